Source: an optimization exercise on an open RTL-to-GDS flow (aim: small area, a short achievable clock period and few clock cycles per item). Production flows keep margins and buffers that such runs may drop. RTL that was checked went through simulation tests only; none was proved equivalent to the original. Order is by start time. A run may have started before the one above it ended, and the first run may already hold edits. The series may have gaps, and a smaller design here may also do less where the tests do not look. For runs 3, 4 and 6, only the layout was checked, not whether the RTL still works. Power and IR drop assume default switching activity.

==> design.v <==
module rv64m_mul_sequencer #(
  parameter int XLEN           = 64,
  parameter int BITS_PER_CYCLE = 2
) (
  input  logic                clk,
  input  logic                rst_n,
  input  logic                flush,
  input  logic                in_valid,
  output logic                in_ready,
  input  logic [1:0]          in_op,
  input  logic                in_word,
  input  logic [XLEN-1:0]     in_rs1,
  input  logic [XLEN-1:0]     in_rs2,
  output logic                out_valid,
  input  logic                out_ready,
  output logic [XLEN-1:0]     out_result,
  output logic [2*XLEN-1:0]   out_product,
  output logic                busy
);
  localparam int N     = XLEN / BITS_PER_CYCLE;
  localparam int CNT_W = $clog2(N + 1);
  localparam int SH_W  = $clog2(2 * XLEN);
  typedef enum logic [1:0] {
    IDLE = 2'd0,
    CALC = 2'd1,
    FIX  = 2'd2,
    DONE = 2'd3
  } state_t;
  localparam logic [1:0] OP_MUL    = 2'b00;
  localparam logic [1:0] OP_MULH   = 2'b01;
  localparam logic [1:0] OP_MULHSU = 2'b10;
  state_t             state;
  logic [CNT_W-1:0]   counter;
  logic [XLEN-1:0]    mag_a;
  logic [XLEN-1:0]    mplier;
  logic [2*XLEN-1:0]  acc;
  logic               neg;
  logic [1:0]         op;
  logic               word;
  assign in_ready = rst_n && !flush && (state == IDLE);
  assign busy     = rst_n && (state != IDLE);
  logic [XLEN-1:0] opnd_a, opnd_b;
  logic            a_signed, b_signed;
  logic            sign_a, sign_b;
  always_comb begin
    opnd_a   = in_rs1;
    opnd_b   = in_rs2;
    a_signed = (in_op == OP_MULH) || (in_op == OP_MULHSU);
    b_signed = (in_op == OP_MULH);
    if (in_word) begin
      opnd_a   = {{(XLEN-32){in_rs1[31]}}, in_rs1[31:0]};
      opnd_b   = {{(XLEN-32){in_rs2[31]}}, in_rs2[31:0]};
      a_signed = 1'b0;
      b_signed = 1'b0;
    end
    sign_a = a_signed && opnd_a[XLEN-1];
    sign_b = b_signed && opnd_b[XLEN-1];
  end
  logic [XLEN-1:0] abs_a, abs_b;
  assign abs_a = sign_a ? (~opnd_a + 1'b1) : opnd_a;
  assign abs_b = sign_b ? (~opnd_b + 1'b1) : opnd_b;
  logic [2*XLEN-1:0] digit_ext;
  logic [2*XLEN-1:0] partial;
  logic [2*XLEN-1:0] addend;
  logic [SH_W-1:0]   shamt;
  assign digit_ext = {{(2*XLEN-BITS_PER_CYCLE){1'b0}}, mplier[BITS_PER_CYCLE-1:0]};
  assign partial   = {{XLEN{1'b0}}, mag_a} * digit_ext;
  assign shamt     = SH_W'(counter) * SH_W'(BITS_PER_CYCLE);
  assign addend    = partial << shamt;
  logic [2*XLEN-1:0] fixed;
  logic [XLEN-1:0]   result_sel;
  assign fixed = neg ? (~acc + 1'b1) : acc;
  always_comb begin
    result_sel = fixed[2*XLEN-1:XLEN];
    if (word) begin
      result_sel = {{(XLEN-32){fixed[31]}}, fixed[31:0]};
    end else if (op == OP_MUL) begin
      result_sel = fixed[XLEN-1:0];
    end
  end
  always_ff @(posedge clk) begin
    if (!rst_n) begin
      state       <= IDLE;
      counter     <= '0;
      out_valid   <= 1'b0;
      out_result  <= '0;
      out_product <= '0;
    end else if (flush) begin
      state     <= IDLE;
      counter   <= '0;
      out_valid <= 1'b0;
    end else begin
      case (state)
        IDLE: begin
          if (in_valid) begin
            mag_a   <= abs_a;
            mplier  <= abs_b;
            neg     <= sign_a ^ sign_b;
            op      <= in_word ? OP_MUL : in_op;
            word    <= in_word;
            acc     <= '0;
            counter <= '0;
            state   <= CALC;
          end
        end
        CALC: begin
          if (counter == CNT_W'(N)) begin
            state <= FIX;
          end else begin
            acc     <= acc + addend;
            mplier  <= mplier >> BITS_PER_CYCLE;
            counter <= counter + 1'b1;
          end
        end
        FIX: begin
          out_product <= fixed;
          out_result  <= result_sel;
          out_valid   <= 1'b1;
          state       <= DONE;
        end
        DONE: begin
          if (out_ready) begin
            out_valid <= 1'b0;
            counter   <= '0;
            state     <= IDLE;
          end
        end
        default: state <= IDLE;
      endcase
    end
  end
endmodule
==> run.sh <==
#!/bin/bash
# synth_recipe.tcl (not shown) runs the flow's synth.tcl, then flattens the netlist and writes it again
# the make line also repeats each setting of config.mk as NAME=value (left out here)
make -C /OpenROAD-flow-scripts/flow DESIGN_CONFIG=/design/flow/config.mk WORK_HOME=/design/flow/orfs CLKGATE_MAP_FILE= SYNTH_SCRIPT=/design/flow/synth_recipe.tcl finish
==> config.mk <==
export PLATFORM = sky130hd
export DESIGN_NAME = rv64m_mul_sequencer
export DESIGN_NICKNAME = rv64m_mul_sequencer
export VERILOG_FILES = /design/flow/design.v
export SDC_FILE = /design/flow/constraint.sdc
export NUM_CORES = 4
export LEC_CHECK = 0
export CAP_MARGIN = 20
export CORE_MARGIN = 10
export CORE_UTILIZATION = 40
export SLEW_MARGIN = 20
==> constraint.sdc <==
create_clock -name core_clock -period 11.0 [get_ports {clk}]
set_input_delay 2.2000 -clock core_clock [delete_from_list [all_inputs] [get_ports {clk}]]
set_output_delay 2.2000 -clock core_clock [all_outputs]
set_load 0.01 [all_outputs]
==> results of run 1 <==
==> final timing paths <==
| check | slack, ps | from | end |
|---|---|---|---|
| setup / recovery | 1150 | mplier[1] | acc[126] |
| hold / removal | 460 | out_result[3] | out_result[3] |
| setup reg to reg | 1150 | mplier[1] | acc[126] |
| hold reg to reg | 460 | out_result[3] | out_result[3] |
==> critical path: cells and delay by family, from the launching register on <==
family,cells,cell delay (ps)
DFF,1,330
and+or+nand+nor,8,2370
muxes,2,1040
xor gates and xnor gates,1,190
buffers and inverters,2,450
adders and majority gates,3,1040
AOI/OAI and AO/OA,12,4230
==> state kept, by name, summed over array words and instances (netlist names) <==
| signal | cells |
|---|---|
| mplier | 64 |
| out_result | 64 |
| out_product | 128 |
| mag_a | 64 |
| out_valid | 1 |
| neg | 1 |
| op | 2 |
| word | 1 |
| state | 2 |
| acc | 128 |
| counter | 6 |
==> cell type report <==
class | count | area (sq um) | share of cell area (%)
multi-input cells | 4447 | 29000 | 59.6
flip-flops and latches | 461 | 11800 | 24.3
repair buffers | 395 | 3780 | 7.77
well taps | 1391 | 1740 | 3.57
clock buffers | 78 | 1620 | 3.33
inverters | 100 | 375 | 0.771
clock inverters | 24 | 302 | 0.619
==> per-layer routing <==
metal | global-route usage, % | vias to the layer above
li1 | - | 20000
met1 | 34.4 | 20200
met2 | 42.2 | 1750
met3 | 4.98 | 355
met4 | 13.0 | 2
met5 | 0 | -
==> per-stage QoR <==
step / hold WS [ps] / power [W] / utilization [%] / cells
after floorplan: 478 / 0.00278 / - / 5367
after detailed placement: 453 / 0.00321 / 44.3 / 6793
after CTS: 462 / 0.00516 / 46.2 / 6895
after global placement: 445 / 0.00320 / 44.3 / 6793
after global routing: 487 / 0.00536 / 46.2 / 6896
final: 461 / 0.00515 / 46.2 / 6896
==> cells in the mapped netlist, types with 37 or more instances <==
cell type,n
a21o_1,124
a21oi_1,441
a31oi_1,46
and2_1,275
and3_1,37
clkbuf_1,336
dfxtp_1,201
edfxtp_1,260
ha_1,200
inv_1,98
mux2_2,47
mux2i_1,85
nand2_1,601
nand2b_1,47
nand3_1,83
nand4_1,86
nor2_1,459
nor2b_1,44
nor3_1,106
nor3b_1,46
nor4_1,44
o211a_1,95
o211ai_1,63
o21ai_0,417
o21bai_1,52
o31ai_1,75
or3_1,50
xnor2_1,206
xor2_1,196
==> kinds of logic after synthesis <==
group | share of synthesized area (%)
AOI/OAI and AO/OA | 26.3
xor gates and xnor gates | 8.28
adders and majority gates | 5.98
buffers and inverters | 4.05
DFF | 27.8
muxes | 4.70
and+or+nand+nor | 22.9
==> power by group through the flow <==
stage | Clock, W | Combinational (W) | Sequential, W
after detailed placement | 0 | 0.00123 | 0.00198
final | 0.00194 | 0.00126 | 0.00195
after CTS | 0.00198 | 0.00123 | 0.00194
after global placement | 0 | 0.00122 | 0.00198
after floorplan | 0 | 0.000814 | 0.00196
after global routing | 0.00204 | 0.00136 | 0.00195
==> impl_metrics.env, run 1 <==
export IMPL_status="no timing/DRC/antenna violations"
export IMPL_place_hpwl_microns=133000
export IMPL_wl_per_cell_microns=24.3
export IMPL_rr_worst_depth=28
export IMPL_ys_async_sr_fraction_pct=0
export IMPL_grt_pass1_vias=39500
export IMPL_grt_max_degree=110
export IMPL_p_switching_w=0.00167
export IMPL_ir_worst_vdd_uv=120
export IMPL_ys_types=92
export IMPL_end_kind="register"
export IMPL_dieArea_sq_mm=0.120
export IMPL_cts_resized=0
export IMPL_cts_setup_buffers=0
export IMPL_clkTransAtPathRegs_ps=60
export IMPL_die_w_microns=346
export IMPL_hold_path_cell_count=2
export IMPL_first_pass_iters=6
export IMPL_p_int_w=0.00348
export IMPL_dr_wl_met3_microns=12200
export IMPL_viasPerCell=6.13
export IMPL_layout_common_cells="601 x nand2_1, 456 x nor2_1, 441 x a21oi_1"
export IMPL_clock_latency_ps=710
export IMPL_cap_violations=0
export IMPL_drive_gt1_share_pct=5.50
export IMPL_fin_skew_ps=51.0
export IMPL_p_sw_share_pct=32.4
export IMPL_synth_edf_count=260
export IMPL_finalSetupTns_ps=0
export IMPL_seq_area_frac_synth_pct=27.8
export IMPL_wl_met1_microns=72200
export IMPL_crit_type="register to register"
export IMPL_fin_area_sq_mm=0.0487
export IMPL_cts_sinks=461
export IMPL_vias=42300
export IMPL_top_layer="met5"
export IMPL_timing_fmax_ghz=0.102
export IMPL_final_nets=5798
export IMPL_routed_wl_microns=168000
export IMPL_row_count=119
export IMPL_finalCriticalPeriod_ps=9850
export IMPL_core_area_sq_mm=0.105
export IMPL_pre_cts_ws_ps=1430
export IMPL_cts_tree="done"
export IMPL_io_buffer_count=330
export IMPL_netlist_area_sq_mm=0.0425
export IMPL_n_fill_cell=10500
export IMPL_syn_area_per_cell_sq_um=7.92
export IMPL_cts_root_buffer="clkbuf_16"
export IMPL_pin_count=331
export IMPL_antenna_cells=0
export IMPL_synth_top_area_cell="edfxtp_1"
export IMPL_finalHoldViolations=0
export IMPL_power_frac_clock_pct=37.7
export IMPL_synth_seq_cells=461
export IMPL_ys_top_cells_by_area="edfxtp_1 18%, dfxtp_1 9.5%, ha_1 5.9%"
export IMPL_rsz0062_at_grt="no"
export IMPL_drc=0
export IMPL_power_frac_comb_pct=24.5
export IMPL_tightest_slew_ps=1250
export IMPL_p_seq_share_pct=37.8
export IMPL_final_common_cell="nand2_1"
export IMPL_synth_top_area_share_pct=18.4
export IMPL_grt_use_total_pct=26.6
export IMPL_critical_path_peak_fanout=65
export IMPL_finalSetupViolCount=0
export IMPL_hold_class="register to register"
export IMPL_hold_buffers=0
export IMPL_slowest_delay_ps=650
export IMPL_drt_initial_drc_count=4196
export IMPL_cp_start_kind="register"
export IMPL_period_share_pct=89.5
export IMPL_path_common_cell="a211oi_1"
export IMPL_postRouteAntennaNets=0
export IMPL_ys_flop_type="edfxtp_1"
export IMPL_cp_required_ps=11540
export IMPL_worstPathArrival_ps=10390
export IMPL_grt_pass1_wl_microns=251000
export IMPL_fp_dieH_microns=346
export IMPL_slew_headroom_pct=15.9
export IMPL_placed_area_sq_mm=0.0467
export IMPL_antenna_found_initial=1
export IMPL_ys_warn_count=1
export IMPL_cts_buffers=55
export IMPL_area_growth_pct=14.5
export IMPL_cts_max_path_buffers=3
export IMPL_overflow=0
export IMPL_dr_wl_met2_microns=74000
export IMPL_initial_utilization_pct=40.3
export IMPL_drv_slew=0
export IMPL_crit_path_top_delay_cell="or4b_2"
export IMPL_p_leak_nw=19.2
export IMPL_fin_ws_ps=1150
export IMPL_htreeDepth=2
export IMPL_syn_inst=5367
export IMPL_power_density_mw_per_mm2=106
export IMPL_place_congestion=1.05
Testbench counts, summed over its fixed seeds: cycles 115,200, items 3,200.
--- run 2: outline of the changes from run 1 ---
design.v: 132 -> 5694 lines; modules unchanged: 0
  rv64m_mul_sequencer: edited, 132 -> 2690 lines, shown in part
  mul_bsel: new, 10 lines
  mul_fa: new, 10 lines
  mul_add_r: new, 660 lines
  mul_add_f: new, 2266 lines, not shown
  mul_inv: new, 6 lines
  mul_nand2: new, 7 lines
  mul_nor2: new, 7 lines
  mul_xor2: new, 7 lines
  mul_xnor2: new, 7 lines
  mul_aoi21: new, 8 lines
  mul_oai21: new, 8 lines
  mul_ao21: new, 8 lines
==> module rv64m_mul_sequencer, changes in run 2, first 54 of 2814 lines <==
@@ -1,131 +1,2689 @@
-module rv64m_mul_sequencer #(
-  parameter int XLEN           = 64,
-  parameter int BITS_PER_CYCLE = 2
-) (
-  input  logic                clk,
-  input  logic                rst_n,
-  input  logic                flush,
-  input  logic                in_valid,
-  output logic                in_ready,
-  input  logic [1:0]          in_op,
-  input  logic                in_word,
-  input  logic [XLEN-1:0]     in_rs1,
-  input  logic [XLEN-1:0]     in_rs2,
-  output logic                out_valid,
-  input  logic                out_ready,
-  output logic [XLEN-1:0]     out_result,
-  output logic [2*XLEN-1:0]   out_product,
-  output logic                busy
+module rv64m_mul_sequencer (
+  input  logic          clk,
+  input  logic          rst_n,
+  input  logic          flush,
+  input  logic          in_valid,
+  output logic          in_ready,
+  input  logic [1:0]    in_op,
+  input  logic          in_word,
+  input  logic [63:0]   in_rs1,
+  input  logic [63:0]   in_rs2,
+  output logic          out_valid,
+  input  logic          out_ready,
+  output logic [63:0]   out_result,
+  output logic [127:0]  out_product,
+  output logic          busy
 );
-  localparam int N     = XLEN / BITS_PER_CYCLE;
-  localparam int CNT_W = $clog2(N + 1);
-  localparam int SH_W  = $clog2(2 * XLEN);
-  typedef enum logic [1:0] {
-    IDLE = 2'd0,
-    CALC = 2'd1,
-    FIX  = 2'd2,
-    DONE = 2'd3
-  } state_t;
-  localparam logic [1:0] OP_MUL    = 2'b00;
-  localparam logic [1:0] OP_MULH   = 2'b01;
-  localparam logic [1:0] OP_MULHSU = 2'b10;
-  state_t             state;
-  logic [CNT_W-1:0]   counter;
-  logic [XLEN-1:0]    mag_a;
-  logic [XLEN-1:0]    mplier;
-  logic [2*XLEN-1:0]  acc;
-  logic               neg;
-  logic [1:0]         op;
==> module mul_bsel as of run 2 <==
module mul_bsel (
  input  logic a0,     
  input  logic a1,     
  input  logic one,
  input  logic two,
  input  logic neg,
  output logic pp
);
  assign pp = ((a0 & one) | (a1 & two)) ^ neg;
endmodule
==> module mul_fa as of run 2 <==
module mul_fa (
  input  logic a,
  input  logic b,
  input  logic c,
  output logic s,
  output logic co
);
  assign s  = a ^ b ^ c;
  assign co = (a & b) | (a & c) | (b & c);
endmodule
==> module mul_add_r as of run 2 <==
module mul_add_r (
  input  logic [31:0] a,
  input  logic [31:0] b,
  input  logic        ci,
  output logic [32:0]   s
);
  logic n1;
  mul_nand2 u_n1 (.a(a[0]), .b(b[0]), .y(n1));
  logic n2;
  mul_nor2 u_n2 (.a(a[0]), .b(b[0]), .y(n2));
  logic n3;
  mul_xor2 u_n3 (.a(a[0]), .b(b[0]), .y(n3));
  logic n4;
  mul_nand2 u_n4 (.a(a[1]), .b(b[1]), .y(n4));
  logic n5;
  mul_nor2 u_n5 (.a(a[1]), .b(b[1]), .y(n5));
  logic n6;
  mul_xor2 u_n6 (.a(a[1]), .b(b[1]), .y(n6));
  logic n7;
  mul_nand2 u_n7 (.a(a[2]), .b(b[2]), .y(n7));
  logic n8;
  mul_nor2 u_n8 (.a(a[2]), .b(b[2]), .y(n8));
  logic n9;
  mul_xor2 u_n9 (.a(a[2]), .b(b[2]), .y(n9));
  logic n10;
  mul_nand2 u_n10 (.a(a[3]), .b(b[3]), .y(n10));
  logic n11;
  mul_nor2 u_n11 (.a(a[3]), .b(b[3]), .y(n11));
  logic n12;
  mul_xor2 u_n12 (.a(a[3]), .b(b[3]), .y(n12));
  logic n13;
  mul_nand2 u_n13 (.a(a[4]), .b(b[4]), .y(n13));
  logic n14;
  mul_nor2 u_n14 (.a(a[4]), .b(b[4]), .y(n14));
  logic n15;
  mul_xor2 u_n15 (.a(a[4]), .b(b[4]), .y(n15));
  logic n16;
  mul_nand2 u_n16 (.a(a[5]), .b(b[5]), .y(n16));
  logic n17;
  mul_nor2 u_n17 (.a(a[5]), .b(b[5]), .y(n17));
  logic n18;
  mul_xor2 u_n18 (.a(a[5]), .b(b[5]), .y(n18));
  logic n19;
  mul_nand2 u_n19 (.a(a[6]), .b(b[6]), .y(n19));
  logic n20;
  mul_nor2 u_n20 (.a(a[6]), .b(b[6]), .y(n20));
  logic n21;
  mul_xor2 u_n21 (.a(a[6]), .b(b[6]), .y(n21));
  logic n22;
  mul_nand2 u_n22 (.a(a[7]), .b(b[7]), .y(n22));
  logic n23;
  mul_nor2 u_n23 (.a(a[7]), .b(b[7]), .y(n23));
  logic n24;
  mul_xor2 u_n24 (.a(a[7]), .b(b[7]), .y(n24));
  logic n25;
  mul_nand2 u_n25 (.a(a[8]), .b(b[8]), .y(n25));
  logic n26;
  mul_nor2 u_n26 (.a(a[8]), .b(b[8]), .y(n26));
  logic n27;
  mul_xor2 u_n27 (.a(a[8]), .b(b[8]), .y(n27));
  logic n28;
  mul_nand2 u_n28 (.a(a[9]), .b(b[9]), .y(n28));
  logic n29;
  mul_nor2 u_n29 (.a(a[9]), .b(b[9]), .y(n29));
  logic n30;
  mul_xor2 u_n30 (.a(a[9]), .b(b[9]), .y(n30));
  logic n31;
  mul_nand2 u_n31 (.a(a[10]), .b(b[10]), .y(n31));
  logic n32;
  mul_nor2 u_n32 (.a(a[10]), .b(b[10]), .y(n32));
  logic n33;
  mul_xor2 u_n33 (.a(a[10]), .b(b[10]), .y(n33));
  logic n34;
  mul_nand2 u_n34 (.a(a[11]), .b(b[11]), .y(n34));
  logic n35;
  mul_nor2 u_n35 (.a(a[11]), .b(b[11]), .y(n35));
  logic n36;
  mul_xor2 u_n36 (.a(a[11]), .b(b[11]), .y(n36));
  logic n37;
  mul_nand2 u_n37 (.a(a[12]), .b(b[12]), .y(n37));
  logic n38;
  mul_nor2 u_n38 (.a(a[12]), .b(b[12]), .y(n38));
  logic n39;
  mul_xor2 u_n39 (.a(a[12]), .b(b[12]), .y(n39));
  logic n40;
  mul_nand2 u_n40 (.a(a[13]), .b(b[13]), .y(n40));
  logic n41;
  mul_nor2 u_n41 (.a(a[13]), .b(b[13]), .y(n41));
  logic n42;
  mul_xor2 u_n42 (.a(a[13]), .b(b[13]), .y(n42));
  logic n43;
  mul_nand2 u_n43 (.a(a[14]), .b(b[14]), .y(n43));
  logic n44;
  mul_nor2 u_n44 (.a(a[14]), .b(b[14]), .y(n44));
  logic n45;
  mul_xor2 u_n45 (.a(a[14]), .b(b[14]), .y(n45));
  logic n46;
  mul_nand2 u_n46 (.a(a[15]), .b(b[15]), .y(n46));
  logic n47;
  mul_nor2 u_n47 (.a(a[15]), .b(b[15]), .y(n47));
  logic n48;
  mul_xor2 u_n48 (.a(a[15]), .b(b[15]), .y(n48));
  logic n49;
  mul_nand2 u_n49 (.a(a[16]), .b(b[16]), .y(n49));
  logic n50;
  mul_nor2 u_n50 (.a(a[16]), .b(b[16]), .y(n50));
  logic n51;
  mul_xor2 u_n51 (.a(a[16]), .b(b[16]), .y(n51));
  logic n52;
  mul_nand2 u_n52 (.a(a[17]), .b(b[17]), .y(n52));
  logic n53;
  mul_nor2 u_n53 (.a(a[17]), .b(b[17]), .y(n53));
  logic n54;
  mul_xor2 u_n54 (.a(a[17]), .b(b[17]), .y(n54));
  logic n55;
  mul_nand2 u_n55 (.a(a[18]), .b(b[18]), .y(n55));
  logic n56;
  mul_nor2 u_n56 (.a(a[18]), .b(b[18]), .y(n56));
  logic n57;
  mul_xor2 u_n57 (.a(a[18]), .b(b[18]), .y(n57));
  logic n58;
  mul_nand2 u_n58 (.a(a[19]), .b(b[19]), .y(n58));
  logic n59;
  mul_nor2 u_n59 (.a(a[19]), .b(b[19]), .y(n59));
  logic n60;
  mul_xor2 u_n60 (.a(a[19]), .b(b[19]), .y(n60));
  logic n61;
  mul_nand2 u_n61 (.a(a[20]), .b(b[20]), .y(n61));
  logic n62;
  mul_nor2 u_n62 (.a(a[20]), .b(b[20]), .y(n62));
  logic n63;
  mul_xor2 u_n63 (.a(a[20]), .b(b[20]), .y(n63));
  logic n64;
  mul_nand2 u_n64 (.a(a[21]), .b(b[21]), .y(n64));
  logic n65;
  mul_nor2 u_n65 (.a(a[21]), .b(b[21]), .y(n65));
  logic n66;
  mul_xor2 u_n66 (.a(a[21]), .b(b[21]), .y(n66));
  logic n67;
  mul_nand2 u_n67 (.a(a[22]), .b(b[22]), .y(n67));
  logic n68;
  mul_nor2 u_n68 (.a(a[22]), .b(b[22]), .y(n68));
  logic n69;
  mul_xor2 u_n69 (.a(a[22]), .b(b[22]), .y(n69));
  logic n70;
  mul_nand2 u_n70 (.a(a[23]), .b(b[23]), .y(n70));
  logic n71;
  mul_nor2 u_n71 (.a(a[23]), .b(b[23]), .y(n71));
  logic n72;
  mul_xor2 u_n72 (.a(a[23]), .b(b[23]), .y(n72));
  logic n73;
  mul_nand2 u_n73 (.a(a[24]), .b(b[24]), .y(n73));
  logic n74;
  mul_nor2 u_n74 (.a(a[24]), .b(b[24]), .y(n74));
  logic n75;
  mul_xor2 u_n75 (.a(a[24]), .b(b[24]), .y(n75));
  logic n76;
  mul_nand2 u_n76 (.a(a[25]), .b(b[25]), .y(n76));
  logic n77;
  mul_nor2 u_n77 (.a(a[25]), .b(b[25]), .y(n77));
  logic n78;
  mul_xor2 u_n78 (.a(a[25]), .b(b[25]), .y(n78));
  logic n79;
  mul_nand2 u_n79 (.a(a[26]), .b(b[26]), .y(n79));
  logic n80;
  mul_nor2 u_n80 (.a(a[26]), .b(b[26]), .y(n80));
  logic n81;
  mul_xor2 u_n81 (.a(a[26]), .b(b[26]), .y(n81));
  logic n82;
  mul_nand2 u_n82 (.a(a[27]), .b(b[27]), .y(n82));
  logic n83;
  mul_nor2 u_n83 (.a(a[27]), .b(b[27]), .y(n83));
  logic n84;
  mul_xor2 u_n84 (.a(a[27]), .b(b[27]), .y(n84));
  logic n85;
  mul_nand2 u_n85 (.a(a[28]), .b(b[28]), .y(n85));
  logic n86;
  mul_nor2 u_n86 (.a(a[28]), .b(b[28]), .y(n86));
  logic n87;
  mul_xor2 u_n87 (.a(a[28]), .b(b[28]), .y(n87));
  logic n88;
  mul_nand2 u_n88 (.a(a[29]), .b(b[29]), .y(n88));
  logic n89;
  mul_nor2 u_n89 (.a(a[29]), .b(b[29]), .y(n89));
  logic n90;
  mul_xor2 u_n90 (.a(a[29]), .b(b[29]), .y(n90));
  logic n91;
  mul_nand2 u_n91 (.a(a[30]), .b(b[30]), .y(n91));
  logic n92;
  mul_nor2 u_n92 (.a(a[30]), .b(b[30]), .y(n92));
  logic n93;
  mul_xor2 u_n93 (.a(a[30]), .b(b[30]), .y(n93));
  logic n94;
  mul_nand2 u_n94 (.a(a[31]), .b(b[31]), .y(n94));
  logic n95;
  mul_nor2 u_n95 (.a(a[31]), .b(b[31]), .y(n95));
  logic n96;
  mul_xor2 u_n96 (.a(a[31]), .b(b[31]), .y(n96));
  logic n97;
  mul_inv u_n97 (.a(n1), .y(n97));
  logic n98;
  mul_inv u_n98 (.a(n2), .y(n98));
  logic n99;
  mul_aoi21 u_n99 (.a1(n98), .a2(ci), .b1(n97), .y(n99));
  logic n100;
  mul_oai21 u_n100 (.a1(n8), .a2(n4), .b1(n7), .y(n100));
  logic n101;
  mul_nor2 u_n101 (.a(n8), .b(n5), .y(n101));
  logic n102;
  mul_oai21 u_n102 (.a1(n14), .a2(n10), .b1(n13), .y(n102));
  logic n103;
  mul_nor2 u_n103 (.a(n14), .b(n11), .y(n103));
  logic n104;
  mul_oai21 u_n104 (.a1(n20), .a2(n16), .b1(n19), .y(n104));
  logic n105;
  mul_nor2 u_n105 (.a(n20), .b(n17), .y(n105));
  logic n106;
  mul_oai21 u_n106 (.a1(n26), .a2(n22), .b1(n25), .y(n106));
  logic n107;
  mul_nor2 u_n107 (.a(n26), .b(n23), .y(n107));
  logic n108;
  mul_oai21 u_n108 (.a1(n32), .a2(n28), .b1(n31), .y(n108));
  logic n109;
  mul_nor2 u_n109 (.a(n32), .b(n29), .y(n109));
  logic n110;
  mul_oai21 u_n110 (.a1(n38), .a2(n34), .b1(n37), .y(n110));
  logic n111;
  mul_nor2 u_n111 (.a(n38), .b(n35), .y(n111));
  logic n112;
  mul_oai21 u_n112 (.a1(n44), .a2(n40), .b1(n43), .y(n112));
  logic n113;
  mul_nor2 u_n113 (.a(n44), .b(n41), .y(n113));
  logic n114;
  mul_oai21 u_n114 (.a1(n50), .a2(n46), .b1(n49), .y(n114));
  logic n115;
  mul_nor2 u_n115 (.a(n50), .b(n47), .y(n115));
  logic n116;
  mul_oai21 u_n116 (.a1(n56), .a2(n52), .b1(n55), .y(n116));
  logic n117;
  mul_nor2 u_n117 (.a(n56), .b(n53), .y(n117));
  logic n118;
  mul_oai21 u_n118 (.a1(n62), .a2(n58), .b1(n61), .y(n118));
  logic n119;
  mul_nor2 u_n119 (.a(n62), .b(n59), .y(n119));
  logic n120;
  mul_oai21 u_n120 (.a1(n68), .a2(n64), .b1(n67), .y(n120));
  logic n121;
  mul_nor2 u_n121 (.a(n68), .b(n65), .y(n121));
  logic n122;
  mul_oai21 u_n122 (.a1(n74), .a2(n70), .b1(n73), .y(n122));
  logic n123;
  mul_nor2 u_n123 (.a(n74), .b(n71), .y(n123));
  logic n124;
  mul_oai21 u_n124 (.a1(n80), .a2(n76), .b1(n79), .y(n124));
  logic n125;
  mul_nor2 u_n125 (.a(n80), .b(n77), .y(n125));
  logic n126;
  mul_oai21 u_n126 (.a1(n86), .a2(n82), .b1(n85), .y(n126));
  logic n127;
  mul_nor2 u_n127 (.a(n86), .b(n83), .y(n127));
  logic n128;
  mul_oai21 u_n128 (.a1(n92), .a2(n88), .b1(n91), .y(n128));
  logic n129;
  mul_nor2 u_n129 (.a(n92), .b(n89), .y(n129));
  logic n130;
  mul_oai21 u_n130 (.a1(n5), .a2(n99), .b1(n4), .y(n130));
  logic n131;
  mul_inv u_n131 (.a(n100), .y(n131));
  logic n132;
  mul_inv u_n132 (.a(n101), .y(n132));
  logic n133;
  mul_oai21 u_n133 (.a1(n132), .a2(n99), .b1(n131), .y(n133));
  logic n134;
  mul_inv u_n134 (.a(n16), .y(n134));
  logic n135;
  mul_inv u_n135 (.a(n17), .y(n135));
  logic n136;
  mul_aoi21 u_n136 (.a1(n135), .a2(n102), .b1(n134), .y(n136));
  logic n137;
  mul_nand2 u_n137 (.a(n135), .b(n103), .y(n137));
  logic n138;
  mul_aoi21 u_n138 (.a1(n105), .a2(n102), .b1(n104), .y(n138));
  logic n139;
  mul_nand2 u_n139 (.a(n105), .b(n103), .y(n139));
  logic n140;
  mul_inv u_n140 (.a(n28), .y(n140));
  logic n141;
  mul_inv u_n141 (.a(n29), .y(n141));
  logic n142;
  mul_aoi21 u_n142 (.a1(n141), .a2(n106), .b1(n140), .y(n142));
  logic n143;
  mul_nand2 u_n143 (.a(n141), .b(n107), .y(n143));
  logic n144;
  mul_aoi21 u_n144 (.a1(n109), .a2(n106), .b1(n108), .y(n144));
  logic n145;
  mul_nand2 u_n145 (.a(n109), .b(n107), .y(n145));
  logic n146;
  mul_inv u_n146 (.a(n40), .y(n146));
  logic n147;
  mul_inv u_n147 (.a(n41), .y(n147));
  logic n148;
  mul_aoi21 u_n148 (.a1(n147), .a2(n110), .b1(n146), .y(n148));
  logic n149;
  mul_nand2 u_n149 (.a(n147), .b(n111), .y(n149));
  logic n150;
  mul_aoi21 u_n150 (.a1(n113), .a2(n110), .b1(n112), .y(n150));
  logic n151;
  mul_nand2 u_n151 (.a(n113), .b(n111), .y(n151));
  logic n152;
  mul_inv u_n152 (.a(n52), .y(n152));
  logic n153;
  mul_inv u_n153 (.a(n53), .y(n153));
  logic n154;
  mul_aoi21 u_n154 (.a1(n153), .a2(n114), .b1(n152), .y(n154));
  logic n155;
  mul_nand2 u_n155 (.a(n153), .b(n115), .y(n155));
  logic n156;
  mul_aoi21 u_n156 (.a1(n117), .a2(n114), .b1(n116), .y(n156));
  logic n157;
  mul_nand2 u_n157 (.a(n117), .b(n115), .y(n157));
  logic n158;
  mul_inv u_n158 (.a(n64), .y(n158));
  logic n159;
  mul_inv u_n159 (.a(n65), .y(n159));
  logic n160;
  mul_aoi21 u_n160 (.a1(n159), .a2(n118), .b1(n158), .y(n160));
  logic n161;
  mul_nand2 u_n161 (.a(n159), .b(n119), .y(n161));
  logic n162;
  mul_aoi21 u_n162 (.a1(n121), .a2(n118), .b1(n120), .y(n162));
  logic n163;
  mul_nand2 u_n163 (.a(n121), .b(n119), .y(n163));
  logic n164;
  mul_inv u_n164 (.a(n76), .y(n164));
  logic n165;
  mul_inv u_n165 (.a(n77), .y(n165));
  logic n166;
  mul_aoi21 u_n166 (.a1(n165), .a2(n122), .b1(n164), .y(n166));
  logic n167;
  mul_nand2 u_n167 (.a(n165), .b(n123), .y(n167));
  logic n168;
  mul_aoi21 u_n168 (.a1(n125), .a2(n122), .b1(n124), .y(n168));
  logic n169;
  mul_nand2 u_n169 (.a(n125), .b(n123), .y(n169));
  logic n170;
  mul_inv u_n170 (.a(n88), .y(n170));
  logic n171;
  mul_inv u_n171 (.a(n89), .y(n171));
  logic n172;
  mul_aoi21 u_n172 (.a1(n171), .a2(n126), .b1(n170), .y(n172));
  logic n173;
  mul_nand2 u_n173 (.a(n171), .b(n127), .y(n173));
  logic n174;
  mul_aoi21 u_n174 (.a1(n129), .a2(n126), .b1(n128), .y(n174));
  logic n175;
  mul_nand2 u_n175 (.a(n129), .b(n127), .y(n175));
  logic n176;
  mul_inv u_n176 (.a(n10), .y(n176));
  logic n177;
  mul_inv u_n177 (.a(n11), .y(n177));
  logic n178;
  mul_aoi21 u_n178 (.a1(n177), .a2(n133), .b1(n176), .y(n178));
  logic n179;
  mul_aoi21 u_n179 (.a1(n103), .a2(n133), .b1(n102), .y(n179));
  logic n180;
  mul_inv u_n180 (.a(n136), .y(n180));
  logic n181;
  mul_inv u_n181 (.a(n137), .y(n181));
  logic n182;
  mul_aoi21 u_n182 (.a1(n181), .a2(n133), .b1(n180), .y(n182));
  logic n183;
  mul_inv u_n183 (.a(n138), .y(n183));
  logic n184;
  mul_inv u_n184 (.a(n139), .y(n184));
  logic n185;
  mul_aoi21 u_n185 (.a1(n184), .a2(n133), .b1(n183), .y(n185));
  logic n186;
  mul_oai21 u_n186 (.a1(n35), .a2(n144), .b1(n34), .y(n186));
  logic n187;
  mul_nor2 u_n187 (.a(n35), .b(n145), .y(n187));
  logic n188;
  mul_inv u_n188 (.a(n110), .y(n188));
  logic n189;
  mul_inv u_n189 (.a(n111), .y(n189));
  logic n190;
  mul_oai21 u_n190 (.a1(n189), .a2(n144), .b1(n188), .y(n190));
  logic n191;
  mul_nor2 u_n191 (.a(n189), .b(n145), .y(n191));
  logic n192;
  mul_oai21 u_n192 (.a1(n149), .a2(n144), .b1(n148), .y(n192));
  logic n193;
  mul_nor2 u_n193 (.a(n149), .b(n145), .y(n193));
  logic n194;
  mul_oai21 u_n194 (.a1(n151), .a2(n144), .b1(n150), .y(n194));
  logic n195;
  mul_nor2 u_n195 (.a(n151), .b(n145), .y(n195));
  logic n196;
  mul_oai21 u_n196 (.a1(n59), .a2(n156), .b1(n58), .y(n196));
  logic n197;
  mul_nor2 u_n197 (.a(n59), .b(n157), .y(n197));
  logic n198;
  mul_inv u_n198 (.a(n118), .y(n198));
  logic n199;
  mul_inv u_n199 (.a(n119), .y(n199));
  logic n200;
  mul_oai21 u_n200 (.a1(n199), .a2(n156), .b1(n198), .y(n200));
  logic n201;
  mul_nor2 u_n201 (.a(n199), .b(n157), .y(n201));
  logic n202;
  mul_oai21 u_n202 (.a1(n161), .a2(n156), .b1(n160), .y(n202));
  logic n203;
  mul_nor2 u_n203 (.a(n161), .b(n157), .y(n203));
  logic n204;
  mul_oai21 u_n204 (.a1(n163), .a2(n156), .b1(n162), .y(n204));
  logic n205;
  mul_nor2 u_n205 (.a(n163), .b(n157), .y(n205));
  logic n206;
  mul_oai21 u_n206 (.a1(n83), .a2(n168), .b1(n82), .y(n206));
  logic n207;
  mul_nor2 u_n207 (.a(n83), .b(n169), .y(n207));
  logic n208;
  mul_inv u_n208 (.a(n126), .y(n208));
  logic n209;
  mul_inv u_n209 (.a(n127), .y(n209));
  logic n210;
  mul_oai21 u_n210 (.a1(n209), .a2(n168), .b1(n208), .y(n210));
  logic n211;
  mul_nor2 u_n211 (.a(n209), .b(n169), .y(n211));
  logic n212;
  mul_oai21 u_n212 (.a1(n173), .a2(n168), .b1(n172), .y(n212));
  logic n213;
  mul_nor2 u_n213 (.a(n173), .b(n169), .y(n213));
  logic n214;
  mul_oai21 u_n214 (.a1(n175), .a2(n168), .b1(n174), .y(n214));
  logic n215;
  mul_nor2 u_n215 (.a(n175), .b(n169), .y(n215));
  logic n216;
  mul_oai21 u_n216 (.a1(n23), .a2(n185), .b1(n22), .y(n216));
  logic n217;
  mul_inv u_n217 (.a(n106), .y(n217));
  logic n218;
  mul_inv u_n218 (.a(n107), .y(n218));
  logic n219;
  mul_oai21 u_n219 (.a1(n218), .a2(n185), .b1(n217), .y(n219));
  logic n220;
  mul_oai21 u_n220 (.a1(n143), .a2(n185), .b1(n142), .y(n220));
  logic n221;
  mul_oai21 u_n221 (.a1(n145), .a2(n185), .b1(n144), .y(n221));
  logic n222;
  mul_inv u_n222 (.a(n186), .y(n222));
  logic n223;
  mul_inv u_n223 (.a(n187), .y(n223));
  logic n224;
  mul_oai21 u_n224 (.a1(n223), .a2(n185), .b1(n222), .y(n224));
  logic n225;
  mul_inv u_n225 (.a(n190), .y(n225));
  logic n226;
  mul_inv u_n226 (.a(n191), .y(n226));
  logic n227;
  mul_oai21 u_n227 (.a1(n226), .a2(n185), .b1(n225), .y(n227));
  logic n228;
  mul_inv u_n228 (.a(n192), .y(n228));
  logic n229;
  mul_inv u_n229 (.a(n193), .y(n229));
  logic n230;
  mul_oai21 u_n230 (.a1(n229), .a2(n185), .b1(n228), .y(n230));
  logic n231;
  mul_inv u_n231 (.a(n194), .y(n231));
  logic n232;
  mul_inv u_n232 (.a(n195), .y(n232));
  logic n233;
  mul_oai21 u_n233 (.a1(n232), .a2(n185), .b1(n231), .y(n233));
  logic n234;
  mul_inv u_n234 (.a(n70), .y(n234));
  logic n235;
  mul_inv u_n235 (.a(n71), .y(n235));
  logic n236;
  mul_aoi21 u_n236 (.a1(n235), .a2(n204), .b1(n234), .y(n236));
  logic n237;
  mul_nand2 u_n237 (.a(n235), .b(n205), .y(n237));
  logic n238;
  mul_aoi21 u_n238 (.a1(n123), .a2(n204), .b1(n122), .y(n238));
  logic n239;
  mul_nand2 u_n239 (.a(n123), .b(n205), .y(n239));
  logic n240;
  mul_inv u_n240 (.a(n166), .y(n240));
  logic n241;
  mul_inv u_n241 (.a(n167), .y(n241));
  logic n242;
  mul_aoi21 u_n242 (.a1(n241), .a2(n204), .b1(n240), .y(n242));
  logic n243;
  mul_nand2 u_n243 (.a(n241), .b(n205), .y(n243));
  logic n244;
  mul_inv u_n244 (.a(n168), .y(n244));
  logic n245;
  mul_inv u_n245 (.a(n169), .y(n245));
  logic n246;
  mul_aoi21 u_n246 (.a1(n245), .a2(n204), .b1(n244), .y(n246));
  logic n247;
  mul_nand2 u_n247 (.a(n245), .b(n205), .y(n247));
  logic n248;
  mul_aoi21 u_n248 (.a1(n207), .a2(n204), .b1(n206), .y(n248));
  logic n249;
  mul_nand2 u_n249 (.a(n207), .b(n205), .y(n249));
  logic n250;
  mul_aoi21 u_n250 (.a1(n211), .a2(n204), .b1(n210), .y(n250));
  logic n251;
  mul_nand2 u_n251 (.a(n211), .b(n205), .y(n251));
  logic n252;
  mul_aoi21 u_n252 (.a1(n213), .a2(n204), .b1(n212), .y(n252));
  logic n253;
  mul_nand2 u_n253 (.a(n213), .b(n205), .y(n253));
  logic n254;
  mul_aoi21 u_n254 (.a1(n215), .a2(n204), .b1(n214), .y(n254));
  logic n255;
  mul_nand2 u_n255 (.a(n215), .b(n205), .y(n255));
  logic n256;
  mul_inv u_n256 (.a(n46), .y(n256));
  logic n257;
  mul_inv u_n257 (.a(n47), .y(n257));
  logic n258;
  mul_aoi21 u_n258 (.a1(n257), .a2(n233), .b1(n256), .y(n258));
  logic n259;
  mul_aoi21 u_n259 (.a1(n115), .a2(n233), .b1(n114), .y(n259));
  logic n260;
  mul_inv u_n260 (.a(n154), .y(n260));
  logic n261;
  mul_inv u_n261 (.a(n155), .y(n261));
  logic n262;
  mul_aoi21 u_n262 (.a1(n261), .a2(n233), .b1(n260), .y(n262));
  logic n263;
  mul_inv u_n263 (.a(n156), .y(n263));
  logic n264;
  mul_inv u_n264 (.a(n157), .y(n264));
  logic n265;
  mul_aoi21 u_n265 (.a1(n264), .a2(n233), .b1(n263), .y(n265));
  logic n266;
  mul_aoi21 u_n266 (.a1(n197), .a2(n233), .b1(n196), .y(n266));
  logic n267;
  mul_aoi21 u_n267 (.a1(n201), .a2(n233), .b1(n200), .y(n267));
  logic n268;
  mul_aoi21 u_n268 (.a1(n203), .a2(n233), .b1(n202), .y(n268));
  logic n269;
  mul_aoi21 u_n269 (.a1(n205), .a2(n233), .b1(n204), .y(n269));
  logic n270;
  mul_inv u_n270 (.a(n236), .y(n270));
  logic n271;
  mul_inv u_n271 (.a(n237), .y(n271));
  logic n272;
  mul_aoi21 u_n272 (.a1(n271), .a2(n233), .b1(n270), .y(n272));
  logic n273;
  mul_inv u_n273 (.a(n238), .y(n273));
  logic n274;
  mul_inv u_n274 (.a(n239), .y(n274));
  logic n275;
  mul_aoi21 u_n275 (.a1(n274), .a2(n233), .b1(n273), .y(n275));
  logic n276;
  mul_inv u_n276 (.a(n242), .y(n276));
  logic n277;
  mul_inv u_n277 (.a(n243), .y(n277));
  logic n278;
  mul_aoi21 u_n278 (.a1(n277), .a2(n233), .b1(n276), .y(n278));
  logic n279;
  mul_inv u_n279 (.a(n246), .y(n279));
  logic n280;
  mul_inv u_n280 (.a(n247), .y(n280));
  logic n281;
  mul_aoi21 u_n281 (.a1(n280), .a2(n233), .b1(n279), .y(n281));
  logic n282;
  mul_inv u_n282 (.a(n248), .y(n282));
  logic n283;
  mul_inv u_n283 (.a(n249), .y(n283));
  logic n284;
  mul_aoi21 u_n284 (.a1(n283), .a2(n233), .b1(n282), .y(n284));
  logic n285;
  mul_inv u_n285 (.a(n250), .y(n285));
  logic n286;
  mul_inv u_n286 (.a(n251), .y(n286));
  logic n287;
  mul_aoi21 u_n287 (.a1(n286), .a2(n233), .b1(n285), .y(n287));
  logic n288;
  mul_inv u_n288 (.a(n252), .y(n288));
  logic n289;
  mul_inv u_n289 (.a(n253), .y(n289));
  logic n290;
  mul_aoi21 u_n290 (.a1(n289), .a2(n233), .b1(n288), .y(n290));
  logic n291;
  mul_inv u_n291 (.a(n254), .y(n291));
  logic n292;
  mul_inv u_n292 (.a(n255), .y(n292));
  logic n293;
  mul_aoi21 u_n293 (.a1(n292), .a2(n233), .b1(n291), .y(n293));
  logic n294;
  mul_oai21 u_n294 (.a1(n95), .a2(n293), .b1(n94), .y(n294));
  logic n295;
  mul_xor2 u_n295 (.a(n3), .b(ci), .y(n295));
  logic n296;
  mul_xnor2 u_n296 (.a(n6), .b(n99), .y(n296));
  logic n297;
  mul_xor2 u_n297 (.a(n9), .b(n130), .y(n297));
  logic n298;
  mul_xor2 u_n298 (.a(n12), .b(n133), .y(n298));
  logic n299;
  mul_xnor2 u_n299 (.a(n15), .b(n178), .y(n299));
  logic n300;
  mul_xnor2 u_n300 (.a(n18), .b(n179), .y(n300));
  logic n301;
  mul_xnor2 u_n301 (.a(n21), .b(n182), .y(n301));
  logic n302;
  mul_xnor2 u_n302 (.a(n24), .b(n185), .y(n302));
  logic n303;
  mul_xor2 u_n303 (.a(n27), .b(n216), .y(n303));
  logic n304;
  mul_xor2 u_n304 (.a(n30), .b(n219), .y(n304));
  logic n305;
  mul_xor2 u_n305 (.a(n33), .b(n220), .y(n305));
  logic n306;
  mul_xor2 u_n306 (.a(n36), .b(n221), .y(n306));
  logic n307;
  mul_xor2 u_n307 (.a(n39), .b(n224), .y(n307));
  logic n308;
  mul_xor2 u_n308 (.a(n42), .b(n227), .y(n308));
  logic n309;
  mul_xor2 u_n309 (.a(n45), .b(n230), .y(n309));
  logic n310;
  mul_xor2 u_n310 (.a(n48), .b(n233), .y(n310));
  logic n311;
  mul_xnor2 u_n311 (.a(n51), .b(n258), .y(n311));
  logic n312;
  mul_xnor2 u_n312 (.a(n54), .b(n259), .y(n312));
  logic n313;
  mul_xnor2 u_n313 (.a(n57), .b(n262), .y(n313));
  logic n314;
  mul_xnor2 u_n314 (.a(n60), .b(n265), .y(n314));
  logic n315;
  mul_xnor2 u_n315 (.a(n63), .b(n266), .y(n315));
  logic n316;
  mul_xnor2 u_n316 (.a(n66), .b(n267), .y(n316));
  logic n317;
  mul_xnor2 u_n317 (.a(n69), .b(n268), .y(n317));
  logic n318;
  mul_xnor2 u_n318 (.a(n72), .b(n269), .y(n318));
  logic n319;
  mul_xnor2 u_n319 (.a(n75), .b(n272), .y(n319));
  logic n320;
  mul_xnor2 u_n320 (.a(n78), .b(n275), .y(n320));
  logic n321;
  mul_xnor2 u_n321 (.a(n81), .b(n278), .y(n321));
  logic n322;
  mul_xnor2 u_n322 (.a(n84), .b(n281), .y(n322));
  logic n323;
  mul_xnor2 u_n323 (.a(n87), .b(n284), .y(n323));
  logic n324;
  mul_xnor2 u_n324 (.a(n90), .b(n287), .y(n324));
  logic n325;
  mul_xnor2 u_n325 (.a(n93), .b(n290), .y(n325));
  logic n326;
  mul_xnor2 u_n326 (.a(n96), .b(n293), .y(n326));
  assign s = {n294, n326, n325, n324, n323, n322, n321, n320, n319, n318, n317, n316, n315, n314, n313, n312, n311, n310, n309, n308, n307, n306, n305, n304, n303, n302, n301, n300, n299, n298, n297, n296, n295};
endmodule
==> module mul_inv as of run 2 <==
module mul_inv (
  input  logic a,
  output logic y
);
  assign y = ~a;
endmodule
==> module mul_nand2 as of run 2 <==
module mul_nand2 (
  input  logic a,
  input  logic b,
  output logic y
);
  assign y = ~(a & b);
endmodule
==> module mul_nor2 as of run 2 <==
module mul_nor2 (
  input  logic a,
  input  logic b,
  output logic y
);
  assign y = ~(a | b);
endmodule
==> module mul_xor2 as of run 2 <==
module mul_xor2 (
  input  logic a,
  input  logic b,
  output logic y
);
  assign y = a ^ b;
endmodule
==> module mul_xnor2 as of run 2 <==
module mul_xnor2 (
  input  logic a,
  input  logic b,
  output logic y
);
  assign y = ~(a ^ b);
endmodule
==> module mul_aoi21 as of run 2 <==
module mul_aoi21 (
  input  logic a1,
  input  logic a2,
  input  logic b1,
  output logic y
);
  assign y = ~((a1 & a2) | b1);
endmodule
==> module mul_oai21 as of run 2 <==
module mul_oai21 (
  input  logic a1,
  input  logic a2,
  input  logic b1,
  output logic y
);
  assign y = ~((a1 | a2) & b1);
endmodule
==> module mul_ao21 as of run 2 <==
module mul_ao21 (
  input  logic a1,
  input  logic a2,
  input  logic b1,
  output logic y
);
  assign y = (a1 & a2) | b1;
endmodule
--- a/config.mk
+++ b/config.mk
@@ -8,4 +8,7 @@
 export CAP_MARGIN = 20
 export CORE_MARGIN = 10
-export CORE_UTILIZATION = 40
+export CORE_UTILIZATION = 55
+export SETUP_SLACK_MARGIN = 5
 export SLEW_MARGIN = 20
+export SYNTH_HIERARCHICAL = 1
+export SYNTH_MINIMUM_KEEP_SIZE = 0
==> impl_metrics.env, run 2 <==
export IMPL_cts_max_path_buffers=3
export IMPL_io_buffer_count=330
export IMPL_layout_common_cells="1118 x xnor2_1, 1107 x fa_1, 1040 x a22oi_2"
export IMPL_status="no timing/DRC/antenna violations"
export IMPL_syn_inst=6059
export IMPL_clock_latency_ps=670
export IMPL_drt_initial_drc_count=6357
export IMPL_period_share_pct=55.4
export IMPL_finalNonFillerCells=8172
export IMPL_cts_root_buffer="clkbuf_16"
export IMPL_place_congestion=0.971
export IMPL_postRouteAntennaNets=0
export IMPL_finalHoldViolations=0
export IMPL_finalSetupTns_ps=0
export IMPL_cts_tree="done"
export IMPL_cts_sinks=351
export IMPL_finalCriticalPeriod_ps=6100
export IMPL_area_growth_pct=12.8
export IMPL_initial_utilization_pct=55.6
export IMPL_dp_cells=7950
export IMPL_drv_slew=0
export IMPL_core_area_sq_mm=0.124
export IMPL_final_nets=7781
export IMPL_end_kind="output port"
export IMPL_final_common_cell="xnor2_1"
export IMPL_hold_class="register to register"
export IMPL_vias=55700
export IMPL_cts_buffers=48
export IMPL_fin_ws_ps=4900
export IMPL_tightest_slew_ps=1170
export IMPL_grt_use_total_pct=41.1
export IMPL_fin_skew_ps=36.2
export IMPL_dieArea_sq_mm=0.140
export IMPL_met1_usage_pct=49.1
export IMPL_grt_pass1_wl_microns=421000
export IMPL_drive_gt1_share_pct=27.0
export IMPL_grt_max_degree=170
export IMPL_drc=0
export IMPL_largest_register="acc_c"
export IMPL_reg_top3="acc_c (66), acc_s (65), a_q (64)"
export IMPL_cap_violations=0
export IMPL_clkTransAtPathRegs_ps=60
export IMPL_crit_type="register to output port"
export IMPL_pre_cts_ws_ps=4150
export IMPL_cp_start_kind="register"
export IMPL_fin_area_sq_mm=0.0779
export IMPL_wl_per_cell_microns=36.1
export IMPL_fp_dieH_microns=374
export IMPL_first_pass_iters=6
export IMPL_met3_usage_pct=12.7
export IMPL_placed_area_sq_mm=0.0743
export IMPL_ys_warn_count=7
export IMPL_viasPerCell=6.82
export IMPL_overflow=0
export IMPL_row_count=129
export IMPL_routed_wl_microns=295000
export IMPL_grt_pass1_vias=58400
export IMPL_pin_count=331
export IMPL_cp_required_ps=8800
export IMPL_antenna_found_initial=13
export IMPL_die_w_microns=374
export IMPL_netlist_area_sq_mm=0.0691
export IMPL_critical_path_peak_fanout=17
export IMPL_rsz0062_at_grt="yes"
export IMPL_largest_reg_flops=66
export IMPL_grt_busiest_layer="met2"
export IMPL_syn_area_per_cell_sq_um=11.4
export IMPL_timing_fmax_ghz=0.164
export IMPL_grtUsageMet2_pct=63.4
export IMPL_worstPathArrival_ps=3900
export IMPL_slew_headroom_pct=21.7
export IMPL_place_hpwl_microns=193000
export IMPL_htreeDepth=2
export IMPL_finalSetupViolCount=0
run 2: cell count changes in the layout (fill, tap and decap cells not counted), moves of 212 or more:
cell     before   now
and2_1      274     2
o21ai_0     416    66
a22oi_2       0  1040
o21ai_1       5   217
a21oi_1     441    36
nand2_1     601   365
xnor2_1     206  1118
fa_1          2  1107
inv_1        96   334
run 2: layer usage:
layer  part of all wire (%)  vias up
li1                       -    21800
met1                     35    28200
met2                     44     4323
met3                     12     1391
met4                    8.6        4
met5                  0.016        -
run 2: critical path: stages (launching register included):
cell and delay [ps]:
edfxtp_1 450, nor2_1 180, o21ai_1 150, a21oi_2 340, o21ai_4 100, a21oi_2 150
buf_6 220, o21ai_1 100, inv_1 90, o21ai_4 100, buf_12 150, clkbuf_16 180
a21oi_4 150, xnor2_2 160, a21o_1 140, clkdlybuf4s50_1 530
run 2: timing repair:
item                                    4_1_cts  5_1_grt
endpoints found under the setup margin      145      106
pin swaps                                    21       18
hold buffers                                  0        0
resized for setup                           112      100
cloned                                        1        2
setup buffers                                58       67
run 2: final timing paths:
check | start | endpoint | slack (ps) | depth (start not counted)
max | acc_s[0] | out_result[40] | 4900 | 15
min reg2reg | active | active | 530 | 2
min | active | active | 530 | 2
max reg2reg | first_q | acc_s[31] | 5250 | 9
run 2: stage by stage:
step	util, %	hold WS (ps)
after floorplan	-	459
after global placement	59.8	519
after detailed placement	59.8	520
after CTS	62.0	534
after global routing	62.7	564
final	62.7	530
run 2: layout make-up:
class                           count  area [sq um]
Antenna cell                        5          12.5
Clock buffer                       59          1280
Clock inverter                     30           388
Fill cell                       10200         46300
Inverter                          336          1260
Multi-Input combinational cell   5151         57100
Sequential cell                   351         10200
Tap cell                         1637          2050
Timing Repair Buffer              603          5610
Testbench counts for the RTL of run 2, summed over its fixed seeds: cycles 9,608, items 3,200.
Power of run 2 is left out: the tool's default activity adds up to more than one toggle a clock period on the data nets, which glitch-free logic cannot reach.
## Run 3: large edit since run 2, in outline
design.v: 5694 -> 5360 lines; modules unchanged: 11
  mul_add_r: edited, 660 -> 580 lines
  mul_add_f: edited, 2266 -> 2012 lines, shown in part
==> module mul_add_r as of run 3 <==
module mul_add_r (
  input  logic [31:0] a,
  input  logic [31:0] b,
  input  logic        ci,
  output logic [32:0]   s
);
  logic n1;
  mul_nand2 u_n1 (.a(a[0]), .b(b[0]), .y(n1));
  logic n2;
  mul_nor2 u_n2 (.a(a[0]), .b(b[0]), .y(n2));
  logic n3;
  mul_xor2 u_n3 (.a(a[0]), .b(b[0]), .y(n3));
  logic n4;
  mul_nand2 u_n4 (.a(a[1]), .b(b[1]), .y(n4));
  logic n5;
  mul_nor2 u_n5 (.a(a[1]), .b(b[1]), .y(n5));
  logic n6;
  mul_xor2 u_n6 (.a(a[1]), .b(b[1]), .y(n6));
  logic n7;
  mul_nand2 u_n7 (.a(a[2]), .b(b[2]), .y(n7));
  logic n8;
  mul_nor2 u_n8 (.a(a[2]), .b(b[2]), .y(n8));
  logic n9;
  mul_xor2 u_n9 (.a(a[2]), .b(b[2]), .y(n9));
  logic n10;
  mul_nand2 u_n10 (.a(a[3]), .b(b[3]), .y(n10));
  logic n11;
  mul_nor2 u_n11 (.a(a[3]), .b(b[3]), .y(n11));
  logic n12;
  mul_xor2 u_n12 (.a(a[3]), .b(b[3]), .y(n12));
  logic n13;
  mul_nand2 u_n13 (.a(a[4]), .b(b[4]), .y(n13));
  logic n14;
  mul_nor2 u_n14 (.a(a[4]), .b(b[4]), .y(n14));
  logic n15;
  mul_xor2 u_n15 (.a(a[4]), .b(b[4]), .y(n15));
  logic n16;
  mul_nand2 u_n16 (.a(a[5]), .b(b[5]), .y(n16));
  logic n17;
  mul_nor2 u_n17 (.a(a[5]), .b(b[5]), .y(n17));
  logic n18;
  mul_xor2 u_n18 (.a(a[5]), .b(b[5]), .y(n18));
  logic n19;
  mul_nand2 u_n19 (.a(a[6]), .b(b[6]), .y(n19));
  logic n20;
  mul_nor2 u_n20 (.a(a[6]), .b(b[6]), .y(n20));
  logic n21;
  mul_xor2 u_n21 (.a(a[6]), .b(b[6]), .y(n21));
  logic n22;
  mul_nand2 u_n22 (.a(a[7]), .b(b[7]), .y(n22));
  logic n23;
  mul_nor2 u_n23 (.a(a[7]), .b(b[7]), .y(n23));
  logic n24;
  mul_xor2 u_n24 (.a(a[7]), .b(b[7]), .y(n24));
  logic n25;
  mul_nand2 u_n25 (.a(a[8]), .b(b[8]), .y(n25));
  logic n26;
  mul_nor2 u_n26 (.a(a[8]), .b(b[8]), .y(n26));
  logic n27;
  mul_xor2 u_n27 (.a(a[8]), .b(b[8]), .y(n27));
  logic n28;
  mul_nand2 u_n28 (.a(a[9]), .b(b[9]), .y(n28));
  logic n29;
  mul_nor2 u_n29 (.a(a[9]), .b(b[9]), .y(n29));
  logic n30;
  mul_xor2 u_n30 (.a(a[9]), .b(b[9]), .y(n30));
  logic n31;
  mul_nand2 u_n31 (.a(a[10]), .b(b[10]), .y(n31));
  logic n32;
  mul_nor2 u_n32 (.a(a[10]), .b(b[10]), .y(n32));
  logic n33;
  mul_xor2 u_n33 (.a(a[10]), .b(b[10]), .y(n33));
  logic n34;
  mul_nand2 u_n34 (.a(a[11]), .b(b[11]), .y(n34));
  logic n35;
  mul_nor2 u_n35 (.a(a[11]), .b(b[11]), .y(n35));
  logic n36;
  mul_xor2 u_n36 (.a(a[11]), .b(b[11]), .y(n36));
  logic n37;
  mul_nand2 u_n37 (.a(a[12]), .b(b[12]), .y(n37));
  logic n38;
  mul_nor2 u_n38 (.a(a[12]), .b(b[12]), .y(n38));
  logic n39;
  mul_xor2 u_n39 (.a(a[12]), .b(b[12]), .y(n39));
  logic n40;
  mul_nand2 u_n40 (.a(a[13]), .b(b[13]), .y(n40));
  logic n41;
  mul_nor2 u_n41 (.a(a[13]), .b(b[13]), .y(n41));
  logic n42;
  mul_xor2 u_n42 (.a(a[13]), .b(b[13]), .y(n42));
  logic n43;
  mul_nand2 u_n43 (.a(a[14]), .b(b[14]), .y(n43));
  logic n44;
  mul_nor2 u_n44 (.a(a[14]), .b(b[14]), .y(n44));
  logic n45;
  mul_xor2 u_n45 (.a(a[14]), .b(b[14]), .y(n45));
  logic n46;
  mul_nand2 u_n46 (.a(a[15]), .b(b[15]), .y(n46));
  logic n47;
  mul_nor2 u_n47 (.a(a[15]), .b(b[15]), .y(n47));
  logic n48;
  mul_xor2 u_n48 (.a(a[15]), .b(b[15]), .y(n48));
  logic n49;
  mul_nand2 u_n49 (.a(a[16]), .b(b[16]), .y(n49));
  logic n50;
  mul_nor2 u_n50 (.a(a[16]), .b(b[16]), .y(n50));
  logic n51;
  mul_xor2 u_n51 (.a(a[16]), .b(b[16]), .y(n51));
  logic n52;
  mul_nand2 u_n52 (.a(a[17]), .b(b[17]), .y(n52));
  logic n53;
  mul_nor2 u_n53 (.a(a[17]), .b(b[17]), .y(n53));
  logic n54;
  mul_xor2 u_n54 (.a(a[17]), .b(b[17]), .y(n54));
  logic n55;
  mul_nand2 u_n55 (.a(a[18]), .b(b[18]), .y(n55));
  logic n56;
  mul_nor2 u_n56 (.a(a[18]), .b(b[18]), .y(n56));
  logic n57;
  mul_xor2 u_n57 (.a(a[18]), .b(b[18]), .y(n57));
  logic n58;
  mul_nand2 u_n58 (.a(a[19]), .b(b[19]), .y(n58));
  logic n59;
  mul_nor2 u_n59 (.a(a[19]), .b(b[19]), .y(n59));
  logic n60;
  mul_xor2 u_n60 (.a(a[19]), .b(b[19]), .y(n60));
  logic n61;
  mul_nand2 u_n61 (.a(a[20]), .b(b[20]), .y(n61));
  logic n62;
  mul_nor2 u_n62 (.a(a[20]), .b(b[20]), .y(n62));
  logic n63;
  mul_xor2 u_n63 (.a(a[20]), .b(b[20]), .y(n63));
  logic n64;
  mul_nand2 u_n64 (.a(a[21]), .b(b[21]), .y(n64));
  logic n65;
  mul_nor2 u_n65 (.a(a[21]), .b(b[21]), .y(n65));
  logic n66;
  mul_xor2 u_n66 (.a(a[21]), .b(b[21]), .y(n66));
  logic n67;
  mul_nand2 u_n67 (.a(a[22]), .b(b[22]), .y(n67));
  logic n68;
  mul_nor2 u_n68 (.a(a[22]), .b(b[22]), .y(n68));
  logic n69;
  mul_xor2 u_n69 (.a(a[22]), .b(b[22]), .y(n69));
  logic n70;
  mul_nand2 u_n70 (.a(a[23]), .b(b[23]), .y(n70));
  logic n71;
  mul_nor2 u_n71 (.a(a[23]), .b(b[23]), .y(n71));
  logic n72;
  mul_xor2 u_n72 (.a(a[23]), .b(b[23]), .y(n72));
  logic n73;
  mul_nand2 u_n73 (.a(a[24]), .b(b[24]), .y(n73));
  logic n74;
  mul_nor2 u_n74 (.a(a[24]), .b(b[24]), .y(n74));
  logic n75;
  mul_xor2 u_n75 (.a(a[24]), .b(b[24]), .y(n75));
  logic n76;
  mul_nand2 u_n76 (.a(a[25]), .b(b[25]), .y(n76));
  logic n77;
  mul_nor2 u_n77 (.a(a[25]), .b(b[25]), .y(n77));
  logic n78;
  mul_xor2 u_n78 (.a(a[25]), .b(b[25]), .y(n78));
  logic n79;
  mul_nand2 u_n79 (.a(a[26]), .b(b[26]), .y(n79));
  logic n80;
  mul_nor2 u_n80 (.a(a[26]), .b(b[26]), .y(n80));
  logic n81;
  mul_xor2 u_n81 (.a(a[26]), .b(b[26]), .y(n81));
  logic n82;
  mul_nand2 u_n82 (.a(a[27]), .b(b[27]), .y(n82));
  logic n83;
  mul_nor2 u_n83 (.a(a[27]), .b(b[27]), .y(n83));
  logic n84;
  mul_xor2 u_n84 (.a(a[27]), .b(b[27]), .y(n84));
  logic n85;
  mul_nand2 u_n85 (.a(a[28]), .b(b[28]), .y(n85));
  logic n86;
  mul_nor2 u_n86 (.a(a[28]), .b(b[28]), .y(n86));
  logic n87;
  mul_xor2 u_n87 (.a(a[28]), .b(b[28]), .y(n87));
  logic n88;
  mul_nand2 u_n88 (.a(a[29]), .b(b[29]), .y(n88));
  logic n89;
  mul_nor2 u_n89 (.a(a[29]), .b(b[29]), .y(n89));
  logic n90;
  mul_xor2 u_n90 (.a(a[29]), .b(b[29]), .y(n90));
  logic n91;
  mul_nand2 u_n91 (.a(a[30]), .b(b[30]), .y(n91));
  logic n92;
  mul_nor2 u_n92 (.a(a[30]), .b(b[30]), .y(n92));
  logic n93;
  mul_xor2 u_n93 (.a(a[30]), .b(b[30]), .y(n93));
  logic n94;
  mul_nand2 u_n94 (.a(a[31]), .b(b[31]), .y(n94));
  logic n95;
  mul_nor2 u_n95 (.a(a[31]), .b(b[31]), .y(n95));
  logic n96;
  mul_xor2 u_n96 (.a(a[31]), .b(b[31]), .y(n96));
  logic n97;
  mul_inv u_n97 (.a(ci), .y(n97));
  logic n98;
  mul_oai21 u_n98 (.a1(n2), .a2(n97), .b1(n1), .y(n98));
  logic n99;
  mul_oai21 u_n99 (.a1(n8), .a2(n4), .b1(n7), .y(n99));
  logic n100;
  mul_nor2 u_n100 (.a(n8), .b(n5), .y(n100));
  logic n101;
  mul_oai21 u_n101 (.a1(n14), .a2(n10), .b1(n13), .y(n101));
  logic n102;
  mul_nor2 u_n102 (.a(n14), .b(n11), .y(n102));
  logic n103;
  mul_oai21 u_n103 (.a1(n20), .a2(n16), .b1(n19), .y(n103));
  logic n104;
  mul_nor2 u_n104 (.a(n20), .b(n17), .y(n104));
  logic n105;
  mul_oai21 u_n105 (.a1(n26), .a2(n22), .b1(n25), .y(n105));
  logic n106;
  mul_nor2 u_n106 (.a(n26), .b(n23), .y(n106));
  logic n107;
  mul_oai21 u_n107 (.a1(n32), .a2(n28), .b1(n31), .y(n107));
  logic n108;
  mul_nor2 u_n108 (.a(n32), .b(n29), .y(n108));
  logic n109;
  mul_oai21 u_n109 (.a1(n38), .a2(n34), .b1(n37), .y(n109));
  logic n110;
  mul_nor2 u_n110 (.a(n38), .b(n35), .y(n110));
  logic n111;
  mul_oai21 u_n111 (.a1(n44), .a2(n40), .b1(n43), .y(n111));
  logic n112;
  mul_nor2 u_n112 (.a(n44), .b(n41), .y(n112));
  logic n113;
  mul_oai21 u_n113 (.a1(n50), .a2(n46), .b1(n49), .y(n113));
  logic n114;
  mul_nor2 u_n114 (.a(n50), .b(n47), .y(n114));
  logic n115;
  mul_oai21 u_n115 (.a1(n56), .a2(n52), .b1(n55), .y(n115));
  logic n116;
  mul_nor2 u_n116 (.a(n56), .b(n53), .y(n116));
  logic n117;
  mul_oai21 u_n117 (.a1(n62), .a2(n58), .b1(n61), .y(n117));
  logic n118;
  mul_nor2 u_n118 (.a(n62), .b(n59), .y(n118));
  logic n119;
  mul_oai21 u_n119 (.a1(n68), .a2(n64), .b1(n67), .y(n119));
  logic n120;
  mul_nor2 u_n120 (.a(n68), .b(n65), .y(n120));
  logic n121;
  mul_oai21 u_n121 (.a1(n74), .a2(n70), .b1(n73), .y(n121));
  logic n122;
  mul_nor2 u_n122 (.a(n74), .b(n71), .y(n122));
  logic n123;
  mul_oai21 u_n123 (.a1(n80), .a2(n76), .b1(n79), .y(n123));
  logic n124;
  mul_nor2 u_n124 (.a(n80), .b(n77), .y(n124));
  logic n125;
  mul_oai21 u_n125 (.a1(n86), .a2(n82), .b1(n85), .y(n125));
  logic n126;
  mul_nor2 u_n126 (.a(n86), .b(n83), .y(n126));
  logic n127;
  mul_oai21 u_n127 (.a1(n92), .a2(n88), .b1(n91), .y(n127));
  logic n128;
  mul_nor2 u_n128 (.a(n92), .b(n89), .y(n128));
  logic n129;
  mul_aoi21 u_n129 (.a1(n100), .a2(n98), .b1(n99), .y(n129));
  logic n130;
  mul_aoi21 u_n130 (.a1(n102), .a2(n99), .b1(n101), .y(n130));
  logic n131;
  mul_nand2 u_n131 (.a(n102), .b(n100), .y(n131));
  logic n132;
  mul_aoi21 u_n132 (.a1(n104), .a2(n101), .b1(n103), .y(n132));
  logic n133;
  mul_nand2 u_n133 (.a(n104), .b(n102), .y(n133));
  logic n134;
  mul_aoi21 u_n134 (.a1(n106), .a2(n103), .b1(n105), .y(n134));
  logic n135;
  mul_nand2 u_n135 (.a(n106), .b(n104), .y(n135));
  logic n136;
  mul_aoi21 u_n136 (.a1(n108), .a2(n105), .b1(n107), .y(n136));
  logic n137;
  mul_nand2 u_n137 (.a(n108), .b(n106), .y(n137));
  logic n138;
  mul_aoi21 u_n138 (.a1(n110), .a2(n107), .b1(n109), .y(n138));
  logic n139;
  mul_nand2 u_n139 (.a(n110), .b(n108), .y(n139));
  logic n140;
  mul_aoi21 u_n140 (.a1(n112), .a2(n109), .b1(n111), .y(n140));
  logic n141;
  mul_nand2 u_n141 (.a(n112), .b(n110), .y(n141));
  logic n142;
  mul_aoi21 u_n142 (.a1(n114), .a2(n111), .b1(n113), .y(n142));
  logic n143;
  mul_nand2 u_n143 (.a(n114), .b(n112), .y(n143));
  logic n144;
  mul_aoi21 u_n144 (.a1(n116), .a2(n113), .b1(n115), .y(n144));
  logic n145;
  mul_nand2 u_n145 (.a(n116), .b(n114), .y(n145));
  logic n146;
  mul_aoi21 u_n146 (.a1(n118), .a2(n115), .b1(n117), .y(n146));
  logic n147;
  mul_nand2 u_n147 (.a(n118), .b(n116), .y(n147));
  logic n148;
  mul_aoi21 u_n148 (.a1(n120), .a2(n117), .b1(n119), .y(n148));
  logic n149;
  mul_nand2 u_n149 (.a(n120), .b(n118), .y(n149));
  logic n150;
  mul_aoi21 u_n150 (.a1(n122), .a2(n119), .b1(n121), .y(n150));
  logic n151;
  mul_nand2 u_n151 (.a(n122), .b(n120), .y(n151));
  logic n152;
  mul_aoi21 u_n152 (.a1(n124), .a2(n121), .b1(n123), .y(n152));
  logic n153;
  mul_nand2 u_n153 (.a(n124), .b(n122), .y(n153));
  logic n154;
  mul_aoi21 u_n154 (.a1(n126), .a2(n123), .b1(n125), .y(n154));
  logic n155;
  mul_nand2 u_n155 (.a(n126), .b(n124), .y(n155));
  logic n156;
  mul_aoi21 u_n156 (.a1(n128), .a2(n125), .b1(n127), .y(n156));
  logic n157;
  mul_nand2 u_n157 (.a(n128), .b(n126), .y(n157));
  logic n158;
  mul_inv u_n158 (.a(n98), .y(n158));
  logic n159;
  mul_oai21 u_n159 (.a1(n131), .a2(n158), .b1(n130), .y(n159));
  logic n160;
  mul_oai21 u_n160 (.a1(n133), .a2(n129), .b1(n132), .y(n160));
  logic n161;
  mul_oai21 u_n161 (.a1(n135), .a2(n130), .b1(n134), .y(n161));
  logic n162;
  mul_nor2 u_n162 (.a(n135), .b(n131), .y(n162));
  logic n163;
  mul_oai21 u_n163 (.a1(n137), .a2(n132), .b1(n136), .y(n163));
  logic n164;
  mul_nor2 u_n164 (.a(n137), .b(n133), .y(n164));
  logic n165;
  mul_oai21 u_n165 (.a1(n139), .a2(n134), .b1(n138), .y(n165));
  logic n166;
  mul_nor2 u_n166 (.a(n139), .b(n135), .y(n166));
  logic n167;
  mul_oai21 u_n167 (.a1(n141), .a2(n136), .b1(n140), .y(n167));
  logic n168;
  mul_nor2 u_n168 (.a(n141), .b(n137), .y(n168));
  logic n169;
  mul_oai21 u_n169 (.a1(n143), .a2(n138), .b1(n142), .y(n169));
  logic n170;
  mul_nor2 u_n170 (.a(n143), .b(n139), .y(n170));
  logic n171;
  mul_oai21 u_n171 (.a1(n145), .a2(n140), .b1(n144), .y(n171));
  logic n172;
  mul_nor2 u_n172 (.a(n145), .b(n141), .y(n172));
  logic n173;
  mul_oai21 u_n173 (.a1(n147), .a2(n142), .b1(n146), .y(n173));
  logic n174;
  mul_nor2 u_n174 (.a(n147), .b(n143), .y(n174));
  logic n175;
  mul_oai21 u_n175 (.a1(n149), .a2(n144), .b1(n148), .y(n175));
  logic n176;
  mul_nor2 u_n176 (.a(n149), .b(n145), .y(n176));
  logic n177;
  mul_oai21 u_n177 (.a1(n151), .a2(n146), .b1(n150), .y(n177));
  logic n178;
  mul_nor2 u_n178 (.a(n151), .b(n147), .y(n178));
  logic n179;
  mul_oai21 u_n179 (.a1(n153), .a2(n148), .b1(n152), .y(n179));
  logic n180;
  mul_nor2 u_n180 (.a(n153), .b(n149), .y(n180));
  logic n181;
  mul_oai21 u_n181 (.a1(n155), .a2(n150), .b1(n154), .y(n181));
  logic n182;
  mul_nor2 u_n182 (.a(n155), .b(n151), .y(n182));
  logic n183;
  mul_oai21 u_n183 (.a1(n157), .a2(n152), .b1(n156), .y(n183));
  logic n184;
  mul_nor2 u_n184 (.a(n157), .b(n153), .y(n184));
  logic n185;
  mul_aoi21 u_n185 (.a1(n162), .a2(n98), .b1(n161), .y(n185));
  logic n186;
  mul_inv u_n186 (.a(n129), .y(n186));
  logic n187;
  mul_aoi21 u_n187 (.a1(n164), .a2(n186), .b1(n163), .y(n187));
  logic n188;
  mul_aoi21 u_n188 (.a1(n166), .a2(n159), .b1(n165), .y(n188));
  logic n189;
  mul_aoi21 u_n189 (.a1(n168), .a2(n160), .b1(n167), .y(n189));
  logic n190;
  mul_aoi21 u_n190 (.a1(n170), .a2(n161), .b1(n169), .y(n190));
  logic n191;
  mul_nand2 u_n191 (.a(n170), .b(n162), .y(n191));
  logic n192;
  mul_aoi21 u_n192 (.a1(n172), .a2(n163), .b1(n171), .y(n192));
  logic n193;
  mul_nand2 u_n193 (.a(n172), .b(n164), .y(n193));
  logic n194;
  mul_aoi21 u_n194 (.a1(n174), .a2(n165), .b1(n173), .y(n194));
  logic n195;
  mul_nand2 u_n195 (.a(n174), .b(n166), .y(n195));
  logic n196;
  mul_aoi21 u_n196 (.a1(n176), .a2(n167), .b1(n175), .y(n196));
  logic n197;
  mul_nand2 u_n197 (.a(n176), .b(n168), .y(n197));
  logic n198;
  mul_aoi21 u_n198 (.a1(n178), .a2(n169), .b1(n177), .y(n198));
  logic n199;
  mul_nand2 u_n199 (.a(n178), .b(n170), .y(n199));
  logic n200;
  mul_aoi21 u_n200 (.a1(n180), .a2(n171), .b1(n179), .y(n200));
  logic n201;
  mul_nand2 u_n201 (.a(n180), .b(n172), .y(n201));
  logic n202;
  mul_aoi21 u_n202 (.a1(n182), .a2(n173), .b1(n181), .y(n202));
  logic n203;
  mul_nand2 u_n203 (.a(n182), .b(n174), .y(n203));
  logic n204;
  mul_aoi21 u_n204 (.a1(n184), .a2(n175), .b1(n183), .y(n204));
  logic n205;
  mul_nand2 u_n205 (.a(n184), .b(n176), .y(n205));
  logic n206;
  mul_oai21 u_n206 (.a1(n191), .a2(n158), .b1(n190), .y(n206));
  logic n207;
  mul_oai21 u_n207 (.a1(n193), .a2(n129), .b1(n192), .y(n207));
  logic n208;
  mul_inv u_n208 (.a(n159), .y(n208));
  logic n209;
  mul_oai21 u_n209 (.a1(n195), .a2(n208), .b1(n194), .y(n209));
  logic n210;
  mul_inv u_n210 (.a(n160), .y(n210));
  logic n211;
  mul_oai21 u_n211 (.a1(n197), .a2(n210), .b1(n196), .y(n211));
  logic n212;
  mul_oai21 u_n212 (.a1(n199), .a2(n185), .b1(n198), .y(n212));
  logic n213;
  mul_oai21 u_n213 (.a1(n201), .a2(n187), .b1(n200), .y(n213));
  logic n214;
  mul_oai21 u_n214 (.a1(n203), .a2(n188), .b1(n202), .y(n214));
  logic n215;
  mul_oai21 u_n215 (.a1(n205), .a2(n189), .b1(n204), .y(n215));
  logic n216;
  mul_inv u_n216 (.a(n4), .y(n216));
  logic n217;
  mul_inv u_n217 (.a(n5), .y(n217));
  logic n218;
  mul_aoi21 u_n218 (.a1(n217), .a2(n98), .b1(n216), .y(n218));
  logic n219;
  mul_oai21 u_n219 (.a1(n11), .a2(n129), .b1(n10), .y(n219));
  logic n220;
  mul_inv u_n220 (.a(n16), .y(n220));
  logic n221;
  mul_inv u_n221 (.a(n17), .y(n221));
  logic n222;
  mul_aoi21 u_n222 (.a1(n221), .a2(n159), .b1(n220), .y(n222));
  logic n223;
  mul_inv u_n223 (.a(n22), .y(n223));
  logic n224;
  mul_inv u_n224 (.a(n23), .y(n224));
  logic n225;
  mul_aoi21 u_n225 (.a1(n224), .a2(n160), .b1(n223), .y(n225));
  logic n226;
  mul_oai21 u_n226 (.a1(n29), .a2(n185), .b1(n28), .y(n226));
  logic n227;
  mul_oai21 u_n227 (.a1(n35), .a2(n187), .b1(n34), .y(n227));
  logic n228;
  mul_oai21 u_n228 (.a1(n41), .a2(n188), .b1(n40), .y(n228));
  logic n229;
  mul_oai21 u_n229 (.a1(n47), .a2(n189), .b1(n46), .y(n229));
  logic n230;
  mul_inv u_n230 (.a(n52), .y(n230));
  logic n231;
  mul_inv u_n231 (.a(n53), .y(n231));
  logic n232;
  mul_aoi21 u_n232 (.a1(n231), .a2(n206), .b1(n230), .y(n232));
  logic n233;
  mul_inv u_n233 (.a(n58), .y(n233));
  logic n234;
  mul_inv u_n234 (.a(n59), .y(n234));
  logic n235;
  mul_aoi21 u_n235 (.a1(n234), .a2(n207), .b1(n233), .y(n235));
  logic n236;
  mul_inv u_n236 (.a(n64), .y(n236));
  logic n237;
  mul_inv u_n237 (.a(n65), .y(n237));
  logic n238;
  mul_aoi21 u_n238 (.a1(n237), .a2(n209), .b1(n236), .y(n238));
  logic n239;
  mul_inv u_n239 (.a(n70), .y(n239));
  logic n240;
  mul_inv u_n240 (.a(n71), .y(n240));
  logic n241;
  mul_aoi21 u_n241 (.a1(n240), .a2(n211), .b1(n239), .y(n241));
  logic n242;
  mul_inv u_n242 (.a(n76), .y(n242));
  logic n243;
  mul_inv u_n243 (.a(n77), .y(n243));
  logic n244;
  mul_aoi21 u_n244 (.a1(n243), .a2(n212), .b1(n242), .y(n244));
  logic n245;
  mul_inv u_n245 (.a(n82), .y(n245));
  logic n246;
  mul_inv u_n246 (.a(n83), .y(n246));
  logic n247;
  mul_aoi21 u_n247 (.a1(n246), .a2(n213), .b1(n245), .y(n247));
  logic n248;
  mul_inv u_n248 (.a(n88), .y(n248));
  logic n249;
  mul_inv u_n249 (.a(n89), .y(n249));
  logic n250;
  mul_aoi21 u_n250 (.a1(n249), .a2(n214), .b1(n248), .y(n250));
  logic n251;
  mul_inv u_n251 (.a(n94), .y(n251));
  logic n252;
  mul_inv u_n252 (.a(n95), .y(n252));
  logic n253;
  mul_aoi21 u_n253 (.a1(n252), .a2(n215), .b1(n251), .y(n253));
  logic n254;
  mul_xor2 u_n254 (.a(n3), .b(ci), .y(n254));
  logic n255;
  mul_xor2 u_n255 (.a(n6), .b(n98), .y(n255));
  logic n256;
  mul_xnor2 u_n256 (.a(n9), .b(n218), .y(n256));
  logic n257;
  mul_xnor2 u_n257 (.a(n12), .b(n129), .y(n257));
  logic n258;
  mul_xor2 u_n258 (.a(n15), .b(n219), .y(n258));
  logic n259;
  mul_xor2 u_n259 (.a(n18), .b(n159), .y(n259));
  logic n260;
  mul_xnor2 u_n260 (.a(n21), .b(n222), .y(n260));
  logic n261;
  mul_xor2 u_n261 (.a(n24), .b(n160), .y(n261));
  logic n262;
  mul_xnor2 u_n262 (.a(n27), .b(n225), .y(n262));
  logic n263;
  mul_xnor2 u_n263 (.a(n30), .b(n185), .y(n263));
  logic n264;
  mul_xor2 u_n264 (.a(n33), .b(n226), .y(n264));
  logic n265;
  mul_xnor2 u_n265 (.a(n36), .b(n187), .y(n265));
  logic n266;
  mul_xor2 u_n266 (.a(n39), .b(n227), .y(n266));
  logic n267;
  mul_xnor2 u_n267 (.a(n42), .b(n188), .y(n267));
  logic n268;
  mul_xor2 u_n268 (.a(n45), .b(n228), .y(n268));
  logic n269;
  mul_xnor2 u_n269 (.a(n48), .b(n189), .y(n269));
  logic n270;
  mul_xor2 u_n270 (.a(n51), .b(n229), .y(n270));
  logic n271;
  mul_xor2 u_n271 (.a(n54), .b(n206), .y(n271));
  logic n272;
  mul_xnor2 u_n272 (.a(n57), .b(n232), .y(n272));
  logic n273;
  mul_xor2 u_n273 (.a(n60), .b(n207), .y(n273));
  logic n274;
  mul_xnor2 u_n274 (.a(n63), .b(n235), .y(n274));
  logic n275;
  mul_xor2 u_n275 (.a(n66), .b(n209), .y(n275));
  logic n276;
  mul_xnor2 u_n276 (.a(n69), .b(n238), .y(n276));
  logic n277;
  mul_xor2 u_n277 (.a(n72), .b(n211), .y(n277));
  logic n278;
  mul_xnor2 u_n278 (.a(n75), .b(n241), .y(n278));
  logic n279;
  mul_xor2 u_n279 (.a(n78), .b(n212), .y(n279));
  logic n280;
  mul_xnor2 u_n280 (.a(n81), .b(n244), .y(n280));
  logic n281;
  mul_xor2 u_n281 (.a(n84), .b(n213), .y(n281));
  logic n282;
  mul_xnor2 u_n282 (.a(n87), .b(n247), .y(n282));
  logic n283;
  mul_xor2 u_n283 (.a(n90), .b(n214), .y(n283));
  logic n284;
  mul_xnor2 u_n284 (.a(n93), .b(n250), .y(n284));
  logic n285;
  mul_xor2 u_n285 (.a(n96), .b(n215), .y(n285));
  logic n286;
  mul_inv u_n286 (.a(n253), .y(n286));
  assign s = {n286, n285, n284, n283, n282, n281, n280, n279, n278, n277, n276, n275, n274, n273, n272, n271, n270, n269, n268, n267, n266, n265, n264, n263, n262, n261, n260, n259, n258, n257, n256, n255, n254};
endmodule
==> module mul_add_f, changes in run 3, first 43 of 2401 lines <==
@@ -582,1685 +582,1431 @@
   mul_xor2 u_n288 (.a(a[95]), .b(b[95]), .y(n288));
   logic n289;
-  mul_inv u_n289 (.a(n1), .y(n289));
+  mul_inv u_n289 (.a(ci), .y(n289));
   logic n290;
-  mul_inv u_n290 (.a(n2), .y(n290));
+  mul_oai21 u_n290 (.a1(n2), .a2(n289), .b1(n1), .y(n290));
   logic n291;
-  mul_aoi21 u_n291 (.a1(n290), .a2(ci), .b1(n289), .y(n291));
+  mul_oai21 u_n291 (.a1(n8), .a2(n4), .b1(n7), .y(n291));
   logic n292;
-  mul_oai21 u_n292 (.a1(n8), .a2(n4), .b1(n7), .y(n292));
+  mul_nor2 u_n292 (.a(n8), .b(n5), .y(n292));
   logic n293;
-  mul_nor2 u_n293 (.a(n8), .b(n5), .y(n293));
+  mul_oai21 u_n293 (.a1(n14), .a2(n10), .b1(n13), .y(n293));
   logic n294;
-  mul_oai21 u_n294 (.a1(n14), .a2(n10), .b1(n13), .y(n294));
+  mul_nor2 u_n294 (.a(n14), .b(n11), .y(n294));
   logic n295;
-  mul_nor2 u_n295 (.a(n14), .b(n11), .y(n295));
+  mul_oai21 u_n295 (.a1(n20), .a2(n16), .b1(n19), .y(n295));
   logic n296;
-  mul_oai21 u_n296 (.a1(n20), .a2(n16), .b1(n19), .y(n296));
+  mul_nor2 u_n296 (.a(n20), .b(n17), .y(n296));
   logic n297;
-  mul_nor2 u_n297 (.a(n20), .b(n17), .y(n297));
+  mul_oai21 u_n297 (.a1(n26), .a2(n22), .b1(n25), .y(n297));
   logic n298;
-  mul_oai21 u_n298 (.a1(n26), .a2(n22), .b1(n25), .y(n298));
+  mul_nor2 u_n298 (.a(n26), .b(n23), .y(n298));
   logic n299;
-  mul_nor2 u_n299 (.a(n26), .b(n23), .y(n299));
+  mul_oai21 u_n299 (.a1(n32), .a2(n28), .b1(n31), .y(n299));
   logic n300;
-  mul_oai21 u_n300 (.a1(n32), .a2(n28), .b1(n31), .y(n300));
+  mul_nor2 u_n300 (.a(n32), .b(n29), .y(n300));
   logic n301;
-  mul_nor2 u_n301 (.a(n32), .b(n29), .y(n301));
+  mul_oai21 u_n301 (.a1(n38), .a2(n34), .b1(n37), .y(n301));
   logic n302;
-  mul_oai21 u_n302 (.a1(n38), .a2(n34), .b1(n37), .y(n302));
removed: run.sh
==> flow/run.sh (new file) <==
#!/bin/bash
# The standard layout (standard.sh, all of ORFS from synthesis to the final
# DEF) with three changes to how the layout is made:
#  - the port buffers are buf_2 cells (the default picks a slow delay cell);
#  - at the end of floorplan, flow/downsize.tcl gives every logic cell its
#    smallest drive strength, so that repair sizes up only what needs it;
#  - timing repair aims for 6.2 ns more setup slack than the clock needs.
# ORFS's own logs stay under orfs/logs; make's output goes to standard.log.
set -euo pipefail
here=$(pwd)
bash standard.sh \
  "BUFFER_PORTS_ARGS=-buffer_cell sky130_fd_sc_hd__buf_2" \
  "POST_FLOORPLAN_TCL=$here/flow/downsize.tcl" \
  SETUP_SLACK_MARGIN=6.2 \
  finish > standard.log 2>&1
==> flow/downsize.tcl (new file) <==
# Runs at the end of ORFS's floorplan step (POST_FLOORPLAN_TCL): gives every
# logic cell the smallest drive strength of its kind. The later repair steps
# (repair_design, repair_timing) size up what timing, slew and load need.
set dont [split $::env(DONT_USE_CELLS)]
set smallest [dict create]
set n 0
foreach inst [get_cells *] {
  set ref [get_property $inst ref_name]
  if {![regexp {^(sky130_fd_sc_hd__[a-z0-9]+)_([0-9]+)$} $ref -> base drv]} { continue }
  if {[regexp {tap|conb|fill|decap|clk|dly} $base]} { continue }
  if {![dict exists $smallest $base]} {
    set best ""
    set ba 1e9
    foreach lc [get_lib_cells ${base}_*] {
      set nm [get_name $lc]
      if {![regexp "^${base}_\[0-9\]+\$" $nm]} { continue }
      if {[lsearch -exact $dont $nm] >= 0} { continue }
      set a [get_property $lc area]
      if {$a < $ba} { set ba $a; set best $nm }
    }
    dict set smallest $base $best
  }
  set best [dict get $smallest $base]
  if {$best ne "" && $best ne $ref} {
    replace_cell $inst $best
    incr n
  }
}
puts "downsize.tcl: $n cells given their smallest drive strength"
==> standard.sh (new file) <==
#!/bin/bash
# synth_recipe.tcl (not shown) runs the flow's synth.tcl, then flattens the netlist and writes it again
# the make line also repeats each setting of config.mk as NAME=value (left out here)
make -C /OpenROAD-flow-scripts/flow DESIGN_CONFIG=/design/flow/config.mk WORK_HOME=/design/flow/orfs CLKGATE_MAP_FILE= SYNTH_SCRIPT=/design/flow/synth_recipe.tcl "${@:-finish}"
--- a/config.mk
+++ b/config.mk
@@ -9,5 +9,6 @@
 export CORE_MARGIN = 10
 export CORE_UTILIZATION = 55
-export SETUP_SLACK_MARGIN = 5
+export CTS_CLUSTER_DIAMETER = 100
+export CTS_CLUSTER_SIZE = 30
 export SLEW_MARGIN = 20
 export SYNTH_HIERARCHICAL = 1
==> impl_metrics.env, run 3 <==
export IMPL_status="no timing/DRC/antenna violations"
export IMPL_finalSetupViolCount=0
export IMPL_finalCriticalPeriod_ps=5650
export IMPL_vias=58600
export IMPL_antenna_found_initial=22
export IMPL_io_buffer_count=330
export IMPL_grt_use_total_pct=44.8
export IMPL_rrSetupSlack_ps=6150
export IMPL_ys_warn_count=7
export IMPL_drive_gt1_share_pct=25.6
export IMPL_reg_top3="acc_c (66), acc_s (65), a_q (64)"
export IMPL_finalHoldViolations=0
export IMPL_cts_root_buffer="clkbuf_16"
export IMPL_finalSetupTns_ps=0
export IMPL_end_kind="output port"
export IMPL_grt_pass1_vias=60100
export IMPL_wl_per_cell_microns=39.6
export IMPL_drt_initial_drc_count=8611
export IMPL_cts_buffers=28
export IMPL_place_hpwl_microns=211000
export IMPL_final_nets=7942
export IMPL_largest_register="acc_c"
export IMPL_n_fill_cell=10100
export IMPL_viasPerCell=7.04
export IMPL_core_area_sq_mm=0.124
export IMPL_dieArea_sq_mm=0.139
export IMPL_layout_common_cells="1104 x fa_1, 1093 x xnor2_1, 1040 x a22oi_1"
export IMPL_clkTransAtPathRegs_ps=120
export IMPL_rsz0062_at_grt="yes"
export IMPL_cts_max_path_buffers=3
export IMPL_row_count=129
export IMPL_drc=0
export IMPL_first_pass_iters=10
export IMPL_htreeDepth=1
export IMPL_crit_type="register to output port"
export IMPL_pin_count=331
export IMPL_grt_pass1_wl_microns=449000
export IMPL_syn_area_per_cell_sq_um=11.6
export IMPL_cp_start_kind="register"
export IMPL_die_w_microns=373
export IMPL_postRouteAntennaNets=0
export IMPL_fp_dieH_microns=373
export IMPL_fin_skew_ps=46.8
export IMPL_syn_inst=5896
export IMPL_tightest_slew_ps=1170
export IMPL_hold_buffers=0
export IMPL_cts_sinks=351
export IMPL_cts_tree="done"
export IMPL_period_share_pct=51.4
export IMPL_routed_wl_microns=330000
export IMPL_final_common_cell="fa_1"
export IMPL_largest_reg_flops=66
export IMPL_cp_required_ps=8800
export IMPL_grt_max_degree=104
export IMPL_worstPathArrival_ps=3450
export IMPL_drv_slew=0
export IMPL_critical_path_peak_fanout=2
export IMPL_hold_class="register to register"
export IMPL_netlist_area_sq_mm=0.0685
export IMPL_initial_utilization_pct=55.4
export IMPL_timing_fmax_ghz=0.177
export IMPL_overflow=0
export IMPL_clock_latency_ps=720
export IMPL_area_growth_pct=12.9
export IMPL_place_congestion=1.03
export IMPL_slew_headroom_pct=20.9
export IMPL_cap_violations=0
run 3: final cells by class:
type | instances | area, sq um | share of cell area, %
Antenna cell | 12 | 30.0 | 0.0388
Clock buffer | 29 | 704 | 0.911
Clock inverter | 23 | 524 | 0.678
Inverter | 141 | 544 | 0.704
Multi-Input combinational cell | 5182 | 54900 | 71.0
Sequential cell | 351 | 10200 | 13.1
Tap cell | 1637 | 2050 | 2.65
Timing Repair Buffer | 948 | 8450 | 10.9
run 3: timing repair:
item,4_1_cts,5_1_grt
setup buffers,311,131
pin swaps,139,104
gates resized for setup,1043,429
cloned,1,10
setup endpoints to repair,290,224
run 3: metal layers:
metal | track usage, % | wire length [microns] | part of all wire, % | up-vias
li1 | - | - | - | 22200
met1 | 51.2 | 107000 | 32 | 29200
met2 | 66.9 | 139000 | 42 | 5403
met3 | 17.5 | 48100 | 15 | 1816
met4 | 35.4 | 36000 | 11 | 10
met5 | 0 | 370 | 0.11 | -
run 3: metrics by stage:
| step | instance area [sq um] | setup WS (ps) | std cells | hold WS [ps] | utilization, % |
|---|---|---|---|---|---|
| global placement | 66100 | 4320 | 7806 | 515 | 53.4 |
| finish | 77400 | 5350 | 8323 | 562 | 62.5 |
| global route | 77300 | 5340 | 8315 | 579 | 62.5 |
| floorplan | 68700 | 5740 | 5906 | 459 | - |
| detailed placement | 66100 | 4200 | 7806 | 500 | 53.4 |
| CTS | 73900 | 5490 | 8170 | 548 | 59.7 |
run 3: path summary, 6_finish.rpt:
kind	start	to	cells after the start
hold / removal	active	active	2
hold reg to reg	active	active	2
setup reg to reg	two[2]	acc_c[13]	9
setup / recovery	acc_c[32]	out_result[41]	12
run 3: worst max-delay path, stage by stage (launching register included):
cell      delay, ps
edfxtp_1        540
nor2_1          230
o21ai_1         140
a21oi_2         220
o21ai_2         120
a21oi_2         230
o21ai_2         120
a21oi_2         190
o21ai_4         140
buf_12          160
xor2_4          310
a21o_1          180
buf_2           130
Power of run 3 is left out for the same reason.
==> inputs of run 4 (changes only) <==
--- a/config.mk
+++ b/config.mk
@@ -9,6 +9,4 @@
 export CORE_MARGIN = 10
 export CORE_UTILIZATION = 55
-export CTS_CLUSTER_DIAMETER = 100
-export CTS_CLUSTER_SIZE = 30
 export SLEW_MARGIN = 20
 export SYNTH_HIERARCHICAL = 1
==> impl_metrics.env, run 4 <==
export IMPL_drt_initial_drc_count=8650
export IMPL_period_share_pct=51.5
export IMPL_core_area_sq_mm=0.124
export IMPL_postRouteAntennaNets=0
export IMPL_place_hpwl_microns=211000
export IMPL_slew_headroom_pct=24.7
export IMPL_critical_path_peak_fanout=3
export IMPL_row_count=129
export IMPL_syn_inst=5896
export IMPL_syn_area_per_cell_sq_um=11.6
export IMPL_slowest_delay_ps=640
export IMPL_hold_class="register to register"
export IMPL_viasPerCell=7.07
export IMPL_htreeDepth=2
export IMPL_crit_type="register to output port"
export IMPL_antenna_found_initial=18
export IMPL_timing_fmax_ghz=0.176
export IMPL_cts_root_buffer="clkbuf_16"
export IMPL_crit_path_top_delay_cell="edfxtp_1"
export IMPL_rrSetupSlack_ps=6150
export IMPL_drv_slew=0
export IMPL_grt_pass1_vias=60300
export IMPL_finalHoldViolations=0
export IMPL_drive_gt1_share_pct=25.1
export IMPL_crit_path_cell_trace="nor2_4 > nor2_4 > nand2_2 > nor2_4 > nand2_2 > nor2_4 > nand2_1 > o21ai_4 > buf_12 > xor2_4 > a21o_1 > buf_2"
export IMPL_area_growth_pct=12.3
export IMPL_largest_register="acc_c"
export IMPL_finalSetupViolCount=0
export IMPL_netlist_area_sq_mm=0.0685
export IMPL_rr_worst_depth=9
export IMPL_reg_top3="acc_c (66), acc_s (65), a_q (64)"
export IMPL_place_congestion=1.03
export IMPL_dieArea_sq_mm=0.139
export IMPL_cap_violations=0
export IMPL_layout_common_cells="1106 x fa_1, 1095 x xnor2_1, 1040 x a22oi_1"
export IMPL_hold_buffers=0
export IMPL_holdPathEnd="active"
export IMPL_cts_tree="done"
export IMPL_clock_latency_ps=700
export IMPL_finalSetupTns_ps=0
export IMPL_largest_reg_flops=66
export IMPL_cp_required_ps=8800
export IMPL_tightest_slew_ps=1120
export IMPL_vias=58800
export IMPL_grt_max_degree=104
export IMPL_grt_pass1_wl_microns=448000
export IMPL_clkTransAtPathRegs_ps=70
export IMPL_path_common_cell="nor2_4"
export IMPL_final_nets=7918
export IMPL_rr_startpoint="one[2]"
export IMPL_ys_warn_count=7
export IMPL_initial_utilization_pct=55.4
export IMPL_hold_path_cell_count=2
export IMPL_overflow=0
export IMPL_grt_use_total_pct=44.7
export IMPL_first_pass_iters=9
export IMPL_finalCriticalPeriod_ps=5670
export IMPL_io_buffer_count=330
export IMPL_die_w_microns=373
export IMPL_status="no timing/DRC/antenna violations"
export IMPL_cts_buffers=48
export IMPL_end_kind="output port"
export IMPL_cts_max_path_buffers=3
export IMPL_final_common_cell="fa_1"
export IMPL_drc=0
export IMPL_cp_start_kind="register"
export IMPL_reg2reg_to="acc_c[13]"
export IMPL_routed_wl_microns=328000
export IMPL_fin_skew_ps=35.2
export IMPL_cts_sinks=351
export IMPL_min_from="active"
export IMPL_wl_per_cell_microns=39.4
export IMPL_worstPathArrival_ps=3470
export IMPL_rsz0062_at_grt="yes"
export IMPL_fp_dieH_microns=373
export IMPL_pin_count=331
[run 4: metrics by stage]
step | area, sq um | utilization (%) | setup WS (ps) | hold slack (ps) | cells
4_1_cts | 74100 | 59.8 | 5540 | 533 | 8189
3_5_place_dp | 66100 | 53.4 | 4200 | 500 | 7806
6_report | 77000 | 62.2 | 5330 | 552 | 8317
2_1_floorplan | 68700 | - | 5740 | 459 | 5906
3_3_place_gp | 66100 | 53.4 | 4320 | 515 | 7806
5_1_grt | 76900 | 62.1 | 5320 | 570 | 8307
[run 4: critical path, delay by kind of cell, from the launching register on]
family          cells  cell delay (ps)
simple gates        7             1050
xor+xnor            1              310
flops               1              640
buf+inv             2              290
compound gates      2              470
[run 4: how the worst max path moves through the flow]
stage	startpoint	to	slack [ps]	cells after the start
global route	acc_c[12]	out_result[14]	5320	13
CTS	lo_s[25]	out_result[41]	5540	12
detailed placement	lo_c[0]	out_result[62]	4200	12
global placement	lo_c[0]	out_result[38]	4320	10
floorplan	a_sx	acc_c[38]	5740	9
finish	acc_c[12]	out_result[41]	5330	12
[run 4: what timing repair did]
item                                   in CTS  in global routing
gates cloned                                0                 10
setup buffers                             293                106
resized for setup                        1028                359
pin swaps                                 146                110
endpoints found under the hold margin       0                  0
setup endpoints to repair                 286                212
[run 4: per-layer routing]
layer | wire (microns) | up-vias | global-route usage, % | part of all wire [%]
met5 | 257 | - | 0 | 0.078
met4 | 34500 | 10 | 35.7 | 11
met3 | 48400 | 1777 | 17.6 | 15
met2 | 138000 | 5563 | 66.1 | 42
met1 | 106000 | 29300 | 51.4 | 32
li1 | - | 22100 | - | -
[run 4: final cells by class]
class,count,area (sq um)
clock buffer,59,1330
inverter,141,537
timing repair buffer,904,7930
antenna,12,30.0
tap,1637,2050
clock inverter,31,374
multi-input combinational,5182,54600
sequential,351,10200
fill,10200,46800
Power of run 4 is left out for the same reason.
==> inputs of run 5 (changes only) <==
==> design.v: back to that of run 2 <==
==> impl_metrics.env, run 5 <==
export IMPL_row_count=129
export IMPL_io_buffer_count=330
export IMPL_period_share_pct=52.0
export IMPL_drive_gt1_share_pct=15.2
export IMPL_holdPathEnd="active"
export IMPL_critical_path_peak_fanout=7
export IMPL_fp_dieH_microns=374
export IMPL_cts_max_path_buffers=3
export IMPL_multi_input_area_sq_mm=0.0516
export IMPL_reg2reg_to="acc_c[32]"
export IMPL_fin_skew_ps=49.0
export IMPL_rr_startpoint="neg[5]"
export IMPL_overflow=0
export IMPL_place_congestion=0.925
export IMPL_min_from="active"
export IMPL_grt_use_total_pct=39.6
export IMPL_finalHoldViolations=0
export IMPL_largest_register="acc_c"
export IMPL_initial_utilization_pct=55.6
export IMPL_wl_per_cell_microns=35.3
export IMPL_timing_fmax_ghz=0.175
export IMPL_status="no timing/DRC/antenna violations"
export IMPL_grt_pass1_vias=58600
export IMPL_clock_latency_ps=710
export IMPL_n_fill_cell=10600
export IMPL_hold_buffers=0
export IMPL_finalSetupViolCount=0
export IMPL_place_hpwl_microns=176000
export IMPL_largest_reg_flops=66
export IMPL_seq_area_sq_mm=0.0102
export IMPL_routed_wl_microns=292000
export IMPL_syn_area_per_cell_sq_um=11.4
export IMPL_cts_root_buffer="clkbuf_16"
export IMPL_vias=56700
export IMPL_postRouteAntennaNets=0
export IMPL_die_w_microns=374
export IMPL_viasPerCell=6.86
export IMPL_slew_headroom_pct=25.7
export IMPL_drt_initial_drc_count=8306
export IMPL_final_common_cell="xnor2_1"
export IMPL_cts_tree="done"
export IMPL_syn_inst=6059
export IMPL_finalCriticalPeriod_ps=5720
export IMPL_fin_ws_ps=5280
export IMPL_drv_slew=0
export IMPL_pre_cts_ws_ps=4150
export IMPL_antenna_found_initial=15
export IMPL_cts_sinks=351
export IMPL_layout_common_cells="1110 x xnor2_1, 1107 x fa_1, 1040 x a22oi_1"
export IMPL_htreeDepth=2
export IMPL_tightest_slew_ps=1110
export IMPL_grt_pass1_wl_microns=408000
export IMPL_clkTransAtPathRegs_ps=60
export IMPL_pin_count=331
export IMPL_core_area_sq_mm=0.124
export IMPL_rrSetupSlack_ps=6170
export IMPL_grt_max_degree=170
export IMPL_end_kind="output port"
export IMPL_hold_class="register to register"
export IMPL_crit_type="register to output port"
export IMPL_dieArea_sq_mm=0.140
export IMPL_rsz0062_at_grt="yes"
export IMPL_reg_top3="acc_c (66), acc_s (65), a_q (64)"
export IMPL_cp_start_kind="register"
export IMPL_worstPathArrival_ps=3520
export IMPL_area_growth_pct=4.92
export IMPL_netlist_area_sq_mm=0.0691
export IMPL_final_nets=7874
export IMPL_rr_worst_depth=8
export IMPL_ys_warn_count=7
export IMPL_cap_violations=0
export IMPL_first_pass_iters=9
export IMPL_finalSetupTns_ps=0
export IMPL_hold_path_cell_count=2
export IMPL_hold_ws_ps=535
export IMPL_drc=0
export IMPL_cp_required_ps=8800
export IMPL_cts_buffers=48
==> run 5: critical path, cell delays in order (launching register included) <==
cell and delay, ps:
edfxtp_1 420, nor2_1 240, o21ai_2 130, a21oi_4 250
o21ai_4 90, a21oi_4 160, buf_8 180, o21ai_0 120
inv_1 120, o21ai_4 80, buf_12 170, buf_16 170
a21oi_4 200, xnor2_4 180, a21o_1 170, buf_6 110
==> run 5: what timing repair did <==
action                                  in CTS  in global routing
setup buffers                              127                 70
gates cloned                                 5                  4
gates resized for setup                    268                239
pin swaps                                   55                 39
endpoints found under the setup margin     269                233
==> run 5: worst max-delay path by stage <==
stage             start  depth (start not counted)             end
2_1_floorplan   lo_c[0]                         12  out_result[39]
3_3_place_gp    lo_c[0]                         15  out_result[38]
3_5_place_dp    lo_c[0]                         15  out_result[38]
4_1_cts        lo_c[11]                         16  out_result[36]
5_1_grt        acc_c[2]                         15  out_result[38]
6_report       acc_s[0]                         15  out_result[38]
==> run 5: metal layers <==
metal | part of all wire (%) | track usage (%) | up-vias
met4 | 8.9 | 26.7 | 14
li1 | - | - | 22000
met1 | 34 | 46.5 | 28000
met3 | 15 | 15.7 | 1703
met5 | 0.087 | 0.686 | -
met2 | 43 | 59.5 | 5009
==> run 5: cell type report <==
| cell class | instances | area share, % |
|---|---|---|
| Clock buffer | 60 | 1.79 |
| Tap cell | 1637 | 2.82 |
| Inverter | 336 | 1.74 |
| Sequential cell | 351 | 14.0 |
| Antenna cell | 5 | 0.0173 |
| Timing Repair Buffer | 697 | 8.04 |
| Multi-Input combinational cell | 5150 | 71.1 |
| Clock inverter | 30 | 0.468 |
==> run 5: metrics by stage <==
step                      cell area, sq um  util [%]  instances
after floorplan                      69400         -       6069
after global placement               66700      53.7       7963
after detailed placement             66700      53.7       7964
after CTS                            70700      56.9       8186
after global routing                 72500      58.3       8264
final                                72500      58.3       8266
Testbench counts for the RTL of run 5, summed over its fixed seeds: cycles 9,608, items 3,200.
Power of run 5 is left out for the same reason.
==> inputs of run 6 (changes only) <==
==> design.v: back to that of run 3 <==
--- a/flow/run.sh
+++ b/flow/run.sh
@@ -5,5 +5,5 @@
 #  - at the end of floorplan, flow/downsize.tcl gives every logic cell its
 #    smallest drive strength, so that repair sizes up only what needs it;
-#  - timing repair aims for 6.2 ns more setup slack than the clock needs.
+#  - timing repair aims for 6.15 ns more setup slack than the clock needs.
 # ORFS's own logs stay under orfs/logs; make's output goes to standard.log.
 set -euo pipefail
@@ -12,4 +12,4 @@
   "BUFFER_PORTS_ARGS=-buffer_cell sky130_fd_sc_hd__buf_2" \
   "POST_FLOORPLAN_TCL=$here/flow/downsize.tcl" \
-  SETUP_SLACK_MARGIN=6.2 \
+  SETUP_SLACK_MARGIN=6.15 \
   finish > standard.log 2>&1
--- a/config.mk
+++ b/config.mk
@@ -12,2 +12,3 @@
 export SYNTH_HIERARCHICAL = 1
 export SYNTH_MINIMUM_KEEP_SIZE = 0
+export TNS_END_PERCENT = 0
==> impl_metrics.env, run 6 <==
export IMPL_status="no timing/DRC/antenna violations"
export IMPL_drt_initial_drc_count=8406
export IMPL_wl_per_cell_microns=38.9
export IMPL_critical_path_peak_fanout=52
export IMPL_clkTransAtPathRegs_ps=60
export IMPL_worstPathArrival_ps=5940
export IMPL_finalCriticalPeriod_ps=5580
export IMPL_area_growth_pct=7.10
export IMPL_row_count=129
export IMPL_finalSetupTns_ps=0
export IMPL_pin_count=331
export IMPL_cts_tree="done"
export IMPL_grt_pass1_vias=60300
export IMPL_fin_skew_ps=29.8
export IMPL_rr_startpoint="one[8]"
export IMPL_hold_ws_ps=541
export IMPL_postRouteAntennaNets=0
export IMPL_hold_buffers=0
export IMPL_cts_buffers=47
export IMPL_crit_path_top_delay_cell="dfxtp_2"
export IMPL_drc=0
export IMPL_overflow=0
export IMPL_drv_slew=0
export IMPL_layout_common_cells="1108 x xnor2_1, 1107 x fa_1, 1040 x a22oi_1"
export IMPL_placed_area_sq_mm=0.0661
export IMPL_finalSetupViolCount=0
export IMPL_crit_buf_inv=1
export IMPL_crit_type="register to register"
export IMPL_rr_worst_depth=9
export IMPL_path_common_cell="fa_1"
export IMPL_cp_startpoint="one[8]"
export IMPL_cp_start_kind="register"
export IMPL_slew_headroom_pct=23.7
export IMPL_final_nets=7786
export IMPL_clock_latency_ps=670
export IMPL_core_area_sq_mm=0.124
export IMPL_reg2reg_to="acc_c[19]"
export IMPL_reg_top3="acc_c (66), acc_s (65), a_q (64)"
export IMPL_io_buffer_count=330
export IMPL_cts_root_buffer="clkbuf_16"
export IMPL_multi_input_area_sq_mm=0.0538
export IMPL_crit_cells=9
export IMPL_syn_inst=5896
export IMPL_routed_wl_microns=318000
export IMPL_antenna_found_initial=15
export IMPL_place_hpwl_microns=212000
export IMPL_grt_use_total_pct=44.4
export IMPL_finalHoldViolations=0
export IMPL_period_share_pct=50.8
export IMPL_crit_path_cell_trace="buf_4 > a22oi_1 > xnor2_1 > fa_1 > fa_1 > fa_1 > fa_1 > fa_1 > fa_1"
export IMPL_cts_sinks=351
export IMPL_slowest_delay_ps=860
export IMPL_initial_utilization_pct=55.4
export IMPL_end_kind="register"
export IMPL_hold_class="register to register"
export IMPL_hold_path_cell_count=2
export IMPL_dieArea_sq_mm=0.139
export IMPL_place_congestion=1.04
export IMPL_cap_violations=0
export IMPL_fp_dieH_microns=373
export IMPL_tightest_slew_ps=1140
export IMPL_drive_gt1_share_pct=21.8
export IMPL_viasPerCell=7.09
export IMPL_seq_area_sq_mm=0.0101
export IMPL_first_pass_iters=9
export IMPL_grt_pass1_wl_microns=446000
export IMPL_largest_reg_flops=66
export IMPL_n_fill_cell=10600
export IMPL_rsz0062_at_grt="yes"
export IMPL_final_common_cell="xnor2_1"
export IMPL_holdPathEnd="active"
export IMPL_min_from="active"
export IMPL_largest_register="acc_c"
export IMPL_rrSetupSlack_ps=5420
export IMPL_cts_max_path_buffers=3
export IMPL_crit_family="adder cells"
export IMPL_syn_area_per_cell_sq_um=11.6
export IMPL_fin_area_sq_mm=0.0734
export IMPL_grt_max_degree=174
export IMPL_netlist_area_sq_mm=0.0685
export IMPL_cp_required_ps=11360
export IMPL_die_w_microns=373
export IMPL_vias=58000
export IMPL_htreeDepth=2
export IMPL_timing_fmax_ghz=0.179
export IMPL_ys_warn_count=7
[run 6: per-layer routing]
metal | global-route usage [%] | up-vias | wire (microns)
met5 | 1.51 | - | 184
met4 | 35.5 | 6 | 34200
met3 | 16.0 | 1792 | 44800
met2 | 65.7 | 5335 | 134000
met1 | 51.7 | 29000 | 105000
li1 | - | 21800 | -
[run 6: what timing repair did]
action | 4_1_cts | 5_1_grt
gates resized for setup | 668 | 270
setup endpoints to repair | 280 | 282
setup buffers | 221 | 63
pin swaps | 117 | 107
[run 6: area by class of cell]
type,count,area share (%)
multi-input combinational,5182,73.3
clock buffer,59,1.66
sequential,351,13.8
antenna,11,0.0375
inverter,141,0.728
timing repair buffer,773,7.11
clock inverter,29,0.614
tap,1637,2.79
[run 6: metrics by stage]
stage	utilization [%]	setup WS, ps	instances
after floorplan	-	5100	5906
after global placement	53.4	4230	7800
after detailed placement	53.4	4140	7800
after CTS	57.9	5520	8109
after global routing	59.3	5420	8173
final	59.3	5420	8183
[run 6: worst max-delay path by stage]
stage | to | slack (ps)
floorplan | acc_c[37] | 5100
global placement | out_result[32] | 4230
detailed placement | out_result[56] | 4140
CTS | out_result[38] | 5520
global route | out_result[34] | 5420
finish | acc_c[19] | 5420
[run 6: worst register-to-register path: stages, from the launching register on]
cell and delay [ps]:
dfxtp_2 860, buf_4 840, a22oi_1 330, xnor2_1 200, fa_1 440, fa_1 430
fa_1 540, fa_1 530, fa_1 540, fa_1 590
Power of run 6 is left out for the same reason.
==> inputs of run 7 (changes only) <==
==> design.v: back to that of run 2 <==
--- a/config.mk
+++ b/config.mk
@@ -8,5 +8,5 @@
 export CAP_MARGIN = 20
 export CORE_MARGIN = 10
-export CORE_UTILIZATION = 55
+export CORE_UTILIZATION = 70
 export SLEW_MARGIN = 20
 export SYNTH_HIERARCHICAL = 1
==> impl_metrics.env, run 7 <==
export IMPL_area_growth_pct=0.741
export IMPL_worstPathArrival_ps=6040
export IMPL_end_kind="register"
export IMPL_pre_cts_ws_ps=4790
export IMPL_row_count=115
export IMPL_overflow=0
export IMPL_io_buffer_count=330
export IMPL_die_w_microns=334
export IMPL_grt_use_total_pct=47.2
export IMPL_fin_skew_ps=50.5
export IMPL_place_congestion=0.988
export IMPL_largest_register="acc_c"
export IMPL_fp_dieH_microns=334
export IMPL_slowest_delay_ps=950
export IMPL_dr_wl_met3_microns=42800
export IMPL_timing_fmax_ghz=0.176
export IMPL_tightest_slew_ps=1290
export IMPL_wl_per_cell_microns=34.3
export IMPL_core_area_sq_mm=0.0981
export IMPL_syn_area_per_cell_sq_um=11.4
export IMPL_status="no timing/DRC/antenna violations"
export IMPL_period_share_pct=51.6
export IMPL_critical_path_peak_fanout=47
export IMPL_drive_gt1_share_pct=13.2
export IMPL_finalCriticalPeriod_ps=5670
export IMPL_dieArea_sq_mm=0.112
export IMPL_cap_violations=0
export IMPL_rr_worst_depth=9
export IMPL_finalSetupTns_ps=0
export IMPL_postRouteAntennaNets=0
export IMPL_place_hpwl_microns=170000
export IMPL_crit_path_top_delay_cell="dfxtp_2"
export IMPL_cp_start_kind="register"
export IMPL_largest_reg_flops=66
export IMPL_rsz0062_at_grt="yes"
export IMPL_reg_top3="acc_c (66), acc_s (65), a_q (64)"
export IMPL_cts_tree="done"
export IMPL_drt_initial_drc_count=8932
export IMPL_rr_startpoint="two[10]"
export IMPL_top_layer="met5"
export IMPL_path_common_cell="fa_1"
export IMPL_drv_slew=0
export IMPL_hold_class="register to register"
export IMPL_grt_max_degree=89
export IMPL_layout_common_cells="1123 x xnor2_1, 1107 x fa_1, 1040 x a22oi_1"
export IMPL_utilization_pct=70.9
export IMPL_drc=0
export IMPL_initial_utilization_pct=70.4
export IMPL_clock_latency_ps=690
export IMPL_critPathCapture="acc_c[31]"
export IMPL_cp_required_ps=11370
export IMPL_cts_root_buffer="clkbuf_16"
export IMPL_crit_path_cell_trace="buf_4 > a22oi_1 > xnor2_1 > fa_1 > fa_1 > fa_1 > fa_1 > fa_1 > fa_1"
export IMPL_hold_buffers=0
export IMPL_fin_ws_ps=5330
export IMPL_crit_type="register to register"
export IMPL_final_nets=7787
export IMPL_cp_startpoint="two[10]"
export IMPL_netlist_area_sq_mm=0.0691
export IMPL_final_common_cell="xnor2_1"
export IMPL_finalHoldViolations=0
export IMPL_dr_wl_met2_microns=112000
export IMPL_crit_cells=9
export IMPL_reg2reg_to="acc_c[31]"
export IMPL_antenna_found_initial=13
export IMPL_cts_sinks=351
export IMPL_cts_max_path_buffers=3
export IMPL_vias=56800
export IMPL_rrSetupSlack_ps=5330
export IMPL_htreeDepth=2
export IMPL_pin_count=331
export IMPL_ys_warn_count=7
export IMPL_clkTransAtPathRegs_ps=60
export IMPL_syn_inst=6059
export IMPL_crit_family="adder cells"
export IMPL_slew_headroom_pct=14.2
export IMPL_wl_met1_microns=86900
export IMPL_crit_buf_inv=1
export IMPL_routed_wl_microns=268000
export IMPL_viasPerCell=7.25
export IMPL_cts_buffers=44
export IMPL_finalSetupViolCount=0
export IMPL_grt_pass1_vias=59000
export IMPL_first_pass_iters=9
export IMPL_grt_pass1_wl_microns=388000
[run 7: area by class of cell]
cell class | instances | area [sq um]
multi-input cells | 5150 | 51200
fillers | 7515 | 28500
flip-flops and latches | 351 | 10100
repair buffers | 614 | 3940
well taps | 1287 | 1610
inverters | 336 | 1260
clock buffers | 56 | 1190
clock inverters | 24 | 279
diodes | 8 | 20.0
[run 7: worst min-delay path by stage]
stage	end	cells after the start	slack [ps]	start
finish	active	2	490	active
global route	active	2	530	active
CTS	active	2	500	active
detailed placement	active	2	480	active
global placement	active	2	480	active
floorplan	active	2	460	active
[run 7: per-layer routing]
metal | vias to the layer above | track usage, %
met5 | - | 0.133
met3 | 1858 | 19.4
met1 | 27500 | 55.5
met2 | 5648 | 68.9
met4 | 10 | 35.4
li1 | 21800 | -
[run 7: what timing repair did]
action,in CTS,in global routing
pin swaps,49,13
setup buffers,109,19
gates resized for setup,156,61
gates cloned,5,0
endpoints found under the setup margin,261,274
[run 7: worst register-to-register path: cells and delay by family, from the launching register on]
family / cells / cell delay (ps)
compound gates: 1 / 350
flops: 1 / 950
xor+xnor: 1 / 210
buf+inv: 1 / 830
fa+ha+maj: 6 / 3000
[run 7: stage by stage]
| step | hold WS [ps] | std cells | area [sq um] |
|---|---|---|---|
| floorplan | 459 | 6069 | 69200 |
| finish | 494 | 7826 | 69600 |
| global route | 527 | 7819 | 69600 |
| detailed placement | 484 | 7604 | 66200 |
| global placement | 484 | 7604 | 66200 |
| CTS | 497 | 7798 | 69200 |
Testbench counts for the RTL of run 7, summed over its fixed seeds: cycles 9,608, items 3,200.
Power of run 7 is left out for the same reason.
==> inputs of run 8 (changes only) <==
--- a/flow/downsize.tcl
+++ b/flow/downsize.tcl
@@ -28,2 +28,7 @@
 }
 puts "downsize.tcl: $n cells given their smallest drive strength"
+
+# Nets with many loads (the Booth digit registers drive a whole row each) get
+# buffer trees in repair_design rather than one long chain.
+set_max_fanout 16 [current_design]
+puts "downsize.tcl: max fanout 16 for repair_design"
--- a/config.mk
+++ b/config.mk
@@ -8,5 +8,5 @@
 export CAP_MARGIN = 20
 export CORE_MARGIN = 10
-export CORE_UTILIZATION = 70
+export CORE_UTILIZATION = 55
 export SLEW_MARGIN = 20
 export SYNTH_HIERARCHICAL = 1
==> impl_metrics.env, run 8 <==
export IMPL_fin_skew_ps=68.3
export IMPL_rrSetupSlack_ps=5390
export IMPL_slew_headroom_pct=13.3
export IMPL_grt_use_total_pct=38.3
export IMPL_syn_area_per_cell_sq_um=11.4
export IMPL_slowest_delay_ps=440
export IMPL_syn_inst=6059
export IMPL_final_common_cell="xnor2_1"
export IMPL_netlist_area_sq_mm=0.0691
export IMPL_min_from="active"
export IMPL_htreeDepth=2
export IMPL_initial_utilization_pct=55.6
export IMPL_final_nets=8057
export IMPL_cts_root_buffer="clkbuf_16"
export IMPL_crit_type="register to output port"
export IMPL_drt_initial_drc_count=7353
export IMPL_worstPathArrival_ps=3430
export IMPL_finalSetupTns_ps=0
export IMPL_placed_area_sq_mm=0.0686
export IMPL_core_area_sq_mm=0.124
export IMPL_grt_pass1_vias=57300
export IMPL_largest_reg_flops=66
export IMPL_finalCriticalPeriod_ps=5630
export IMPL_cts_tree="done"
export IMPL_crit_buf_inv=5
export IMPL_cts_buffers=45
export IMPL_antenna_found_initial=11
export IMPL_holdPathEnd="active"
export IMPL_largest_register="acc_c"
export IMPL_clock_latency_ps=690
export IMPL_grt_pass1_wl_microns=397000
export IMPL_overflow=0
export IMPL_finalHoldViolations=0
export IMPL_critical_path_peak_fanout=16
export IMPL_cp_required_ps=8800
export IMPL_cts_sinks=351
export IMPL_dieArea_sq_mm=0.140
export IMPL_fp_dieH_microns=374
export IMPL_wl_per_cell_microns=32.7
export IMPL_finalNonFillerCells=8441
export IMPL_viasPerCell=6.53
export IMPL_place_congestion=1.02
export IMPL_fin_area_sq_mm=0.0723
export IMPL_rr_worst_depth=10
export IMPL_hold_class="register to register"
export IMPL_drv_slew=0
export IMPL_first_pass_iters=9
export IMPL_drive_gt1_share_pct=16.5
export IMPL_postRouteAntennaNets=0
export IMPL_crit_family="compound AO/OA/AOI/OAI gates"
export IMPL_pin_count=331
export IMPL_rsz0062_at_grt="yes"
export IMPL_drc=0
export IMPL_vias=55100
export IMPL_clkTransAtPathRegs_ps=60
export IMPL_io_buffer_count=330
export IMPL_cap_violations=0
export IMPL_period_share_pct=51.2
export IMPL_row_count=129
export IMPL_reg_top3="acc_c (66), acc_s (65), a_q (64)"
export IMPL_layout_common_cells="1108 x xnor2_1, 1107 x fa_1, 1040 x a22oi_1"
export IMPL_rr_startpoint="two[15]"
export IMPL_routed_wl_microns=276000
export IMPL_finalSetupViolCount=0
export IMPL_grt_max_degree=17
export IMPL_area_growth_pct=4.70
export IMPL_crit_path_cell_trace="nor2_1 > inv_1 > a21oi_4 > o21ai_4 > buf_6 > a21oi_4 > o21ai_2 > buf_6 > buf_4 > a21oi_1 > xnor2_2 > nand2_1 > nand2_1 > a21o_1 > buf_2"
export IMPL_end_kind="output port"
export IMPL_tightest_slew_ps=1300
export IMPL_cp_start_kind="register"
export IMPL_hold_path_cell_count=2
export IMPL_die_w_microns=374
export IMPL_dp_cells=8242
export IMPL_crit_path_top_delay_cell="edfxtp_1"
export IMPL_place_hpwl_microns=214000
export IMPL_cts_max_path_buffers=3
export IMPL_reg2reg_to="acc_c[14]"
export IMPL_status="no timing/DRC/antenna violations"
export IMPL_ys_warn_count=7
export IMPL_timing_fmax_ghz=0.178
-- run 8: routing by layer --
layer	global-route usage [%]	routed length, microns
met1	46.4	98200
met5	0	57
met2	60.6	124000
met3	9.96	31700
met4	24.2	22200
-- run 8: layout make-up --
type	count	area, sq um
Multi-Input combinational cell	5150	51400
Clock buffer	48	1150
Antenna cell	1	2.50
Tap cell	1637	2050
Clock inverter	35	402
Inverter	336	1260
Fill cell	10800	51900
Timing Repair Buffer	883	6050
Sequential cell	351	10000
-- run 8: what timing repair did --
action / CTS / global route
gates resized for setup: 178 / 108
setup endpoints to repair: 272 / 280
cloned: 2 / 1
hold buffers: 0 / 0
setup buffers: 45 / 67
pin swaps: 42 / 31
-- run 8: how the worst max path moves through the flow --
stage	startpoint	to	slack, ps	cells past startpoint
after floorplan	lo_c[0]	out_result[39]	4340	12
after global placement	lo_c[0]	out_result[63]	3870	17
after detailed placement	lo_c[0]	out_result[56]	3860	17
after CTS	lo_s[0]	out_result[63]	5370	17
after global routing	lo_c[0]	out_result[62]	5260	15
final	lo_c[0]	out_result[62]	5370	15
-- run 8: stage by stage --
step | worst slack [ps] | hold WS [ps] | utilization (%)
after floorplan | 4340 | 459 | -
after global placement | 3870 | 488 | 55.2
after detailed placement | 3860 | 502 | 55.2
after CTS | 5370 | 516 | 57.4
after global routing | 5260 | 583 | 58.2
final | 5370 | 518 | 58.2
-- run 8: tightest hold or removal path: cells and delay by family, from the launching register on --
family,cells,cell delay [ps]
AO/OA/AOI/OAI,1,70
flip-flops,1,340
AND/OR/NAND/NOR,1,70
Power of run 8 is left out for the same reason.
==> inputs of run 9 (changes only) <==
--- a/flow/downsize.tcl
+++ b/flow/downsize.tcl
@@ -28,7 +28,2 @@
 }
 puts "downsize.tcl: $n cells given their smallest drive strength"
-
-# Nets with many loads (the Booth digit registers drive a whole row each) get
-# buffer trees in repair_design rather than one long chain.
-set_max_fanout 16 [current_design]
-puts "downsize.tcl: max fanout 16 for repair_design"
==> impl_metrics.env, run 9 <==
export IMPL_status="no timing/DRC/antenna violations"
export IMPL_reg2reg_to="acc_c[28]"
export IMPL_end_kind="output port"
export IMPL_clkTransAtPathRegs_ps=70
export IMPL_cts_max_path_buffers=3
export IMPL_crit_path_top_delay_cell="edfxtp_1"
export IMPL_finalSetupViolCount=0
export IMPL_fin_skew_ps=54.9
export IMPL_cts_root_buffer="clkbuf_16"
export IMPL_die_w_microns=374
export IMPL_overflow=0
export IMPL_slowest_delay_ps=470
export IMPL_hold_path_cell_count=1
export IMPL_cts_buffers=47
export IMPL_place_hpwl_microns=178000
export IMPL_layout_common_cells="1129 x xnor2_1, 1107 x fa_1, 1040 x a22oi_1"
export IMPL_cts_tree="done"
export IMPL_initial_utilization_pct=55.6
export IMPL_routed_wl_microns=284000
export IMPL_core_area_sq_mm=0.124
export IMPL_finalHoldViolations=0
export IMPL_syn_area_per_cell_sq_um=11.4
export IMPL_min_from="cnt"
export IMPL_final_common_cell="xnor2_1"
export IMPL_crit_family="simple AND/OR/NAND/NOR gates"
export IMPL_dieArea_sq_mm=0.140
export IMPL_largest_reg_flops=66
export IMPL_worstPathArrival_ps=3480
export IMPL_vias=55900
export IMPL_grt_use_total_pct=39.2
export IMPL_clock_latency_ps=700
export IMPL_viasPerCell=6.82
export IMPL_holdPathEnd="iter"
export IMPL_fp_dieH_microns=374
export IMPL_period_share_pct=51.6
export IMPL_rr_startpoint="neg[10]"
export IMPL_syn_inst=6059
export IMPL_drv_slew=0
export IMPL_ys_warn_count=7
export IMPL_reg_top3="acc_c (66), acc_s (65), a_q (64)"
export IMPL_pin_count=331
export IMPL_finalCriticalPeriod_ps=5680
export IMPL_drive_gt1_share_pct=13.9
export IMPL_area_growth_pct=1.91
export IMPL_antenna_found_initial=9
export IMPL_drt_initial_drc_count=8010
export IMPL_cts_sinks=351
export IMPL_rsz0062_at_grt="yes"
export IMPL_crit_buf_inv=3
export IMPL_timing_fmax_ghz=0.176
export IMPL_row_count=129
export IMPL_htreeDepth=2
export IMPL_cp_required_ps=8800
export IMPL_slew_headroom_pct=17.9
export IMPL_grt_pass1_wl_microns=404000
export IMPL_rrSetupSlack_ps=5400
export IMPL_wl_per_cell_microns=34.6
export IMPL_postRouteAntennaNets=0
export IMPL_cp_start_kind="register"
export IMPL_crit_path_cell_trace="nor2_1 > nor2_2 > nand2_1 > nor2_2 > a21oi_4 > buf_12 > buf_6 > o21ai_0 > a21oi_4 > xnor2_2 > a21o_1 > buf_2"
export IMPL_grt_pass1_vias=57800
export IMPL_drc=0
export IMPL_grt_max_degree=78
export IMPL_netlist_area_sq_mm=0.0691
export IMPL_largest_register="acc_c"
export IMPL_hold_buffers=0
export IMPL_place_congestion=0.952
export IMPL_rr_worst_depth=8
export IMPL_crit_type="register to output port"
export IMPL_io_buffer_count=330
export IMPL_hold_class="register to register"
export IMPL_cap_violations=0
export IMPL_critical_path_peak_fanout=8
export IMPL_tightest_slew_ps=1230
export IMPL_first_pass_iters=7
export IMPL_finalSetupTns_ps=0
export IMPL_final_nets=7812
==> run 9: worst max-delay path by stage <==
stage,depth (start not counted),from,slack (ps),to
2_1_floorplan,12,lo_c[0],4340,out_result[39]
3_3_place_gp,15,lo_c[0],4480,out_result[33]
3_5_place_dp,15,lo_c[0],4380,out_result[33]
4_1_cts,17,lo_c[8],5470,out_result[37]
5_1_grt,13,acc_s[36],5280,out_result[50]
6_report,12,acc_c[39],5320,out_result[50]
==> run 9: final cells by class <==
| cell class | instances | area (sq um) |
|---|---|---|
| flip-flops and latches | 351 | 10100 |
| well taps | 1637 | 2050 |
| fillers | 10900 | 53900 |
| inverters | 336 | 1260 |
| diodes | 3 | 7.51 |
| clock inverters | 33 | 437 |
| repair buffers | 636 | 4170 |
| clock buffers | 53 | 1200 |
| multi-input cells | 5150 | 51200 |
==> run 9: per-stage QoR <==
| stage | hold WS [ps] | util (%) | worst slack (ps) | cells | cell area [sq um] |
|---|---|---|---|---|---|
| 6_report | 457 | 56.7 | 5320 | 8199 | 70400 |
| 4_1_cts | 458 | 55.9 | 5470 | 8124 | 69400 |
| 2_1_floorplan | 459 | - | 4340 | 6069 | 69200 |
| 5_1_grt | 470 | 56.7 | 5280 | 8196 | 70400 |
| 3_5_place_dp | 445 | 53.6 | 4380 | 7955 | 66600 |
| 3_3_place_gp | 447 | 53.6 | 4480 | 7955 | 66600 |
==> run 9: what timing repair did <==
| action | in CTS | in global routing |
|---|---|---|
| setup endpoints to repair | 271 | 276 |
| gates cloned | 3 | 2 |
| pin swaps | 38 | 30 |
| resized for setup | 129 | 94 |
| setup buffers | 80 | 68 |
==> run 9: metal layers <==
layer | global-route usage (%) | routed length (microns)
met4 | 23.9 | 22200
met2 | 58.9 | 121000
met3 | 15.5 | 42600
met1 | 47.0 | 97900
met5 | 0.103 | 72
Power of run 9 is left out for the same reason.
==> inputs of run 10 (changes only) <==
==> flow/run.sh (replaced) <==
#!/bin/bash
# The standard layout (standard.sh, all of ORFS from synthesis to the final
# DEF) with three changes to how the layout is made:
#  - the port buffers are buf_1 cells (the default picks a slow delay cell);
#  - at the end of floorplan, flow/downsize.tcl gives every logic cell its
#    smallest drive strength, so that repair sizes up only what needs it;
#  - timing repair aims for 6.15 ns more setup slack than the clock needs.
# ORFS's own logs stay under orfs/logs; make's output goes to standard.log.
set -euo pipefail
here=$(pwd)
bash standard.sh \
  "BUFFER_PORTS_ARGS=-buffer_cell sky130_fd_sc_hd__buf_1" \
  "POST_FLOORPLAN_TCL=$here/flow/downsize.tcl" \
  SETUP_SLACK_MARGIN=6.15 \
  finish > standard.log 2>&1
==> impl_metrics.env, run 10 <==
export IMPL_crit_path_cell_trace="buf_4 > a22oi_1 > xnor2_1 > fa_1 > fa_1 > fa_1 > fa_1 > fa_1 > fa_1"
export IMPL_die_w_microns=374
export IMPL_place_hpwl_microns=176000
export IMPL_fin_skew_ps=48.7
export IMPL_finalSetupTns_ps=0
export IMPL_syn_area_per_cell_sq_um=11.4
export IMPL_clkTransAtPathRegs_ps=70
export IMPL_vias=55900
export IMPL_slowest_delay_ps=1090
export IMPL_crit_buf_inv=1
export IMPL_largest_register="acc_c"
export IMPL_cts_tree="done"
export IMPL_grt_pass1_vias=57800
export IMPL_grt_use_total_pct=38.8
export IMPL_crit_family="adder cells"
export IMPL_hold_class="register to register"
export IMPL_pin_count=331
export IMPL_grt_max_degree=97
export IMPL_viasPerCell=6.83
export IMPL_first_pass_iters=7
export IMPL_core_area_sq_mm=0.124
export IMPL_ys_warn_count=7
export IMPL_largest_reg_flops=66
export IMPL_reg_top3="acc_c (66), acc_s (65), a_q (64)"
export IMPL_grt_pass1_wl_microns=402000
export IMPL_antenna_found_initial=7
export IMPL_io_buffer_count=330
export IMPL_layout_common_cells="1142 x xnor2_1, 1107 x fa_1, 1040 x a22oi_1"
export IMPL_finalHoldViolations=0
export IMPL_worstPathArrival_ps=6050
export IMPL_finalSetupViolCount=0
export IMPL_cts_sinks=351
export IMPL_dp_cells=7963
export IMPL_status="no timing/DRC/antenna violations"
export IMPL_place_congestion=0.949
export IMPL_crit_type="register to register"
export IMPL_cts_buffers=48
export IMPL_fp_dieH_microns=374
export IMPL_dieArea_sq_mm=0.140
export IMPL_area_growth_pct=0.741
export IMPL_overflow=0
export IMPL_utilization_pct=56.0
export IMPL_finalCriticalPeriod_ps=5700
export IMPL_drt_initial_drc_count=7822
export IMPL_syn_inst=6059
export IMPL_cp_required_ps=11350
export IMPL_tightest_slew_ps=1240
export IMPL_hold_ws_ps=464
export IMPL_row_count=129
export IMPL_rsz0062_at_grt="yes"
export IMPL_finalNonFillerCells=8182
export IMPL_routed_wl_microns=280000
export IMPL_slew_headroom_pct=17.1
export IMPL_final_nets=7796
export IMPL_initial_utilization_pct=55.6
export IMPL_drv_slew=0
export IMPL_cp_start_kind="register"
export IMPL_hold_buffers=0
export IMPL_cts_max_path_buffers=3
export IMPL_final_common_cell="xnor2_1"
export IMPL_cts_root_buffer="clkbuf_16"
export IMPL_drc=0
export IMPL_cap_violations=0
export IMPL_wl_per_cell_microns=34.2
export IMPL_crit_path_top_delay_cell="dfxtp_2"
export IMPL_critical_path_peak_fanout=45
export IMPL_postRouteAntennaNets=0
export IMPL_path_common_cell="fa_1"
export IMPL_netlist_area_sq_mm=0.0691
export IMPL_timing_fmax_ghz=0.175
export IMPL_drive_gt1_share_pct=8.53
export IMPL_end_kind="register"
export IMPL_htreeDepth=2
export IMPL_clock_latency_ps=700
export IMPL_period_share_pct=51.8
-- run 10: area by class of cell --
type                    instances  area [sq um]
flip-flops and latches        351         10100
fillers                     11100         54700
repair buffers                619          3630
diodes                          2          5.00
multi-input cells            5150         50900
clock inverters                28           364
clock buffers                  59          1270
inverters                     336          1260
well taps                    1637          2050
-- run 10: metal layers --
layer / global-route usage (%) / part of all wire, % / vias to the layer above
met3: 13.0 / 14 / 1451
met2: 59.1 / 43 / 4870
li1: - / - / 21800
met5: 0 / 0.023 / -
met1: 47.8 / 35 / 27800
met4: 22.7 / 7.5 / 10
-- run 10: path summary, 6_finish.rpt --
path / from / to / slack, ps / depth (start not counted)
worst min-delay path: cnt / iter / 460 / 1
worst max-delay path: one[15] / acc_c[32] / 5300 / 9
worst min register to register: cnt / iter / 460 / 1
worst max register to register: one[15] / acc_c[32] / 5300 / 9
-- run 10: what timing repair did --
item	in CTS	in global routing
pin swaps	30	31
setup endpoints to repair	267	270
gates resized for setup	103	93
setup buffers	67	58
cloned	2	1
-- run 10: through the flow --
stage	instance area (sq um)	worst slack, ps
after global routing	69600	5190
after detailed placement	66300	4240
after global placement	66300	4290
final	69600	5300
after CTS	68800	5350
after floorplan	69200	4340
Power of run 10 is left out for the same reason.
==> inputs of run 11 (changes only) <==
==> flow/run.sh (replaced) <==
#!/bin/bash
# The standard layout (standard.sh, all of ORFS from synthesis to the final
# DEF) with three changes to how the layout is made:
#  - the port buffers are buf_2 cells (the default picks a slow delay cell);
#  - at the end of floorplan, flow/downsize.tcl gives every logic cell its
#    smallest drive strength, so that repair sizes up only what needs it;
#  - timing repair aims for 5.9 ns more setup slack than the clock needs.
# ORFS's own logs stay under orfs/logs; make's output goes to standard.log.
set -euo pipefail
here=$(pwd)
bash standard.sh \
  "BUFFER_PORTS_ARGS=-buffer_cell sky130_fd_sc_hd__buf_2" \
  "POST_FLOORPLAN_TCL=$here/flow/downsize.tcl" \
  SETUP_SLACK_MARGIN=5.9 \
  finish > standard.log 2>&1
==> impl_metrics.env, run 11 <==
export IMPL_clkTransAtPathRegs_ps=70
export IMPL_tightest_slew_ps=1230
export IMPL_hold_buffers=0
export IMPL_vias=55900
export IMPL_syn_inst=6059
export IMPL_final_nets=7812
export IMPL_status="no timing/DRC/antenna violations"
export IMPL_crit_type="register to output port"
export IMPL_crit_family="simple AND/OR/NAND/NOR gates"
export IMPL_cap_violations=0
export IMPL_netlist_area_sq_mm=0.0691
export IMPL_period_share_pct=51.6
export IMPL_rr_worst_depth=8
export IMPL_reg2reg_to="acc_c[28]"
export IMPL_row_count=129
export IMPL_area_growth_pct=1.91
export IMPL_worstPathArrival_ps=3480
export IMPL_rsz0062_at_grt="yes"
export IMPL_dp_cells=7955
export IMPL_grt_pass1_vias=57800
export IMPL_slew_headroom_pct=17.9
export IMPL_clock_latency_ps=700
export IMPL_timing_fmax_ghz=0.176
export IMPL_cp_start_kind="register"
export IMPL_syn_area_per_cell_sq_um=11.4
export IMPL_crit_path_top_delay_cell="edfxtp_1"
export IMPL_core_area_sq_mm=0.124
export IMPL_hold_class="register to register"
export IMPL_hold_path_cell_count=1
export IMPL_rr_startpoint="neg[10]"
export IMPL_min_from="cnt"
export IMPL_final_common_cell="xnor2_1"
export IMPL_htreeDepth=2
export IMPL_drt_initial_drc_count=8010
export IMPL_crit_path_cell_trace="nor2_1 > nor2_2 > nand2_1 > nor2_2 > a21oi_4 > buf_12 > buf_6 > o21ai_0 > a21oi_4 > xnor2_2 > a21o_1 > buf_2"
export IMPL_ys_warn_count=7
export IMPL_multi_input_area_sq_mm=0.0512
export IMPL_finalHoldViolations=0
export IMPL_place_hpwl_microns=178000
export IMPL_postRouteAntennaNets=0
export IMPL_utilization_pct=56.7
export IMPL_drv_slew=0
export IMPL_dieArea_sq_mm=0.140
export IMPL_place_congestion=0.952
export IMPL_overflow=0
export IMPL_io_buffer_count=330
export IMPL_reg_top3="acc_c (66), acc_s (65), a_q (64)"
export IMPL_cp_required_ps=8800
export IMPL_viasPerCell=6.82
export IMPL_end_kind="output port"
export IMPL_critical_path_peak_fanout=8
export IMPL_fp_dieH_microns=374
export IMPL_cts_tree="done"
export IMPL_finalCriticalPeriod_ps=5680
export IMPL_wl_per_cell_microns=34.6
export IMPL_rrSetupSlack_ps=5400
export IMPL_first_pass_iters=7
export IMPL_cts_buffers=47
export IMPL_drive_gt1_share_pct=13.9
export IMPL_cts_root_buffer="clkbuf_16"
export IMPL_initial_utilization_pct=55.6
export IMPL_antenna_found_initial=9
export IMPL_seq_area_sq_mm=0.0101
export IMPL_largest_reg_flops=66
export IMPL_hold_ws_ps=457
export IMPL_grt_pass1_wl_microns=404000
export IMPL_grt_max_degree=78
export IMPL_cts_sinks=351
export IMPL_cts_max_path_buffers=3
export IMPL_slowest_delay_ps=470
export IMPL_routed_wl_microns=284000
export IMPL_finalSetupViolCount=0
export IMPL_finalNonFillerCells=8199
export IMPL_crit_buf_inv=3
export IMPL_drc=0
export IMPL_pin_count=331
export IMPL_finalSetupTns_ps=0
export IMPL_fin_skew_ps=54.9
export IMPL_layout_common_cells="1129 x xnor2_1, 1107 x fa_1, 1040 x a22oi_1"
export IMPL_largest_register="acc_c"
export IMPL_holdPathEnd="iter"
export IMPL_n_fill_cell=10900
export IMPL_die_w_microns=374
export IMPL_grt_use_total_pct=39.2
==> run 11: worst max path at each step <==
stage / from / to / cells past startpoint
4_1_cts: lo_c[8] / out_result[37] / 17
3_5_place_dp: lo_c[0] / out_result[33] / 15
6_report: acc_c[39] / out_result[50] / 12
2_1_floorplan: lo_c[0] / out_result[39] / 12
3_3_place_gp: lo_c[0] / out_result[33] / 15
5_1_grt: acc_s[36] / out_result[50] / 13
==> run 11: through the flow <==
step / area [sq um] / setup WS [ps]
global placement: 66600 / 4480
global route: 70400 / 5280
CTS: 69400 / 5470
finish: 70400 / 5320
floorplan: 69200 / 4340
detailed placement: 66600 / 4380
==> run 11: timing repair <==
item	in CTS	in global routing
hold endpoints to repair	0	0
setup buffers	80	68
setup endpoints to repair	256	254
gates resized for setup	129	94
pin swaps	38	30
cloned	3	2
==> run 11: metal layers <==
layer | vias up | share of wire (%) | track usage, %
met4 | 12 | 7.8 | 23.9
met3 | 1533 | 15 | 15.5
met5 | - | 0.025 | 0.103
met2 | 4859 | 43 | 58.9
met1 | 27700 | 34 | 47.0
li1 | 21800 | - | -
==> run 11: final cells by class <==
class / count / share of cell area [%]
inverters: 336 / 1.79
well taps: 1637 / 2.91
repair buffers: 636 / 5.92
clock buffers: 53 / 1.70
flip-flops and latches: 351 / 14.4
diodes: 3 / 0.0107
clock inverters: 33 / 0.620
multi-input cells: 5150 / 72.7
Power of run 11 is left out for the same reason.

[afterwards: timing with drivers on the ports]
Ports are ideal in the flow. The routed layouts listed here were re-timed in OpenROAD.
Step 1: set_driving_cell puts a clkbuf_16 on clk and a buf_2 on each other input, an assumption about the parent block.
Step 2 also shifts input and output timing later by t, the mid clock arrival at the registers, as if the neighbouring blocks saw the same clock.
Slacks: no drivers / after step 1 / after step 2; pairs: no drivers / after step 1.
| run | t (ns) | setup WS [ns] | latest minus earliest clock arrival (ns) | worst register clock-pin slew, ns |
|---|---|---|---|---|
| run 1 | 0.766 | 1.153 / 1.153 / 1.153 | 0.051 / 0.051 | 0.07 / 0.07 |
| run 2 | 0.733 | 4.903 / 4.825 / 5.131 | 0.038 / 0.038 | 0.08 / 0.08 |
| run 3 | 0.786 | 5.351 / 5.264 / 6.050 | 0.047 / 0.047 | 0.12 / 0.12 |
| run 4 | 0.758 | 5.331 / 5.252 / 6.010 | 0.035 / 0.036 | 0.07 / 0.07 |
| run 5 | 0.758 | 5.276 / 5.204 / 5.963 | 0.051 / 0.051 | 0.07 / 0.07 |
| run 6 | 0.743 | 5.415 / 5.344 / 5.415 | 0.030 / 0.030 | 0.08 / 0.08 |
| run 7 | 0.738 | 5.327 / 5.320 / 5.327 | 0.052 / 0.051 | 0.08 / 0.08 |
| run 8 | 0.738 | 5.372 / 5.289 / 5.393 | 0.068 / 0.068 | 0.07 / 0.07 |
| run 9 | 0.743 | 5.321 / 5.246 / 5.398 | 0.058 / 0.058 | 0.08 / 0.08 |
| run 10 | 0.748 | 5.302 / 5.244 / 5.302 | 0.049 / 0.049 | 0.07 / 0.07 |
| run 11 | 0.743 | 5.321 / 5.246 / 5.398 | 0.058 / 0.058 | 0.08 / 0.08 |
After both steps setup and hold are still met in every run listed.
